Background: an optimization exercise with open tools, aiming at small area. Do not read the settings as production practice.
Where RTL was checked, it was by simulation tests only, not by an equivalence proof against the original.
Runs are listed by start time; runs that overlapped did not see each other's results, and the first one shown may already differ from the original design.
Not every run is shown, and edits may drop behaviour that the tests do not exercise.
For runs 7 and 8, only the layout was checked, not whether the RTL still works.
No activity file was given, so power comes from the tool's default toggle rates.

### design/flow/run.sh
#!/bin/bash
# synth_recipe.tcl (not shown) runs the flow's synth.tcl, then flattens the netlist and writes it again
# the make line also repeats each setting of config.mk as NAME=value (left out here)
make -C /OpenROAD-flow-scripts/flow DESIGN_CONFIG=/design/flow/config.mk WORK_HOME=/design/flow/orfs CLKGATE_MAP_FILE= SYNTH_SCRIPT=/design/flow/synth_recipe.tcl finish
### design/flow/config.mk
export PLATFORM = sky130hd
export DESIGN_NAME = gf_vme_interface
export DESIGN_NICKNAME = gf_vme_interface
export VERILOG_FILES = /design/flow/design.v
export SDC_FILE = /design/flow/constraint.sdc
export NUM_CORES = 4
export LEC_CHECK = 0
export CAP_MARGIN = 20
export CORE_MARGIN = 2
export CORE_UTILIZATION = 30
export SLEW_MARGIN = 20
### design/flow/constraint.sdc
create_clock -name core_clock -period 4.0 [get_ports {clk}]
set_input_delay 0.8000 -clock core_clock [delete_from_list [all_inputs] [get_ports {clk}]]
set_output_delay 0.8000 -clock core_clock [all_outputs]
set_load 0.01 [all_outputs]
### design/flow/design.v
`timescale 1ns/1ps
module vme_slave_front
(
	input  logic                  clk,
	input  logic                  rst,
	input  logic                  mezzanine_sel,
	input  logic                  cmd_valid,
	input  logic                  cmd_write,
	input  logic                  cmd_mezzanine,
	input  logic [16-1:0] cmd_addr,
	input  logic [32-1:0] cmd_wdata,
	output logic                  cmd_ready,
	output logic                  rsp_valid,
	output logic [32-1:0] rsp_rdata,
	input  logic                  rsp_ready,
	output logic                  bus_write,
	output logic [16-1:0] bus_addr,
	output logic [32-1:0] bus_wdata,
	output logic                  cfg_req,
	input  logic                  cfg_ack,
	input  logic [32-1:0] cfg_rdata,
	output logic                  st_req,
	input  logic                  st_ack,
	input  logic [32-1:0] st_rdata,
	output logic                  spy_req,
	input  logic                  spy_ack,
	input  logic [32-1:0] spy_rdata
);
	localparam logic [1:0] FRONT_IDLE = 2'd0;
	localparam logic [1:0] FRONT_WAIT = 2'd1;
	localparam logic [1:0] FRONT_RESP = 2'd2;
	logic                  mezz_sel_q;
	logic                  cmd_take;
	logic                  cmd_match;
	logic [7:0]            page_code;
	logic                  hit_cfg;
	logic                  hit_st;
	logic                  hit_spy;
	logic                  no_page;
	logic                  write_q;
	logic [16-1:0] addr_q;
	logic [32-1:0] wdata_q;
	logic [1:0]            state;
	always_ff @(posedge clk)
	begin
		mezz_sel_q <= mezzanine_sel;
	end
	assign cmd_ready = (state == FRONT_IDLE);
	assign rsp_valid = (state == FRONT_RESP);
	assign cmd_take  = cmd_valid && cmd_ready;
	assign cmd_match = (cmd_mezzanine == mezz_sel_q);
	assign page_code = cmd_addr[16-1 -: 8];
	assign hit_cfg   = (page_code == 8'h80);
	assign hit_st    = (page_code == 8'h81);
	assign hit_spy   = (page_code == 8'h82) ||
		(cmd_addr[16-1 -: 5] == 5'b10001);
	always_ff @(posedge clk)
	begin
		if (rst)
		begin
			state   <= FRONT_IDLE;
			cfg_req <= 1'b0;
			st_req  <= 1'b0;
			spy_req <= 1'b0;
			no_page <= 1'b0;
		end
		else
		begin
			cfg_req <= 1'b0;
			st_req  <= 1'b0;
			spy_req <= 1'b0;
			no_page <= 1'b0;
			case (state)
				FRONT_IDLE:
				begin
					if (cmd_take && cmd_match)
					begin
						state   <= FRONT_WAIT;
						cfg_req <= hit_cfg;
						st_req  <= hit_st;
						spy_req <= hit_spy;
						no_page <= !(hit_cfg || hit_st || hit_spy);
					end
				end
				FRONT_WAIT:
				begin
					if (no_page || cfg_ack || st_ack || spy_ack)
						state <= FRONT_RESP;
				end
				FRONT_RESP:
				begin
					if (rsp_ready)
						state <= FRONT_IDLE;
				end
				default:
					state <= FRONT_IDLE;
			endcase
		end
	end
	always_ff @(posedge clk)
	begin
		if (cmd_take)
		begin
			write_q <= cmd_write;
			addr_q  <= cmd_addr;
			wdata_q <= cmd_wdata;
		end
		if (state == FRONT_WAIT)
		begin
			if (cfg_ack)
				rsp_rdata <= cfg_rdata;
			else if (st_ack)
				rsp_rdata <= st_rdata;
			else if (spy_ack)
				rsp_rdata <= spy_rdata;
			else
				rsp_rdata <= '0;
		end
	end
	assign bus_write = write_q;
	assign bus_addr  = addr_q;
	assign bus_wdata = wdata_q;
endmodule
`timescale 1ns/1ps
module vme_config_regs
(
	input  logic                  clk,
	input  logic                  rst,
	input  logic                  bus_req,
	input  logic                  bus_write,
	input  logic [16-1:0] bus_addr,
	input  logic [32-1:0] bus_wdata,
	output logic                  bus_ack,
	output logic [32-1:0] bus_rdata,
	output logic [32-1:0] local_add,
	output logic [32-1:0] control,
	output logic [32-1:0] dcm,
	output logic [32-1:0] chi2cut,
	output logic [32-1:0] phioffset_w0w1,
	output logic [32-1:0] phioffset_w2w3,
	output logic [32-1:0] sectors,
	output logic [32-1:0] cdf_error_mask,
	output logic [32-1:0] svt_error_mask,
	output logic                  dcm_write
);
	logic [7:0] off;
	assign off = bus_addr[7:0];
	always_ff @(posedge clk)
	begin
		if (rst)
		begin
			local_add      <= '0;
			control        <= '0;
			dcm            <= '0;
			chi2cut        <= '0;
			phioffset_w0w1 <= '0;
			phioffset_w2w3 <= '0;
			sectors        <= '0;
			cdf_error_mask <= '0;
			svt_error_mask <= '0;
			dcm_write      <= 1'b0;
			bus_ack        <= 1'b0;
		end
		else
		begin
			bus_ack   <= bus_req;
			dcm_write <= 1'b0;
			if (bus_req && bus_write)
			begin
				case (off)
					8'd0: local_add      <= bus_wdata;
					8'd1:   control        <= bus_wdata;
					8'd3:   chi2cut        <= bus_wdata;
					8'd4:  phioffset_w0w1 <= bus_wdata;
					8'd5:  phioffset_w2w3 <= bus_wdata;
					8'd6:   sectors        <= bus_wdata;
					8'd7:  cdf_error_mask <= bus_wdata;
					8'd8:  svt_error_mask <= bus_wdata;
					8'd2:
					begin
						dcm       <= bus_wdata;
						dcm_write <= 1'b1;
					end
					default: ;
				endcase
			end
		end
	end
	always_ff @(posedge clk)
	begin
		bus_rdata <= '0;
		if (bus_req && !bus_write)
		begin
			case (off)
				8'd0: bus_rdata <= local_add;
				8'd1:   bus_rdata <= control;
				8'd2:       bus_rdata <= dcm;
				8'd3:   bus_rdata <= chi2cut;
				8'd4:  bus_rdata <= phioffset_w0w1;
				8'd5:  bus_rdata <= phioffset_w2w3;
				8'd6:   bus_rdata <= sectors;
				8'd7:  bus_rdata <= cdf_error_mask;
				8'd8:  bus_rdata <= svt_error_mask;
				default:           bus_rdata <= '0;
			endcase
		end
	end
endmodule
`timescale 1ns/1ps
module vme_status_regs
(
	input  logic                       clk,
	input  logic                       rst,
	input  logic                       bus_req,
	input  logic                       bus_write,
	input  logic [16-1:0]      bus_addr,
	output logic                       bus_ack,
	output logic [32-1:0]      bus_rdata,
	input  logic [32-1:0]      gf_status,
	input  logic [32-1:0]      last_50h,
	input  logic [32-1:0]      error_reg,
	input  logic [3:0][32-1:0] wedge_status,
	output logic [3:0]                 clear_wedge_status,
	output logic                       clear_error
);
	logic [7:0] off;
	logic       is_wedge;
	logic [1:0] wsel;
	assign off      = bus_addr[7:0];
	assign is_wedge = (off >= 8'd3) && (off <= 8'd6);
	assign wsel     = 2'(off - 8'd3);
	always_ff @(posedge clk)
	begin
		if (rst)
		begin
			clear_wedge_status <= '0;
			clear_error        <= 1'b0;
			bus_ack            <= 1'b0;
		end
		else
		begin
			bus_ack            <= bus_req;
			clear_wedge_status <= '0;
			clear_error        <= 1'b0;
			if (bus_req && bus_write)
			begin
				if (is_wedge)
					clear_wedge_status <= 4'b0001 << wsel;
				clear_error <= (off == 8'd7);
			end
		end
	end
	always_ff @(posedge clk)
	begin
		bus_rdata <= '0;
		if (bus_req && !bus_write)
		begin
			if (is_wedge)
				bus_rdata <= wedge_status[wsel];
			else if (off == 8'd0)
				bus_rdata <= 32'h10011102;
			else if (off == 8'd1)
				bus_rdata <= gf_status;
			else if (off == 8'd2)
				bus_rdata <= last_50h;
			else if (off == 8'd7)
				bus_rdata <= error_reg;
		end
	end
endmodule
`timescale 1ns/1ps
module vme_spy_window
(
	input  logic                                clk,
	input  logic                                rst,
	input  logic                                bus_req,
	input  logic                                bus_write,
	input  logic [16-1:0]               bus_addr,
	output logic                                bus_ack,
	output logic [32-1:0]               bus_rdata,
	input  logic [4-1:0][32-1:0] spy_counter,
	input  logic [32-1:0]               spy_word,
	output logic                                spy_read,
	output logic [1:0]                          spy_sel,
	output logic [9-1:0]          spy_addr,
	output logic [4-1:0]              spy_reset
);
	logic [7:0] off;
	logic [1:0] cnt_sel;
	logic       in_window;
	logic       cnt_hit;
	logic       win_pend;
	assign off       = bus_addr[7:0];
	assign in_window = (bus_addr[16-1 -: 5] == 5'b10001);
	assign cnt_hit   = !in_window && (off < 4);
	assign cnt_sel   = off[1:0];
	assign spy_sel  = bus_addr[9 +: 2];
	assign spy_addr = bus_addr[9-1:0];
	assign spy_read = bus_req && in_window && !bus_write;
	always_ff @(posedge clk)
	begin
		if (rst)
		begin
			win_pend  <= 1'b0;
			spy_reset <= '0;
			bus_ack   <= 1'b0;
		end
		else
		begin
			win_pend  <= spy_read;
			bus_ack   <= (bus_req && !spy_read) || win_pend;
			spy_reset <= '0;
			if (bus_req && bus_write && cnt_hit)
				spy_reset <= 4'(1) << cnt_sel;
		end
	end
	always_ff @(posedge clk)
	begin
		if (win_pend)
			bus_rdata <= spy_word;
		else if (bus_req && !bus_write && cnt_hit)
			bus_rdata <= spy_counter[cnt_sel];
		else
			bus_rdata <= '0;
	end
endmodule
`timescale 1ns/1ps
module gf_vme_interface
(
	input  logic                                   clk,
	input  logic                                   rst,
	input  logic                                   mezzanine_sel,
	input  logic                                   cmd_valid,
	output logic                                   cmd_ready,
	input  logic                                   cmd_write,
	input  logic [16-1:0]                  cmd_addr,
	input  logic [32-1:0]                  cmd_wdata,
	input  logic                                   cmd_mezzanine,
	output logic                                   rsp_valid,
	input  logic                                   rsp_ready,
	output logic [32-1:0]                  rsp_rdata,
	output logic [32-1:0]                  local_add,
	output logic [32-1:0]                  control,
	output logic [32-1:0]                  dcm,
	output logic                                   dcm_write,
	output logic [32-1:0]                  chi2cut,
	output logic [32-1:0]                  phioffset_w0w1,
	output logic [32-1:0]                  phioffset_w2w3,
	output logic [32-1:0]                  sectors,
	output logic [32-1:0]                  cdf_error_mask,
	output logic [32-1:0]                  svt_error_mask,
	input  logic [32-1:0]                  gf_status,
	input  logic [32-1:0]                  last_50h,
	input  logic [3:0][32-1:0]             wedge_status,
	output logic [3:0]                             clear_wedge_status,
	input  logic [32-1:0]                  error_reg,
	output logic                                   clear_error,
	input  logic [4-1:0][32-1:0] spy_counter,
	input  logic [32-1:0]                  spy_word,
	output logic                                   spy_read,
	output logic [1:0]                             spy_sel,
	output logic [9-1:0]             spy_addr,
	output logic [4-1:0]                 spy_reset
);
	logic                  bus_write;
	logic [16-1:0] bus_addr;
	logic [32-1:0] bus_wdata;
	logic                  cfg_req, cfg_ack;
	logic                  st_req, st_ack;
	logic                  spy_req, spy_ack;
	logic [32-1:0] cfg_rdata, st_rdata, spy_rdata;
	vme_slave_front vme_slave_front_inst
	(
		.clk           (clk),
		.rst           (rst),
		.mezzanine_sel (mezzanine_sel),
		.cmd_valid     (cmd_valid),
		.cmd_write     (cmd_write),
		.cmd_mezzanine (cmd_mezzanine),
		.cmd_addr      (cmd_addr),
		.cmd_wdata     (cmd_wdata),
		.cmd_ready     (cmd_ready),
		.rsp_valid     (rsp_valid),
		.rsp_rdata     (rsp_rdata),
		.rsp_ready     (rsp_ready),
		.bus_write     (bus_write),
		.bus_addr      (bus_addr),
		.bus_wdata     (bus_wdata),
		.cfg_req       (cfg_req),
		.cfg_ack       (cfg_ack),
		.cfg_rdata     (cfg_rdata),
		.st_req        (st_req),
		.st_ack        (st_ack),
		.st_rdata      (st_rdata),
		.spy_req       (spy_req),
		.spy_ack       (spy_ack),
		.spy_rdata     (spy_rdata)
	);
	vme_config_regs vme_config_regs_inst
	(
		.clk            (clk),
		.rst            (rst),
		.bus_req        (cfg_req),
		.bus_write      (bus_write),
		.bus_addr       (bus_addr),
		.bus_wdata      (bus_wdata),
		.bus_ack        (cfg_ack),
		.bus_rdata      (cfg_rdata),
		.local_add      (local_add),
		.control        (control),
		.dcm            (dcm),
		.chi2cut        (chi2cut),
		.phioffset_w0w1 (phioffset_w0w1),
		.phioffset_w2w3 (phioffset_w2w3),
		.sectors        (sectors),
		.cdf_error_mask (cdf_error_mask),
		.svt_error_mask (svt_error_mask),
		.dcm_write      (dcm_write)
	);
	vme_status_regs vme_status_regs_inst
	(
		.clk                (clk),
		.rst                (rst),
		.bus_req            (st_req),
		.bus_write          (bus_write),
		.bus_addr           (bus_addr),
		.bus_ack            (st_ack),
		.bus_rdata          (st_rdata),
		.gf_status          (gf_status),
		.last_50h           (last_50h),
		.error_reg          (error_reg),
		.wedge_status       (wedge_status),
		.clear_wedge_status (clear_wedge_status),
		.clear_error        (clear_error)
	);
	vme_spy_window vme_spy_window_inst
	(
		.clk         (clk),
		.rst         (rst),
		.bus_req     (spy_req),
		.bus_write   (bus_write),
		.bus_addr    (bus_addr),
		.bus_ack     (spy_ack),
		.bus_rdata   (spy_rdata),
		.spy_counter (spy_counter),
		.spy_word    (spy_word),
		.spy_read    (spy_read),
		.spy_sel     (spy_sel),
		.spy_addr    (spy_addr),
		.spy_reset   (spy_reset)
	);
endmodule
==> flow_summary.ini, run 1 <==
[outcome]
status = timing/DRC/antenna clean

[sta]
max_freq_mhz = 299
tightestPinTransition_ps = 1190
hold_viol = 0
maxSlewHeadroom_pct = 20.2
finClkSkew_ps = 29.6
drv_slew = 0
rsz0062_at_grt = false
setup_viol = 0
period_minus_slack_ps = 3340
finalSetupTns_ps = 0
whs_ps = 470
fin_crit_sh_pct = 83.5

[die]
dieArea_um2 = 73000
coreArea_um2 = 70100
die_y_um = 270
rows = 97
initial_core_util_pct = 30.3
pin_count = 783
dieWidth_um = 270

[synthesis]
netlist_area_um2 = 21300
ys_ff_latch = 486
netlist.area_leader.share_pct = 38.1
ys.warnings.count = 4
synth_xor_area_share_pct = 0.0412
synth_comb_area_leader = compound AO/OA/AOI/OAI gates
seq_area_frac_synth_pct = 49.6
synthSimpleGateAreaFrac_pct = 16.5
synth_edf_count = 81
synth.distinct_cells = 61
syn_area_per_cell_um2 = 9.10
syn_nets = 2780
synth-compound-area-share_pct = 19.4
synth_mux_area_share_pct = 8.67
async_flop_share_pct = 0
synth_top_flop_cell = dfxtp_1
synth_fa_ha_area_share_pct = 0.235
synthTopCellsByArea = dfxtp_1 (38%), edfxtp_1 (11%), nand2_1 (11%), a21oi_1 (7.8%), mux4_2 (6.8%)
synth_largest_area_cell = dfxtp_1
synthCells = 2337

[critical_path]
worstSetupPathType = reg2out
critPathMaxStageDelay_ps = 550
cp.required_ps = 3200
crit_start = vme_slave_front_inst.write_q
cp-end-kind = output port
cp-start-kind = register
r2r_start = vme_slave_front_inst.addr_q[0]
cp_num_buf_inv = 2
cpMaxStageDelayCell = clkdlybuf4s50_1
arrival_ps = 2540
cp_max_fo = 5
critPathTopFamily = simple AND/OR/NAND/NOR gates
crit_chain = nand2b_1 > or4_1 > inv_1 > clkdlybuf4s50_1

[power]
netSwitchingPower_uw = 2930
cellLeakagePower_uw = 0.0103
p_clk_share_pct = 46.5
p_sw_share_pct = 24.4
powerDensity_nw_per_um2 = 376
pwr-share-comb_pct = 10.6
cell_internal_pwr_uw = 9060
seqPwrFrac_pct = 42.9
ir_worst_vdd_v = 0.000237

[clocking]
post_cts_buffers = 0
cts_made_buffers = 56
cts.sinks = 486
clk_path_buf_depth = 3
clock-root-buffer = clkbuf_16
tritoncts = built
holdBufCountCts = 0
cts.clk_slew.worst_paths_ps = 60
ctsResizeCount = 0
cts_htree_levels = 2
clock_latency_ps = 640

[cells_and_area]
postLayoutCoreUtil_pct = 45.4
multi_input_area_um2 = 9690
most-common-layout-cells = clkdlybuf4s50_1 (781), nand2_1 (634), dfxtp_1 (403)
drive_above_1_share_pct = 8.96
area_growth_pct = 49.8
final_nets = 3442
final-seq-area_um2 = 10500
nFillCells = 6660
design_area_um2 = 31900
final_common_cell = clkdlybuf4s50_1

[global_routing]
first_global_vias = 21500
grt_pass1_wl_mm = 177
antenna_found_initial = 57
track_usage_pct = 34.2
grt-ovfl-total = 0
grt_max_degree = 143

[min_path]
hold_start = vme_config_regs_inst.phioffset_w0w1[9]
hold_path_class = reg2reg

[placement]
dp_hpwl_mm = 98.8
place_area_um2 = 29800
place.gp.congestion = 0.971
port_buffers = 782

[route]
first_pass_iters = 8
wire_per_inst_um = 32.3
routed-via-count = 22300
wirelength_mm = 130
remaining_drc_errors = 0
vias_per_cell = 5.57
ant_nets = 0
first_iter_violations = 3002

[flow_run]
max_cap_viol_count = 0
## cells by family (layout without fill, tap and decap cells)
group / Yosys count / count (layout)
multiplexers: 103 / 103
other: 0 / 20
adder cells (fa/ha/maj): 4 / 4
flip-flops: 486 / 486
buffers and inverters: 252 / 962
AO/OA/AOI/OAI: 670 / 670
AND/OR/NAND/NOR: 821 / 821
XOR/XNOR: 1 / 1
## registers in the layout (all words and copies together), names as in the netlist, 2 cells and up
register and cells:
vme_config_regs_inst.chi2cut 32, vme_slave_front_inst.rsp_rdata 32, vme_status_regs_inst.clear_wedge_status 4, vme_spy_window_inst.bus_rdata 32, vme_spy_window_inst.spy_reset 4, vme_config_regs_inst.phioffset_w2w3 32, vme_slave_front_inst.wdata_q 32, vme_config_regs_inst.local_add 32
vme_config_regs_inst.svt_error_mask 32, vme_slave_front_inst.state 2, vme_config_regs_inst.phioffset_w0w1 32, vme_config_regs_inst.cdf_error_mask 32, vme_status_regs_inst.bus_rdata 32, vme_config_regs_inst.sectors 32, vme_config_regs_inst.dcm 32, vme_config_regs_inst.control 32
vme_config_regs_inst.bus_rdata 32, vme_slave_front_inst.addr_q 16
## synthesized netlist by cell type (4+ instances only)
cell and n:
a21oi_1 333, a221o_1 13, a221oi_1 12, a222oi_1 21
a22o_1 47, a22oi_1 66, a31oi_1 24, and2_1 6
and3_1 7, buf_1 15, buf_2 68, buf_4 12
buf_6 17, clkbuf_1 133, dfxtp_1 405, edfxtp_1 81
ha_1 4, inv_1 6, mux2_2 10, mux2i_1 29
mux4_2 64, nand2_1 634, nand2_2 9, nand2b_1 7
nand3_1 53, nand4_1 7, nor2_1 34, nor2b_1 12
nor3_1 11, nor3b_1 4, nor4_1 11, o21a_1 5
o21ai_0 98, o22a_1 16, o2bb2ai_1 11, o31ai_1 6
or4_1 5
## power by group through the flow
stage	registers (uW)	logic (uW)	clock network [uW]
final	5150	1260	5570
after global routing	5150	1310	5810
after CTS	5140	1260	5620
after detailed placement	5250	1250	0
after global placement	5250	1250	0
after floorplan	5180	501	0
## layer usage
metal	GRT usage, %	up-vias	share of wire (%)
met1	41.8	10800	38
li1	-	9682	-
met2	55.3	1462	46
met4	12.4	42	4.5
met5	0	-	0.23
met3	12.2	300	12
## final cells by class
cell class                      count  share of cell area (%)
Timing Repair Buffer              849                    26.3
Clock inverter                     28                    1.25
Antenna cell                       20                   0.157
Clock buffer                       78                    4.98
Sequential cell                   486                    33.1
Inverter                            7                  0.0825
Multi-Input combinational cell   1599                    30.4
Tap cell                          940                    3.69
## worst register-to-register path: stages, from the launching register on
cell and delay, ps:
edfxtp_1 480, inv_1 260, ha_4 360, buf_4 430
and2_1 720, o2bb2ai_1 220, nand2_1 80, a21oi_1 420
## through the flow
stage	worst slack (ps)	total power, uW	cells
3_5_place_dp	985	6500	3880
6_report	659	12000	4007
4_1_cts	593	12000	3986
2_1_floorplan	343	5680	2337
3_3_place_gp	919	6500	3879
5_1_grt	545	12300	3999
## final timing paths
check | to | slack (ps) | depth (start not counted)
setup / recovery | spy_read | 660 | 4
hold / removal | vme_config_regs_inst.phioffset_w0w1[9] | 470 | 2
setup reg to reg | vme_config_regs_inst.bus_rdata[25] | 880 | 7
hold reg to reg | vme_config_regs_inst.phioffset_w0w1[9] | 470 | 2
==> run 2: changes to the inputs <==
==> design/flow/design.v (replaced) <==
`timescale 1ns/1ps
module gf_vme_interface
(
	input  logic                                   clk,
	input  logic                                   rst,
	input  logic                                   mezzanine_sel,
	input  logic                                   cmd_valid,
	output logic                                   cmd_ready,
	input  logic                                   cmd_write,
	input  logic [16-1:0]                  cmd_addr,
	input  logic [32-1:0]                  cmd_wdata,
	input  logic                                   cmd_mezzanine,
	output logic                                   rsp_valid,
	input  logic                                   rsp_ready,
	output logic [32-1:0]                  rsp_rdata,
	output logic [32-1:0]                  local_add,
	output logic [32-1:0]                  control,
	output logic [32-1:0]                  dcm,
	output logic                                   dcm_write,
	output logic [32-1:0]                  chi2cut,
	output logic [32-1:0]                  phioffset_w0w1,
	output logic [32-1:0]                  phioffset_w2w3,
	output logic [32-1:0]                  sectors,
	output logic [32-1:0]                  cdf_error_mask,
	output logic [32-1:0]                  svt_error_mask,
	input  logic [32-1:0]                  gf_status,
	input  logic [32-1:0]                  last_50h,
	input  logic [3:0][32-1:0]             wedge_status,
	output logic [3:0]                             clear_wedge_status,
	input  logic [32-1:0]                  error_reg,
	output logic                                   clear_error,
	input  logic [4-1:0][32-1:0] spy_counter,
	input  logic [32-1:0]                  spy_word,
	output logic                                   spy_read,
	output logic [1:0]                             spy_sel,
	output logic [9-1:0]             spy_addr,
	output logic [4-1:0]                 spy_reset
);
	localparam int W = 32;
	logic [7:0] page, off;
	logic       hi0;
	logic       mezz_q;
	logic       w_q;         
	logic [3:0] off_q;       
	logic       cfg_q;       
	logic       st_q;        
	logic       cnt_q;       
	logic       win_q;       
	logic       nop_q;       
	assign page = cmd_addr[15:8];
	assign off  = cmd_addr[7:0];
	assign hi0  = (off[7:4] == 4'd0);
	always_ff @(posedge clk)
	begin
		mezz_q <= mezzanine_sel;
		w_q    <= cmd_write;
		off_q  <= off[3:0];
		cfg_q  <= (page == 8'h80) && hi0 && (!off[3] || (off[2:0] == 3'd0));
		st_q   <= (page == 8'h81) && hi0 && !off[3];
		cnt_q  <= (page == 8'h82) && hi0 && (off[3:2] == 2'd0);
		win_q  <= (cmd_addr[15:11] == 5'b10001);
		nop_q  <= !((page == 8'h80) || (page == 8'h81) ||
			(page == 8'h82) || (cmd_addr[15:11] == 5'b10001));
	end
	logic p1, p2, p2w, p3w, rv;
	logic idle, take;
	assign idle      = !(p1 || p2 || p2w || p3w || rv);
	assign take      = cmd_valid && idle && (cmd_mezzanine == mezz_q);
	assign cmd_ready = idle;
	assign rsp_valid = rv;
	always_ff @(posedge clk)
	begin
		if (rst)
		begin
			p1  <= 1'b0;
			p2  <= 1'b0;
			p2w <= 1'b0;
			p3w <= 1'b0;
			rv  <= 1'b0;
		end
		else
		begin
			p1  <= take;
			p2  <= p1 && !nop_q && !(win_q && !w_q);
			p2w <= p1 && win_q && !w_q;
			p3w <= p2w;
			rv  <= (p1 && nop_q) || p2 || p3w || (rv && !rsp_ready);
		end
	end
	logic [15:0] oh;         
	logic [8:0]  cfg_we, cfg_re;
	logic [3:0]  wedge_re, cnt_re;
	logic        fw_re, gfs_re, l50_re, err_re;
	logic        wr, rd;
	assign oh = 16'(1) << off_q;
	assign wr = p1 && w_q;
	assign rd = p1 && !w_q;
	assign cfg_we   = {9{wr && cfg_q}} & oh[8:0];
	assign cfg_re   = {9{rd && cfg_q}} & oh[8:0];
	assign fw_re    = rd && st_q && oh[0];
	assign gfs_re   = rd && st_q && oh[1];
	assign l50_re   = rd && st_q && oh[2];
	assign wedge_re = {4{rd && st_q}} & oh[6:3];
	assign err_re   = rd && st_q && oh[7];
	assign cnt_re   = {4{rd && cnt_q}} & oh[3:0];
	assign spy_read = rd && win_q;
	logic [W-1:0] d_q;
	logic [W-1:0] rdata;
	always_comb
	begin
		rdata = '0;
		if (fw_re) rdata = rdata | 32'h10011102;
		if (gfs_re) rdata = rdata | gf_status;
		if (l50_re) rdata = rdata | last_50h;
		if (err_re) rdata = rdata | error_reg;
		for (int i = 0; i < 4; i++)
		begin
			if (wedge_re[i]) rdata = rdata | wedge_status[i];
			if (cnt_re[i])   rdata = rdata | spy_counter[i];
		end
		if (cfg_re[0]) rdata = rdata | local_add;
		if (cfg_re[1]) rdata = rdata | control;
		if (cfg_re[2]) rdata = rdata | dcm;
		if (cfg_re[3]) rdata = rdata | chi2cut;
		if (cfg_re[4]) rdata = rdata | phioffset_w0w1;
		if (cfg_re[5]) rdata = rdata | phioffset_w2w3;
		if (cfg_re[6]) rdata = rdata | sectors;
		if (cfg_re[7]) rdata = rdata | cdf_error_mask;
		if (cfg_re[8]) rdata = rdata | svt_error_mask;
	end
	always_ff @(posedge clk)
	begin
		if (take)
			d_q <= cmd_write ? cmd_wdata : {cmd_wdata[W-1:11], cmd_addr[10:0]};
		else if (p1)
			d_q <= rdata;
		else if (p2w)
			d_q <= spy_word;
	end
	assign rsp_rdata = d_q;
	assign spy_sel   = d_q[10:9];
	assign spy_addr  = d_q[8:0];
	logic [W-1:0] wd;
	logic [8:0]   ld;
	assign wd = rst ? '0 : d_q;
	assign ld = cfg_we | {9{rst}};
	always_ff @(posedge clk) if (ld[0]) local_add      <= wd;
	always_ff @(posedge clk) if (ld[1]) control        <= wd;
	always_ff @(posedge clk) if (ld[2]) dcm            <= wd;
	always_ff @(posedge clk) if (ld[3]) chi2cut        <= wd;
	always_ff @(posedge clk) if (ld[4]) phioffset_w0w1 <= wd;
	always_ff @(posedge clk) if (ld[5]) phioffset_w2w3 <= wd;
	always_ff @(posedge clk) if (ld[6]) sectors        <= wd;
	always_ff @(posedge clk) if (ld[7]) cdf_error_mask <= wd;
	always_ff @(posedge clk) if (ld[8]) svt_error_mask <= wd;
	always_ff @(posedge clk)
	begin
		if (rst)
		begin
			dcm_write          <= 1'b0;
			clear_wedge_status <= '0;
			clear_error        <= 1'b0;
			spy_reset          <= '0;
		end
		else
		begin
			dcm_write          <= cfg_we[2];
			clear_wedge_status <= {4{wr && st_q}} & oh[6:3];
			clear_error        <= wr && st_q && oh[7];
			spy_reset          <= {4{wr && cnt_q}} & oh[3:0];
		end
	end
endmodule
==> run 2 against run 1 <==
Non-clock buffer count increased by 31; combinational power increased by about 70%; global-route usage increased by 7.0 points; hold slack improved by 11 ps; clock power decreased by 35%; total power decreased by 14%; setup slack improved by 150 ps; sequential power decreased by 11%; sequential cell count decreased by 140; cell area decreased by 14%; largest power group is now sequential cells; critical path depth decreased by 1; synthesized cell count decreased by 42%.
==> flow_summary.ini, run 2 <==
[sta]
setup_viol = 0
hold_viol = 0
whs_ps = 481
rsz0062_at_grt = false
finalSetupTns_ps = 0
finClkSkew_ps = 18.0
drv_slew = 0
maxSlewHeadroom_pct = 16.6
tightestPinTransition_ps = 1240
fin_crit_sh_pct = 79.9
period_minus_slack_ps = 3190
max_freq_mhz = 313

[route]
first_iter_violations = 2939
first_pass_iters = 8
ant_nets = 0
vias_per_cell = 6.27
wire_per_inst_um = 42.6
routed-via-count = 18500
wirelength_mm = 126
remaining_drc_errors = 0

[placement]
dp_hpwl_mm = 97.0
place_area_um2 = 26100
dp_cells = 2867
place.gp.congestion = 1.01
port_buffers = 782

[synthesis]
netlist_area_um2 = 17000
ys.warnings.count = 1
synth_largest_area_cell = edfxtp_1
synthTopCellsByArea = edfxtp_1 (56%), a22oi_1 (5.7%), mux2i_1 (3.5%), dfxtp_1 (3.1%), o21ai_0 (1.9%)
synthSimpleGateAreaFrac_pct = 10.9
synth_fa_ha_area_share_pct = 0
synth_xor_area_share_pct = 0.0514
ys_top_cells_by_count = edfxtp_1 (320), a22oi_1 (130), nand2_1 (69)
async_flop_share_pct = 0
synth_comb_area_leader = compound AO/OA/AOI/OAI gates
synth_most_common_cell = edfxtp_1
netlist.area_leader.share_pct = 56.4
synth.distinct_cells = 84
synth-compound-area-share_pct = 19.5
synth_top_flop_cell = edfxtp_1
synthCells = 1364
synth_mux_area_share_pct = 5.90
ys_ff_latch = 346
synth_edf_count = 320
syn_nets = 1803
syn_area_per_cell_um2 = 12.5
seq_area_frac_synth_pct = 59.5

[die]
initial_core_util_pct = 30.3
die_y_um = 242
dieArea_um2 = 58700
pin_count = 783
dieWidth_um = 242
rows = 87
coreArea_um2 = 56300

[clocking]
tritoncts = built
holdBufCountCts = 0
clock-root-buffer = clkbuf_16
cts.sinks = 346
ctsResizeCount = 0
cts.clk_slew.worst_paths_ps = 60
cts_htree_levels = 2
clk_path_buf_depth = 3
post_cts_buffers = 0
cts_made_buffers = 40
clock_latency_ps = 580

[cells_and_area]
postLayoutCoreUtil_pct = 48.7
drive_above_1_share_pct = 10.6
area_growth_pct = 60.9
fin_cells = 2956
final_nets = 2592
most-common-layout-cells = clkdlybuf4s50_1 (781), edfxtp_1 (320), a22oi_1 (130)
final_common_cell = clkdlybuf4s50_1
design_area_um2 = 27400

[outcome]
status = timing/DRC/antenna clean

[critical_path]
cp_max_fo = 14
arrival_ps = 2390
cp-start-kind = register
cp-end-kind = output port
worstSetupPathType = reg2out
cp.required_ps = 3200

[power]
pwr-share-comb_pct = 20.7
p_sw_share_pct = 28.6
netSwitchingPower_uw = 2960
seqPwrFrac_pct = 44.2
p_clk_share_pct = 35.2
cell_internal_pwr_uw = 7400
ir_worst_vdd_v = 0.000299
cellLeakagePower_uw = 0.00930
powerDensity_nw_per_um2 = 378

[global_routing]
antenna_found_initial = 25
first_global_vias = 18400
grt-ovfl-total = 0
grt_pass1_wl_mm = 165
track_usage_pct = 41.2
grt_max_degree = 48

[flow_run]
max_cap_viol_count = 0

[min_path]
hold_path_class = reg2reg
## run 2: changes by cell type after synthesis, sizes merged, moves of 21 or more
cell / change
a22oi: +64
nor2: +21
edfxtp: +239
o21ai: -30
nor3: +23
clkbuf: -83
a21oi: -290
buf: -29
nand2: -574
dfxtp: -379
a22o: -24
mux2i: +31
nor2b: +36
mux4: -60
## run 2: cells by family after synthesis
group                     after synthesis
buffers and inverters                 137
and+or+nand+nor                       330
muxes                                  92
AOI/OAI and AO/OA                     458
DFF                                   346
xor gates and xnor gates                1
## run 2: final timing paths
check                           startpoint  endpoint  slack, ps  depth (start not counted)
worst max-delay path                    p1  spy_read        810                          3
worst min-delay path                   p2w       p3w        480                          1
worst max register to register    off_q[2]   d_q[14]        850                          7
worst min register to register         p2w       p3w        480                          1
## run 2: metal layers
layer	GRT usage [%]	part of all wire, %
met2	66.4	46
met4	21.5	5.7
met5	0	0.029
met3	11.5	12
met1	50.1	36
## run 2: through the flow
step / power, uW / setup slack, ps
2_1_floorplan: 5150 / 673
3_3_place_gp: 6730 / 650
3_5_place_dp: 6720 / 839
4_1_cts: 10300 / 864
5_1_grt: 10500 / 789
6_report: 10400 / 806
## run 2: layout make-up
| class | instances | area, um2 |
|---|---|---|
| sequential | 346 | 10100 |
| clock inverter | 20 | 158 |
| inverter | 4 | 15.0 |
| timing repair buffer | 880 | 8660 |
| fill | 5181 | 28900 |
| multi-input combinational | 881 | 6350 |
| tap | 756 | 946 |
| antenna | 18 | 45.0 |
| clock buffer | 51 | 1080 |
## run 2: power by group through the flow
stage | Combinational, uW | Clock, uW | Sequential [uW]
detailed placement | 2090 | 0 | 4630
CTS | 2100 | 3610 | 4560
global route | 2170 | 3760 | 4580
finish | 2140 | 3640 | 4580
global placement | 2090 | 0 | 4640
floorplan | 543 | 0 | 4610
## run 2: worst max-delay path, cell delays in order (launching register included)
cell and delay [ps]:
dfxtp_2 470, nor2b_1 530, and2_1 270, clkdlybuf4s50_1 560
==> run 3: changes to the inputs <==
--- a/design/flow/design.v
+++ b/design/flow/design.v
@@ -90,6 +90,21 @@
 	logic [15:0] oh;         
-	logic [8:0]  cfg_we, cfg_re;
+	logic [8:0]  cfg_we;
+	logic        wr, rd;
+	logic [15:0] ohc;
+	logic        rtake;
+	logic [8:0]  cfg_re;
 	logic [3:0]  wedge_re, cnt_re;
 	logic        fw_re, gfs_re, l50_re, err_re;
-	logic        wr, rd;
+	assign ohc   = 16'(1) << off[3:0];
+	assign rtake = take && !cmd_write && hi0;
+	always_ff @(posedge clk)
+	begin
+		cfg_re   <= {9{rtake && (page == 8'h80)}} & ohc[8:0];
+		fw_re    <= rtake && (page == 8'h81) && ohc[0];
+		gfs_re   <= rtake && (page == 8'h81) && ohc[1];
+		l50_re   <= rtake && (page == 8'h81) && ohc[2];
+		wedge_re <= {4{rtake && (page == 8'h81)}} & ohc[6:3];
+		err_re   <= rtake && (page == 8'h81) && ohc[7];
+		cnt_re   <= {4{rtake && (page == 8'h82)}} & ohc[3:0];
+	end
 	assign oh = 16'(1) << off_q;
@@ -98,9 +113,2 @@
 	assign cfg_we   = {9{wr && cfg_q}} & oh[8:0];
-	assign cfg_re   = {9{rd && cfg_q}} & oh[8:0];
-	assign fw_re    = rd && st_q && oh[0];
-	assign gfs_re   = rd && st_q && oh[1];
-	assign l50_re   = rd && st_q && oh[2];
-	assign wedge_re = {4{rd && st_q}} & oh[6:3];
-	assign err_re   = rd && st_q && oh[7];
-	assign cnt_re   = {4{rd && cnt_q}} & oh[3:0];
 	assign spy_read = rd && win_q;
@@ -130,10 +138,12 @@
 	end
+	logic tw, tr;
+	logic [W-1:0] d_in;
+	assign tw   = take && cmd_write;
+	assign tr   = take && !cmd_write;
+	assign d_in = ({W{tw}} & cmd_wdata) | {{(W-11){1'b0}}, {11{tr}} & cmd_addr[10:0]} |
+		rdata | ({W{p2w}} & spy_word);
 	always_ff @(posedge clk)
 	begin
-		if (take)
-			d_q <= cmd_write ? cmd_wdata : {cmd_wdata[W-1:11], cmd_addr[10:0]};
-		else if (p1)
-			d_q <= rdata;
-		else if (p2w)
-			d_q <= spy_word;
+		if (take || p1 || p2w)
+			d_q <= d_in;
 	end
--- a/design/flow/config.mk
+++ b/design/flow/config.mk
@@ -9,3 +9,3 @@
 export CORE_MARGIN = 2
-export CORE_UTILIZATION = 30
+export CORE_UTILIZATION = 60
 export SLEW_MARGIN = 20
==> run 3 against run 2 <==
The flow now stops in I/O pin placement (3_2_place_iop); synthesized cell count decreased by 24%; area after synthesis shrank 11%.
==> flow_summary.ini, run 3 <==
[synthesis]
netlist_area_um2 = 15200
seq_area_frac_synth_pct = 69.5
synth.distinct_cells = 45
synth_top_flop_cell = edfxtp_1
synthTopCellsByArea = edfxtp_1 (63%), a22oi_1 (7.3%), dfxtp_1 (6.2%), a221oi_1 (4.3%), a22o_1 (4.3%)
synthCells = 1037
synth_largest_area_cell = edfxtp_1
ys.warnings.count = 1
synth_edf_count = 320
syn_nets = 1476
synth_most_common_cell = edfxtp_1
ys_top_cells_by_count = edfxtp_1 (320), a22oi_1 (147), a221oi_1 (74), a22o_1 (74), clkbuf_1 (65)
ys_ff_latch = 367
async_flop_share_pct = 0
netlist.area_leader.share_pct = 63.3
syn_area_per_cell_um2 = 14.6

[die]
initial_core_util_pct = 60.6
rows = 58
dieWidth_um = 163
die_y_um = 163

[outcome]
firstError = [ERROR PPL-0024] Number of IO pins (783) exceeds maximum number of available positions (582). Increase the die perimeter from 652.02um to 1064.88um.
stop_stage = I/O pin placement (3_2_place_iop)
status = aborted with a tool error
run 3: cell types whose count changed after synthesis, moves of 28 or more:
cell	before	now
mux2_2	28	0
a22o_1	23	74
buf_2	47	6
mux2i_1	60	0
a221oi_1	13	74
nand2_1	69	11
a21oi_1	43	6
o21ai_0	65	6
nand4_1	2	43
run 3: cells by family after synthesis:
family / count (synthesis) / share of synthesized area [%]
AND/OR/NAND/NOR: 205 / 7.62
XOR/XNOR: 1 / 0.0577
AO/OA/AOI/OAI: 370 / 20.1
buffers and inverters: 94 / 2.65
flip-flops: 367 / 69.5
==> run 4: changes to the inputs <==
--- a/design/flow/config.mk
+++ b/design/flow/config.mk
@@ -8,4 +8,4 @@
 export CAP_MARGIN = 20
-export CORE_MARGIN = 2
-export CORE_UTILIZATION = 60
+export CORE_AREA = 2.3 2.72 457.7 87.04
+export DIE_AREA = 0 0 460 90
 export SLEW_MARGIN = 20
==> run 4 against run 3 <==
Now clean on timing, DRC and antenna; area after synthesis stayed put; synthesized cell count is the same.
==> flow_summary.ini, run 4 <==
[outcome]
status = timing/DRC/antenna clean

[die]
rows = 31
die_y_um = 90
initial_core_util_pct = 39.5
coreArea_um2 = 38400
dieArea_um2 = 41400
dieWidth_um = 460
pin_count = 783

[route]
ant_nets = 0
wire_per_inst_um = 39.6
vias_per_cell = 6.53
remaining_drc_errors = 0
routed-via-count = 15300
first_iter_violations = 2864
first_pass_iters = 6
wirelength_mm = 93.0

[min_path]
hold_path_class = reg2reg
hold_depth = 1
whs_endpoint = p2
hold_start = nop_q

[synthesis]
netlist_area_um2 = 15200
synth_top_flop_cell = edfxtp_1
synthCells = 1037
ys_ff_latch = 367
seq_area_frac_synth_pct = 69.5
synth.distinct_cells = 45
syn_area_per_cell_um2 = 14.6
ys.warnings.count = 1
ys_top_cells_by_count = edfxtp_1 (320), a22oi_1 (147), a221oi_1 (74), a22o_1 (74), clkbuf_1 (65)
netlist.area_leader.share_pct = 63.3
async_flop_share_pct = 0
synth_largest_area_cell = edfxtp_1
synth_edf_count = 320
synthTopCellsByArea = edfxtp_1 (63%), a22oi_1 (7.3%), dfxtp_1 (6.2%), a221oi_1 (4.3%), a22o_1 (4.3%)
synth_most_common_cell = edfxtp_1
syn_nets = 1476

[global_routing]
first_global_vias = 14700
grt_pass1_wl_mm = 124
grt-ovfl-total = 0
track_usage_pct = 44.0
grt_max_degree = 38
antenna_found_initial = 10

[sta]
rsz0062_at_grt = false
setup_viol = 0
maxSlewHeadroom_pct = 31.4
fin_crit_sh_pct = 76.2
tightestPinTransition_ps = 1030
hold_viol = 0
finClkSkew_ps = 23.2
max_freq_mhz = 328
drv_slew = 0
period_minus_slack_ps = 3050
whs_ps = 437
finalSetupTns_ps = 0

[critical_path]
worstSetupPathType = reg2out
cpMaxStageDelayCell = or4_4
regToRegSetupSlack_ps = 1410
cp-end-kind = output port
cp_max_fo = 7
arrival_ps = 2250
r2r_start = p1
r2r_cells = 5
r2r_end = d_q[29]
crit_chain = or4_4 > nor2_1 > clkdlybuf4s50_1
cp.required_ps = 3200
cp-start-kind = register
critPathMaxStageDelay_ps = 580

[clocking]
post_cts_buffers = 0
cts_htree_levels = 1
cts.clk_slew.worst_paths_ps = 80
tritoncts = built
clock-root-buffer = clkbuf_16
clk_path_buf_depth = 3
clock_latency_ps = 600
cts.sinks = 367
ctsResizeCount = 0
cts_made_buffers = 25
holdBufCountCts = 0

[cells_and_area]
final_common_cell = clkdlybuf4s50_1
postLayoutCoreUtil_pct = 64.0
drive_above_1_share_pct = 6.83
final_nets = 2235
most-common-layout-cells = clkdlybuf4s50_1 (781), edfxtp_1 (320), a22oi_1 (147)
area_growth_pct = 61.9

[placement]
port_buffers = 782
dp_hpwl_mm = 70.2
place.gp.congestion = 1.11

[power]
cellLeakagePower_uw = 0.00864
powerDensity_nw_per_um2 = 369
ir_worst_vdd_v = 0.000296

[flow_run]
max_cap_viol_count = 0
==> run 4: final cells by class <==
type / count / area [um2]
Timing Repair Buffer: 822 / 8140
Tap cell: 528 / 661
Inverter: 4 / 15.0
Fill cell: 2971 / 13800
Clock buffer: 36 / 701
Antenna cell: 5 / 12.5
Multi-Input combinational cell: 576 / 4320
Clock inverter: 10 / 139
Sequential cell: 367 / 10600
==> run 4: how the worst max path moves through the flow <==
stage          slack, ps                 to          from  cells after the start
2_1_floorplan        110  phioffset_w0w1[0]      off_q[1]                      3
3_3_place_gp         940          cnt_re[2]  cmd_addr[13]                      6
3_5_place_dp         900              cnt_q  cmd_addr[12]                      6
4_1_cts              950          cmd_ready            p1                      3
5_1_grt              900          cmd_ready            p1                      3
6_report             950          cmd_ready            p1                      3
==> run 4: worst max-delay path, delay by kind of cell (launching register included) <==
kind	cells	cell delay [ps]
buf+inv	1	570
flops	1	380
simple gates	2	710
==> run 4: metrics by stage <==
stage	std cells	area (um2)	setup WS, ps	power (uW)
final	2348	24600	950	9060
after global routing	2345	24500	903	9240
after CTS	2343	24500	946	9000
after detailed placement	2297	23700	900	6200
after global placement	2297	23700	941	6200
after floorplan	1037	15200	115	4980
==> run 4: kinds of logic (layout without fill, tap and decap cells) <==
| group | after synthesis | after routing | share of synthesized area (%) |
|---|---|---|---|
| XOR/XNOR | 1 | 1 | 0.0577 |
| buffers and inverters | 94 | 872 | 2.65 |
| AO/OA/AOI/OAI | 370 | 370 | 20.1 |
| AND/OR/NAND/NOR | 205 | 205 | 7.62 |
| flip-flops | 367 | 367 | 69.5 |
| other | 0 | 5 | 0 |
==> run 4: layer usage <==
layer | vias to the layer above | global-route usage (%) | share of wire, %
li1 | 5940 | - | -
met1 | 7859 | 64.7 | 41
met2 | 1372 | 60.3 | 41
met3 | 151 | 18.7 | 16
met4 | 6 | 7.24 | 2.0
met5 | - | 0 | 0.051
==> run 4: where the power goes <==
part	total (uW)	switching [uW]	leakage [uW]	internal [uW]
clock	2890	1450	0.000415	1430
combinational	1510	677	0.00461	830
sequential	4660	184	0.00361	4480
==> run 5: changes to the inputs <==
==> design/flow/flow/run.sh (new file) <==
#!/bin/bash
# Standard ORFS layout (standard.sh), with the port buffers that
# buffer_ports inserts made of the smallest buffer cell instead of the
# library's default pick. Every tool's output goes to standard.log.
set -o pipefail
export BUFFER_PORTS_ARGS="-buffer_cell sky130_fd_sc_hd__buf_1"
bash standard.sh > standard.log 2>&1
==> design/flow/standard.sh (new file) <==
#!/bin/bash
# synth_recipe.tcl (not shown) runs the flow's synth.tcl, then flattens the netlist and writes it again
# the make line also repeats each setting of config.mk as NAME=value (left out here)
make -C /OpenROAD-flow-scripts/flow DESIGN_CONFIG=/design/flow/config.mk WORK_HOME=/design/flow/orfs CLKGATE_MAP_FILE= SYNTH_SCRIPT=/design/flow/synth_recipe.tcl "${@:-finish}"
--- a/design/flow/config.mk
+++ b/design/flow/config.mk
@@ -8,4 +8,4 @@
 export CAP_MARGIN = 20
-export CORE_AREA = 2.3 2.72 457.7 87.04
-export DIE_AREA = 0 0 460 90
+export CORE_AREA = 2.3 2.72 417.7 73.44
+export DIE_AREA = 0 0 420 76
 export SLEW_MARGIN = 20
removed: design/flow/run.sh
==> run 5 against run 4 <==
Largest power group unchanged; setup slack improved by 320 ps; routed wire length fell by 23%; sequential cell count unchanged; largest cell class unchanged; maximum frequency up 12%; critical endpoint unchanged; synthesized cell count is the same; total power fell by 11%; highest routed layer is now met4; clock skew shrank 2.5 ps.
==> flow_summary.ini, run 5 <==
[synthesis]
synth_edf_count = 320
syn_area_per_cell_um2 = 14.6
ys_top_cells_by_count = edfxtp_1 (320), a22oi_1 (147), a221oi_1 (74), a22o_1 (74), clkbuf_1 (65)
synth_top_flop_cell = edfxtp_1
netlist.area_leader.share_pct = 63.3
netlist_area_um2 = 15200
synth_most_common_cell = edfxtp_1
synth_largest_area_cell = edfxtp_1
seq_area_frac_synth_pct = 69.5
ys_ff_latch = 367
ys.warnings.count = 1
synth.distinct_cells = 45
async_flop_share_pct = 0
synthCells = 1037
syn_nets = 1476
synthTopCellsByArea = edfxtp_1 (63%), a22oi_1 (7.3%), dfxtp_1 (6.2%), a221oi_1 (4.3%), a22o_1 (4.3%)

[placement]
dp_hpwl_mm = 51.1
place.gp.congestion = 0.994
place_area_um2 = 18600
place_ws_ps = 1350
port_buffers = 782

[cells_and_area]
nFillCells = 2359
final_nets = 2223
final-seq-area_um2 = 10600
most-common-layout-cells = buf_1 (781), edfxtp_1 (320), a22oi_1 (147)
area_growth_pct = 27.4
design_area_um2 = 19300
final_common_cell = buf_1
multi_input_area_um2 = 4320
drive_above_1_share_pct = 5.77

[clocking]
clk_path_buf_depth = 3
tritoncts = built
cts.sinks = 367
cts.clk_slew.worst_paths_ps = 80
ctsResizeCount = 0
clock-root-buffer = clkbuf_16
cts_made_buffers = 25
cts_htree_levels = 1
post_cts_buffers = 0
clock_latency_ps = 580
holdBufCountCts = 0

[global_routing]
grt_use_met1_pct = 61.8
grt_pass1_wl_mm = 98.3
grt_util_met2_pct = 58.5
grt-ovfl-total = 0
grt_max_degree = 38
use_met3_pct = 23.7
track_usage_pct = 43.5
first_global_vias = 14300
antenna_found_initial = 1
grt.busiest_layer = met1

[route]
wire_per_inst_um = 32.3
remaining_drc_errors = 0
first_iter_violations = 2756
first_pass_iters = 9
ant_nets = 0
routed-via-count = 15300
wirelength_mm = 71.8
vias_per_cell = 6.87

[sta]
drv_slew = 0
fin_crit_sh_pct = 68.3
finClkSkew_ps = 20.8
setup_viol = 0
rsz0062_at_grt = false
finalSetupTns_ps = 0
fin_ws_ps = 1270
tightestPinTransition_ps = 1190
maxSlewHeadroom_pct = 20.4
hold_viol = 0
period_minus_slack_ps = 2730
max_freq_mhz = 366

[die]
pin_count = 783
die_y_um = 76
rows = 26
initial_core_util_pct = 51.6
coreArea_um2 = 29400
dieArea_um2 = 31900
dieWidth_um = 420

[critical_path]
r2r_start = p1
cp.required_ps = 3200
worstSetupPathType = reg2out
critPathTopFamily = simple AND/OR/NAND/NOR gates
crit_chain = or4_4 > nor2_1 > buf_1
cp_num_buf_inv = 1
cp_max_fo = 7
cp-start-kind = register
regToRegSetupSlack_ps = 1310
cpMaxStageDelayCell = or4_4
arrival_ps = 1930
r2r_cells = 5
critPathMaxStageDelay_ps = 580
r2r_end = d_q[1]
cp-end-kind = output port

[power]
powerDensity_nw_per_um2 = 416
cellLeakagePower_uw = 0.00641
power_uw = 8050
ir_worst_vdd_v = 0.000313

[outcome]
status = timing/DRC/antenna clean

[min_path]
whs_endpoint = mezz_q
hold_path_class = in2reg
hold_depth = 1
hold_start = mezzanine_sel

[flow_run]
max_cap_viol_count = 0
-- run 5: per-stage QoR --
step           utilization (%)  instances  hold slack [ps]
2_1_floorplan                -       1037              392
3_3_place_gp              63.3       2177              426
3_5_place_dp              63.3       2177              439
4_1_cts                   65.7       2222              306
5_1_grt                   65.8       2222              316
6_report                  65.8       2224              328
-- run 5: worst max-delay path by stage --
stage             startpoint           endpoint  cells after the start
4_1_cts                   p1          cmd_ready                      3
2_1_floorplan       off_q[1]  phioffset_w0w1[0]                      3
3_5_place_dp   cmd_mezzanine             d_q[1]                      6
3_3_place_gp   cmd_mezzanine            d_q[29]                      5
6_report                  p1          cmd_ready                      3
5_1_grt                   p1          cmd_ready                      3
-- run 5: layer usage --
layer  vias up  share of wire, %
met4         0               2.5
met2      1653                40
met3       230                19
met5         -                 0
li1       5908                 -
met1      7479                38
-- run 5: kinds of logic after synthesis --
group,after synthesis,share of synthesized area [%]
AOI/OAI and AO/OA,370,20.1
DFF,367,69.5
and+or+nand+nor,205,7.62
buffers and inverters,94,2.65
xor gates and xnor gates,1,0.0577
-- run 5: layout make-up --
class	instances	area share, %
Antenna cell	2	0.0259
Clock buffer	29	3.32
Clock inverter	16	0.453
Inverter	4	0.0777
Multi-Input combinational cell	576	22.3
Sequential cell	367	54.8
Tap cell	420	2.72
Timing Repair Buffer	810	16.3
-- run 5: power by group --
group / switching (uW) / internal (uW)
Sequential: 187 / 4480
Combinational: 568 / 240
Clock: 1410 / 1170
Total: 2160 / 5880
==> run 6: changes to the inputs <==
--- a/design/flow/config.mk
+++ b/design/flow/config.mk
@@ -9,2 +9,3 @@
 export CORE_AREA = 2.3 2.72 417.7 73.44
+export CTS_BUF_LIST = sky130_fd_sc_hd__clkbuf_4
 export DIE_AREA = 0 0 420 76
==> run 6 against run 5 <==
Cell area increased by 0.76%; register-to-register slack worse by 30 ps; critical endpoint unchanged; still clean; routed wire length increased by 1.5%; area after synthesis unchanged; highest routed layer unchanged; critical path type unchanged.
==> flow_summary.ini, run 6 <==
[sta]
fin_crit_sh_pct = 73.7
setup_viol = 0
maxSlewHeadroom_pct = 19.5
period_minus_slack_ps = 2950
max_freq_mhz = 339
finalSetupTns_ps = 0
rsz0062_at_grt = false
tightestPinTransition_ps = 1210
drv_slew = 0
finClkSkew_ps = 67.6
hold_viol = 0

[die]
initial_core_util_pct = 51.6
die_y_um = 76
rows = 26
pin_count = 783
dieWidth_um = 420
dieArea_um2 = 31900
coreArea_um2 = 29400

[critical_path]
crit_chain = or4_4 > nor2_1 > buf_1
cp-end-kind = output port
critPathMaxStageDelay_ps = 580
arrival_ps = 2150
cp_max_fo = 7
cp.required_ps = 3200
worstSetupPathType = reg2out
cpMaxStageDelayCell = or4_4
cp-start-kind = register
r2r_cells = 5
regToRegSetupSlack_ps = 1280

[synthesis]
seq_area_frac_synth_pct = 69.5
synthCells = 1037
synth.distinct_cells = 45
synth_edf_count = 320
synth_largest_area_cell = edfxtp_1
async_flop_share_pct = 0
synthTopCellsByArea = edfxtp_1 (63%), a22oi_1 (7.3%), dfxtp_1 (6.2%), a221oi_1 (4.3%), a22o_1 (4.3%)
syn_nets = 1476
synth_most_common_cell = edfxtp_1
syn_area_per_cell_um2 = 14.6
synth_top_flop_cell = edfxtp_1
netlist_area_um2 = 15200
ys_top_cells_by_count = edfxtp_1 (320), a22oi_1 (147), a221oi_1 (74), a22o_1 (74), clkbuf_1 (65)
ys_ff_latch = 367
ys.warnings.count = 1
netlist.area_leader.share_pct = 63.3

[placement]
place.gp.congestion = 0.994
dp_hpwl_mm = 51.1
port_buffers = 782
place_area_um2 = 18600

[power]
power_uw = 8350
ir_worst_vdd_v = 0.000229
powerDensity_nw_per_um2 = 429
cellLeakagePower_uw = 0.00659

[clocking]
ctsResizeCount = 0
clk_path_buf_depth = 3
holdBufCountCts = 0
cts.clk_slew.worst_paths_ps = 110
cts.sinks = 367
tritoncts = built
cts_htree_levels = 3
clock_latency_ps = 790
clock-root-buffer = clkbuf_4
post_cts_buffers = 0
cts_made_buffers = 68

[min_path]
hold_depth = 1
hold_path_class = in2reg

[route]
vias_per_cell = 6.74
wirelength_mm = 72.9
remaining_drc_errors = 0
first_pass_iters = 10
wire_per_inst_um = 31.7
ant_nets = 0
routed-via-count = 15500
first_iter_violations = 2915

[cells_and_area]
drive_above_1_share_pct = 9.55
area_growth_pct = 28.3
final_nets = 2266
design_area_um2 = 19500
postLayoutCoreUtil_pct = 66.3
most-common-layout-cells = buf_1 (781), edfxtp_1 (320), a22oi_1 (147)
nFillCells = 2382
final_common_cell = buf_1

[global_routing]
grt_pass1_wl_mm = 99.7
grt-ovfl-total = 0
first_global_vias = 14600
grt_max_degree = 38
antenna_found_initial = 3
track_usage_pct = 44.4

[flow_run]
max_cap_viol_count = 0

[outcome]
status = timing/DRC/antenna clean
[run 6: cell counts after synthesis]
Identical to the previous run, type by type.
[run 6: through the flow]
stage | hold WS, ps | setup slack, ps | instances
2_1_floorplan | 392 | 115 | 1037
3_3_place_gp | 426 | 1380 | 2177
3_5_place_dp | 439 | 1350 | 2177
4_1_cts | 77.3 | 1090 | 2295
5_1_grt | 52.0 | 1010 | 2297
6_report | 97.9 | 1050 | 2298
[run 6: area by class of cell]
class | instances | area, um2 | area share, %
clock inverters | 18 | 123 | 0.630
inverters | 4 | 15.0 | 0.0771
multi-input cells | 576 | 4320 | 22.2
repair buffers | 810 | 3150 | 16.2
flip-flops and latches | 367 | 10600 | 54.4
well taps | 420 | 526 | 2.70
clock buffers | 100 | 751 | 3.86
diodes | 3 | 7.51 | 0.0386
[run 6: cells by family after synthesis]
group / Yosys count / synth area share, %
flops: 367 / 69.5
buf+inv: 94 / 2.65
simple gates: 205 / 7.62
compound gates: 370 / 20.1
xor+xnor: 1 / 0.0577
[run 6: critical path, delay by kind of cell, from the launching register on]
family	cells	cell delay [ps]
buffers and inverters	1	190
DFF	1	390
and+or+nand+nor	2	790
[run 6: per-layer routing]
metal | routed length [um] | up-vias | track usage (%)
li1 | - | 6037 | -
met1 | 28000 | 7584 | 62.6
met2 | 28900 | 1660 | 58.2
met3 | 14200 | 216 | 26.3
met4 | 1720 | 0 | 9.03
met5 | 0 | - | 0.770
[run 6: where the power goes]
group | switching, uW | total (uW) | leakage (uW) | internal, uW
clock network | 1600 | 2880 | 0.000529 | 1280
registers | 187 | 4660 | 0.00361 | 4480
logic | 568 | 808 | 0.00245 | 240
total | 2350 | 8350 | 0.00659 | 6000
[run 6: path summary, 6_finish.rpt]
| check | from | end |
|---|---|---|
| hold reg to reg | nop_q | p2 |
| setup / recovery | p1 | cmd_ready |
| hold / removal | mezzanine_sel | mezz_q |
| setup reg to reg | p1 | d_q[1] |
==> run 7: changes to the inputs <==
--- a/design/flow/design.v
+++ b/design/flow/design.v
@@ -142,9 +142,8 @@
 	assign tr   = take && !cmd_write;
+	logic hold;
+	assign hold = !(take || p1 || p2w);
 	assign d_in = ({W{tw}} & cmd_wdata) | {{(W-11){1'b0}}, {11{tr}} & cmd_addr[10:0]} |
-		rdata | ({W{p2w}} & spy_word);
+		rdata | ({W{p2w}} & spy_word) | ({W{hold}} & d_q);
 	always_ff @(posedge clk)
-	begin
-		if (take || p1 || p2w)
-			d_q <= d_in;
-	end
+		d_q <= d_in;
 	assign rsp_rdata = d_q;
==> design/flow/flow/run.sh (replaced) <==
#!/bin/bash
# Standard ORFS layout (standard.sh) with two changes:
#  - the port buffers that buffer_ports inserts use the smallest buffer cell
#    instead of the library's default pick;
#  - pins may sit one routing track apart, so that a square die fits them.
# Every tool's output goes to standard.log.
set -o pipefail
export BUFFER_PORTS_ARGS="-buffer_cell sky130_fd_sc_hd__buf_1"
export PLACE_PINS_ARGS="-min_distance 1 -min_distance_in_tracks"
bash standard.sh > standard.log 2>&1
--- a/design/flow/config.mk
+++ b/design/flow/config.mk
@@ -8,5 +8,4 @@
 export CAP_MARGIN = 20
-export CORE_AREA = 2.3 2.72 417.7 73.44
-export CTS_BUF_LIST = sky130_fd_sc_hd__clkbuf_4
-export DIE_AREA = 0 0 420 76
+export CORE_AREA = 2.3 2.72 177.7 176.8
+export DIE_AREA = 0 0 180 180
 export SLEW_MARGIN = 20
==> run 7 against run 6 <==
Count of clock-buffer cells in the layout fell by 53; die area is 1.5% higher; maximum frequency is 6.1% higher; critical path type unchanged; still clean on timing, DRC and antenna; largest power group unchanged; cell area rose by 0.79%; synthesized cell count increased by 4.8%.
==> flow_summary.ini, run 7 <==
[power]
pwr-share-comb_pct = 10.6
netSwitchingPower_uw = 2420
p_clk_share_pct = 37.8
ir_worst_vdd_v = 0.000304
seqPwrFrac_pct = 51.6
powerDensity_nw_per_um2 = 474
cell_internal_pwr_uw = 6880
p_sw_share_pct = 26.0
cellLeakagePower_uw = 0.00671

[placement]
place_area_um2 = 18400
dp_hpwl_mm = 46.5
place.gp.congestion = 0.976
port_buffers = 782
place_ws_ps = 1340
dp_cells = 2193

[sta]
fin_crit_sh_pct = 69.5
setup_viol = 0
drv_slew = 0
fin_ws_ps = 1220
whs_ps = 423
hold_viol = 0
finClkSkew_ps = 29.7
maxSlewHeadroom_pct = 14.9
max_freq_mhz = 360
tightestPinTransition_ps = 1280
period_minus_slack_ps = 2780
rsz0062_at_grt = false

[synthesis]
syn_nets = 1526
synth_most_common_cell = edfxtp_1
ys_top_cells_by_count = edfxtp_1 (288), a22oi_1 (253), dfxtp_1 (79)
synth_largest_area_cell = edfxtp_1
synth_edf_count = 288
synth.distinct_cells = 45
synthCells = 1087
async_flop_share_pct = 0
synth_top_flop_cell = edfxtp_1
ys_ff_latch = 367
syn_area_per_cell_um2 = 13.9
seq_area_frac_synth_pct = 67.6
synthTopCellsByArea = edfxtp_1 (57%), a22oi_1 (13%), dfxtp_1 (10%), nand3_1 (2.2%), a221o_1 (1.8%)
netlist.area_leader.share_pct = 57.2
ys.warnings.count = 1
netlist_area_um2 = 15100

[global_routing]
grt.busiest_layer = met2
grt_use_met1_pct = 53.3
first_global_vias = 15000
grt_pass1_wl_mm = 100
track_usage_pct = 42.5
grt_util_met2_pct = 62.8
grt-ovfl-total = 0
grt_max_degree = 39
antenna_found_initial = 9
use_met3_pct = 15.9

[critical_path]
crit_chain = or3_4 > nor2_2 > buf_1
critPathMaxStageDelay_ps = 460
arrival_ps = 1980
critPathTopFamily = simple AND/OR/NAND/NOR gates
worstSetupPathType = reg2out
cp_num_buf_inv = 1
cp-start-kind = register
cp_max_fo = 9
cp-end-kind = output port
cpMaxStageDelayCell = or3_4
cp.required_ps = 3200

[route]
wirelength_mm = 71.6
wire_per_inst_um = 31.6
remaining_drc_errors = 0
routed-via-count = 15500
vias_per_cell = 6.84
first_iter_violations = 2338
first_pass_iters = 14
ant_nets = 0

[cells_and_area]
final_nets = 2276
final_common_cell = buf_1
drive_above_1_share_pct = 6.54
most-common-layout-cells = buf_1 (781), edfxtp_1 (288), a22oi_1 (253)
fin_cells = 2264
design_area_um2 = 19600
postLayoutCoreUtil_pct = 64.3
area_growth_pct = 29.8

[clocking]
post_cts_buffers = 0
cts_htree_levels = 2
tritoncts = built
clock-root-buffer = clkbuf_16
clock_latency_ps = 530
cts_made_buffers = 38
holdBufCountCts = 0
ctsResizeCount = 0
cts.sinks = 367
cts.clk_slew.worst_paths_ps = 60
clk_path_buf_depth = 3

[die]
coreArea_um2 = 30500
initial_core_util_pct = 49.6
dieWidth_um = 180
rows = 64
pin_count = 783
dieArea_um2 = 32400
die_y_um = 180

[flow_run]
max_cap_viol_count = 0

[min_path]
hold_path_class = in2reg

[outcome]
status = timing/DRC/antenna clean
[run 7: metal layers]
layer	wire, um	vias to the layer above
li1	-	6066
met1	24400	7308
met2	31000	1633
met3	11100	455
met4	4900	14
met5	137	-
[run 7: worst register-to-register path, stage by stage, from the launching register on]
cell and delay, ps:
dfxtp_1 480, nand3_1 360, or4_1 620, nand2_2 790
[run 7: kinds of logic after synthesis]
group,count (synthesis),synth area share [%]
mux,11,0.819
simple gates,241,9.06
flops,367,67.6
xor+xnor,2,0.116
buf+inv,93,2.69
compound gates,373,19.7
[run 7: worst paths after layout]
kind	start	end	slack [ps]	cells after the start
hold / removal	mezzanine_sel	mezz_q	420	1
setup reg to reg	p1	dcm[22]	1310	3
hold reg to reg	nop_q	p2	440	1
setup / recovery	p1	cmd_ready	1220	3
[run 7: final cells by class]
type	instances	area (um2)
Clock buffer	47	1040
Antenna cell	2	5.00
Clock inverter	22	200
Timing Repair Buffer	798	3060
Tap cell	396	495
Inverter	5	18.8
Multi-Input combinational cell	627	4550
Fill cell	2481	10900
Sequential cell	367	10300
[run 7: through the flow]
stage | setup TNS, ps | total power, uW
finish | 0 | 9300
global route | 0 | 9540
CTS | 0 | 9270
detailed placement | 0 | 5810
global placement | 0 | 5810
floorplan | -62990 | 5170
[run 7: power by group through the flow]
stage / registers (uW) / logic (uW) / clock network (uW)
after floorplan: 4900 / 268 / 0
after global placement: 4860 / 946 / 0
after detailed placement: 4850 / 954 / 0
after CTS: 4780 / 960 / 3520
after global routing: 4820 / 1030 / 3680
final: 4800 / 987 / 3510
==> run 8: changes to the inputs <==
==> design/flow/flow/run.sh (replaced) <==
#!/bin/bash
# Standard ORFS layout (standard.sh) with two changes:
#  - the port buffers that buffer_ports inserts use the smallest buffer cell
#    instead of the library's default pick;
#  - clock tree synthesis does not add dummy loads.
# Every tool's output goes to standard.log.
set -o pipefail
export BUFFER_PORTS_ARGS="-buffer_cell sky130_fd_sc_hd__buf_1"
export CTS_ARGS="-sink_clustering_enable -repair_clock_nets -dont_use_dummy_load"
bash standard.sh > standard.log 2>&1
--- a/design/flow/config.mk
+++ b/design/flow/config.mk
@@ -8,4 +8,4 @@
 export CAP_MARGIN = 20
-export CORE_AREA = 2.3 2.72 177.7 176.8
-export DIE_AREA = 0 0 180 180
+export CORE_AREA = 2.3 2.72 417.7 73.44
+export DIE_AREA = 0 0 420 76
 export SLEW_MARGIN = 20
==> run 8 against run 7 <==
Clock power is 32% lower; sequential power hardly changed; critical path depth is 1 higher; critical path type is now reg2reg.
==> flow_summary.ini, run 8 <==
[clocking]
clk_path_buf_depth = 3
cts_htree_levels = 1
tritoncts = built
holdBufCountCts = 0
clock-root-buffer = clkbuf_16
cts_made_buffers = 26
post_cts_buffers = 0
ctsResizeCount = 0
clock_latency_ps = 560
cts.clk_slew.worst_paths_ps = 70
cts.sinks = 367

[sta]
finClkSkew_ps = 45.4
maxSlewHeadroom_pct = 12.8
whs_ps = 394
drv_slew = 0
rsz0062_at_grt = false
period_minus_slack_ps = 2800
fin_ws_ps = 1200
setup_viol = 0
hold_viol = 0
fin_crit_sh_pct = 70.0
tightestPinTransition_ps = 1310
max_freq_mhz = 357
finalSetupTns_ps = 0

[global_routing]
first_global_vias = 14300
antenna_found_initial = 4
grt_pass1_wl_mm = 98.4
track_usage_pct = 43.5
grt_max_degree = 35
grt-ovfl-total = 0

[synthesis]
netlist_area_um2 = 15100
synth_edf_count = 288
synthTopCellsByArea = edfxtp_1 (57%), a22oi_1 (13%), dfxtp_1 (10%), nand3_1 (2.2%), a221o_1 (1.8%)
ys.warnings.count = 1
syn_nets = 1526
netlist.area_leader.share_pct = 57.2
seq_area_frac_synth_pct = 67.6
async_flop_share_pct = 0
synthCells = 1087
synth_most_common_cell = edfxtp_1
synth_largest_area_cell = edfxtp_1
synth.distinct_cells = 45
ys_ff_latch = 367
ys_top_cells_by_count = edfxtp_1 (288), a22oi_1 (253), dfxtp_1 (79)
synth_top_flop_cell = edfxtp_1
syn_area_per_cell_um2 = 13.9

[die]
dieWidth_um = 420
dieArea_um2 = 31900
die_y_um = 76
coreArea_um2 = 29400
initial_core_util_pct = 51.5
pin_count = 783
rows = 26

[outcome]
status = timing/DRC/antenna clean

[power]
ir_worst_vdd_v = 0.000402
powerDensity_nw_per_um2 = 426
cellLeakagePower_uw = 0.00649

[critical_path]
cp-start-kind = register
arrival_ps = 3050
worstSetupPathType = reg2reg
cp.required_ps = 4250
cpMaxStageDelayCell = a31o_2
critPathMaxStageDelay_ps = 880
cp-end-kind = register
crit_chain = nand3_1 > nor3_1 > a31o_2 > buf_4
regToRegSetupSlack_ps = 1200
cp_max_fo = 23

[min_path]
hold_path_class = in2reg

[flow_run]
max_cap_viol_count = 0

[placement]
dp_hpwl_mm = 50.1
place_ws_ps = 1240
place.gp.congestion = 1.03
port_buffers = 782

[cells_and_area]
final_nets = 2275
postLayoutCoreUtil_pct = 65.3
drive_above_1_share_pct = 5.56
area_growth_pct = 26.8
final_common_cell = buf_1
most-common-layout-cells = buf_1 (781), edfxtp_1 (288), a22oi_1 (253)
nFillCells = 2372

[route]
wire_per_inst_um = 31.8
first_iter_violations = 3038
ant_nets = 0
remaining_drc_errors = 0
wirelength_mm = 71.8
routed-via-count = 15300
first_pass_iters = 9
vias_per_cell = 6.76
[run 8: cell types whose count changed in the layout (fill, tap and decap cells not counted), sizes merged]
cell | before | now
bufinv | 3 | 0
clkinv | 14 | 0
buf | 797 | 808
inv | 7 | 5
clkbuf | 48 | 27
clkinvlp | 3 | 0
diode | 2 | 4
[run 8: final timing paths]
path	from	end	depth (start not counted)
max	p1	svt_error_mask[12]	4
min	mezzanine_sel	mezz_q	1
max reg2reg	p1	svt_error_mask[12]	4
min reg2reg	nop_q	p2	1
[run 8: final cells by class]
cell class,count,area (um2),area share (%)
repair buffers,809,3150,16.4
multi-input cells,627,4550,23.8
well taps,420,526,2.74
diodes,4,10.0,0.0522
clock buffers,26,651,3.39
inverters,5,18.8,0.0979
flip-flops and latches,367,10300,53.5
[run 8: worst max-delay path: cells and delay by family, from the launching register on]
kind / cells / cell delay (ps)
buffers and inverters: 1 / 320
flip-flops: 1 / 490
AO/OA/AOI/OAI: 1 / 880
AND/OR/NAND/NOR: 2 / 760
[run 8: logic make-up after synthesis]
kind of cell / count (synthesis) / share of synthesized area (%)
simple gates: 241 / 9.06
buf+inv: 93 / 2.69
mux: 11 / 0.819
compound gates: 373 / 19.7
flops: 367 / 67.6
xor+xnor: 2 / 0.116
[run 8: through the flow]
step	area, um2	std cells	power [uW]
floorplan	15100	1087	5170
global placement	18500	2227	5790
detailed placement	18500	2227	5790
CTS	19100	2253	8130
global route	19200	2254	8390
finish	19200	2258	8160
[run 8: metal layers]
layer | share of wire (%) | routed length, um | GRT usage (%) | vias to the layer above
met3 | 20 | 14000 | 25.2 | 232
met2 | 40 | 28500 | 58.3 | 1527
met5 | 0 | 0 | 0 | -
li1 | - | - | - | 6041
met4 | 2.3 | 1690 | 7.30 | 0
met1 | 38 | 27500 | 61.2 | 7463
[run 8: power breakdown]
part | switching [uW] | total (uW) | internal [uW] | leakage, uW
registers | 261 | 4770 | 4510 | 0.00362
clock network | 1250 | 2400 | 1150 | 0.000320
logic | 671 | 995 | 324 | 0.00255
total | 2190 | 8160 | 5980 | 0.00649
==> run 9: changes to the inputs <==
==> design/flow/design.v (replaced) <==
`timescale 1ns/1ps
module gf_vme_interface
(
	input  logic                                   clk,
	input  logic                                   rst,
	input  logic                                   mezzanine_sel,
	input  logic                                   cmd_valid,
	output logic                                   cmd_ready,
	input  logic                                   cmd_write,
	input  logic [16-1:0]                  cmd_addr,
	input  logic [32-1:0]                  cmd_wdata,
	input  logic                                   cmd_mezzanine,
	output logic                                   rsp_valid,
	input  logic                                   rsp_ready,
	output logic [32-1:0]                  rsp_rdata,
	output logic [32-1:0]                  local_add,
	output logic [32-1:0]                  control,
	output logic [32-1:0]                  dcm,
	output logic                                   dcm_write,
	output logic [32-1:0]                  chi2cut,
	output logic [32-1:0]                  phioffset_w0w1,
	output logic [32-1:0]                  phioffset_w2w3,
	output logic [32-1:0]                  sectors,
	output logic [32-1:0]                  cdf_error_mask,
	output logic [32-1:0]                  svt_error_mask,
	input  logic [32-1:0]                  gf_status,
	input  logic [32-1:0]                  last_50h,
	input  logic [3:0][32-1:0]             wedge_status,
	output logic [3:0]                             clear_wedge_status,
	input  logic [32-1:0]                  error_reg,
	output logic                                   clear_error,
	input  logic [4-1:0][32-1:0] spy_counter,
	input  logic [32-1:0]                  spy_word,
	output logic                                   spy_read,
	output logic [1:0]                             spy_sel,
	output logic [9-1:0]             spy_addr,
	output logic [4-1:0]                 spy_reset
);
	localparam int W = 32;
	logic [7:0]  page, off;
	logic [15:0] ohc;
	logic        hi0, pg_cfg, pg_st, pg_cnt, pg_win;
	assign page   = cmd_addr[15:8];
	assign off    = cmd_addr[7:0];
	assign hi0    = (off[7:4] == 4'd0);
	assign ohc    = {16{hi0}} & (16'(1) << off[3:0]);
	assign pg_cfg = (page == 8'h80);
	assign pg_st  = (page == 8'h81);
	assign pg_cnt = (page == 8'h82);
	assign pg_win = (cmd_addr[15:11] == 5'b10001);
	logic mezz_q, w_q, win_q, nop_q;
	logic p1, p2r, p2x, p2w, p3w, rv;
	logic idle, take;
	assign idle      = !(p1 || p2r || p2x || p2w || p3w || rv);
	assign take      = cmd_valid && idle && (cmd_mezzanine == mezz_q);
	assign cmd_ready = idle;
	assign rsp_valid = rv;
	always_ff @(posedge clk)
	begin
		mezz_q <= mezzanine_sel;
		w_q    <= cmd_write;
		win_q  <= pg_win;
		nop_q  <= !(pg_cfg || pg_st || pg_cnt || pg_win);
	end
	always_ff @(posedge clk)
	begin
		if (rst)
		begin
			p1  <= 1'b0;
			p2r <= 1'b0;
			p2x <= 1'b0;
			p2w <= 1'b0;
			p3w <= 1'b0;
			rv  <= 1'b0;
		end
		else
		begin
			p1  <= take;
			p2r <= p1 && !nop_q && !w_q && !win_q;
			p2x <= p1 && !nop_q && w_q;
			p2w <= p1 && win_q && !w_q;
			p3w <= p2w;
			rv  <= (p1 && nop_q) || p2r || p2x || p3w || (rv && !rsp_ready);
		end
	end
	logic [8:0] s_cfg;
	logic [3:0] s_wedge, s_cnt;
	logic       s_fw, s_gfs, s_l50, s_err;
	logic       tk;
	assign tk = take && !rst;
	always_ff @(posedge clk)
	begin
		s_cfg   <= {9{tk && pg_cfg}} & ohc[8:0];
		s_fw    <= tk && !cmd_write && pg_st && ohc[0];
		s_gfs   <= tk && !cmd_write && pg_st && ohc[1];
		s_l50   <= tk && !cmd_write && pg_st && ohc[2];
		s_wedge <= {4{tk && pg_st}} & ohc[6:3];
		s_err   <= tk && pg_st && ohc[7];
		s_cnt   <= {4{tk && pg_cnt}} & ohc[3:0];
	end
	assign spy_read = p1 && win_q && !w_q;
	logic [W-1:0] d_q, d_in, rdata;
	logic         tw, tr, hold;
	always_comb
	begin
		rdata = '0;
		if (s_fw)  rdata = rdata | 32'h10011102;
		if (s_gfs) rdata = rdata | gf_status;
		if (s_l50) rdata = rdata | last_50h;
		if (s_err) rdata = rdata | error_reg;
		for (int i = 0; i < 4; i++)
		begin
			if (s_wedge[i]) rdata = rdata | wedge_status[i];
			if (s_cnt[i])   rdata = rdata | spy_counter[i];
		end
		if (s_cfg[0]) rdata = rdata | local_add;
		if (s_cfg[1]) rdata = rdata | control;
		if (s_cfg[2]) rdata = rdata | dcm;
		if (s_cfg[3]) rdata = rdata | chi2cut;
		if (s_cfg[4]) rdata = rdata | phioffset_w0w1;
		if (s_cfg[5]) rdata = rdata | phioffset_w2w3;
		if (s_cfg[6]) rdata = rdata | sectors;
		if (s_cfg[7]) rdata = rdata | cdf_error_mask;
		if (s_cfg[8]) rdata = rdata | svt_error_mask;
	end
	assign tw   = idle && cmd_write;
	assign tr   = idle && !cmd_write;
	assign hold = p2r || p3w || rv;
	assign d_in = ({W{tw}} & cmd_wdata) | {{(W-11){1'b0}}, {11{tr}} & cmd_addr[10:0]} |
		rdata | ({W{p2w}} & spy_word) | ({W{hold}} & d_q);
	always_ff @(posedge clk)
		d_q <= d_in;
	assign rsp_rdata = d_q;
	assign spy_sel   = d_q[10:9];
	assign spy_addr  = d_q[8:0];
	logic [W-1:0] wd;
	logic [8:0]   ld;
	assign wd = rst ? '0 : d_q;
	assign ld = ({9{w_q}} & s_cfg) | {9{rst}};
	always_ff @(posedge clk) if (ld[0]) local_add      <= wd;
	always_ff @(posedge clk) if (ld[1]) control        <= wd;
	always_ff @(posedge clk) if (ld[2]) dcm            <= wd;
	always_ff @(posedge clk) if (ld[3]) chi2cut        <= wd;
	always_ff @(posedge clk) if (ld[4]) phioffset_w0w1 <= wd;
	always_ff @(posedge clk) if (ld[5]) phioffset_w2w3 <= wd;
	always_ff @(posedge clk) if (ld[6]) sectors        <= wd;
	always_ff @(posedge clk) if (ld[7]) cdf_error_mask <= wd;
	always_ff @(posedge clk) if (ld[8]) svt_error_mask <= wd;
	always_ff @(posedge clk)
	begin
		if (rst)
		begin
			dcm_write          <= 1'b0;
			clear_wedge_status <= '0;
			clear_error        <= 1'b0;
			spy_reset          <= '0;
		end
		else
		begin
			dcm_write          <= w_q && s_cfg[2];
			clear_wedge_status <= {4{w_q}} & s_wedge;
			clear_error        <= w_q && s_err;
			spy_reset          <= {4{w_q}} & s_cnt;
		end
	end
endmodule
==> run 9 against run 8 <==
Cell area fell by 2.2%; area after synthesis fell by 1.5%; sequential cell count fell by 6; combinational power fell by 23%; critical endpoint is now cmd_ready.
==> flow_summary.ini, run 9 <==
[synthesis]
ys_top_cells_by_count = edfxtp_1 (288), a22oi_1 (165), clkbuf_1 (84)
synth.distinct_cells = 39
netlist.area_leader.share_pct = 58.1
ys.warnings.count = 1
netlist_area_um2 = 14900
synth_largest_area_cell = edfxtp_1
synth_edf_count = 288
synth_most_common_cell = edfxtp_1
async_flop_share_pct = 0
ys_ff_latch = 361
synthTopCellsByArea = edfxtp_1 (58%), dfxtp_1 (9.8%), a22oi_1 (8.3%), a221oi_1 (3.8%), a22o_1 (3.8%)
seq_area_frac_synth_pct = 67.9
syn_nets = 1496
synthCells = 1057
synth_top_flop_cell = edfxtp_1
syn_area_per_cell_um2 = 14.1

[clocking]
cts.sinks = 361
clock-root-buffer = clkbuf_16
clk_path_buf_depth = 3
post_cts_buffers = 0
cts_htree_levels = 1
clock_latency_ps = 570
ctsResizeCount = 0
holdBufCountCts = 0
cts.clk_slew.worst_paths_ps = 70
tritoncts = built
cts_made_buffers = 25

[cells_and_area]
area_growth_pct = 25.9
final_common_cell = buf_1
antenna_cells = 0
drive_above_1_share_pct = 4.66
nFillCells = 2385
fin_cells = 2202
most-common-layout-cells = buf_1 (781), edfxtp_1 (288), a22oi_1 (165)
final_nets = 2223

[die]
dieWidth_um = 420
coreArea_um2 = 29400
die_y_um = 76
initial_core_util_pct = 50.7
rows = 26
dieArea_um2 = 31900
pin_count = 783

[sta]
period_minus_slack_ps = 3130
hold_viol = 0
rsz0062_at_grt = false
fin_crit_sh_pct = 78.1
finClkSkew_ps = 28.7
tightestPinTransition_ps = 1300
setup_viol = 0
drv_slew = 0
maxSlewHeadroom_pct = 13.6
max_freq_mhz = 320
finalSetupTns_ps = 0

[critical_path]
arrival_ps = 2330
worstSetupPathType = reg2out
cp-start-kind = register
cp.required_ps = 3200
regToRegSetupSlack_ps = 1600
cp_max_fo = 17
cp-end-kind = output port

[power]
cellLeakagePower_uw = 0.00619
ir_worst_vdd_v = 0.000293
powerDensity_nw_per_um2 = 406

[placement]
place.gp.congestion = 1.05
dp_cells = 2177
dp_hpwl_mm = 50.1
port_buffers = 782

[flow_run]
max_cap_viol_count = 0

[route]
ant_nets = 0
wire_per_inst_um = 32.0
vias_per_cell = 6.81
first_pass_iters = 7
routed-via-count = 15000
remaining_drc_errors = 0
wirelength_mm = 70.4
first_iter_violations = 2632

[min_path]
hold_path_class = in2reg

[global_routing]
grt-ovfl-total = 0
grt_pass1_wl_mm = 97.7
track_usage_pct = 43.1
antenna_found_initial = 0
grt_max_degree = 34
first_global_vias = 14000

[outcome]
status = timing/DRC/antenna clean
run 9: cell types whose count changed after synthesis, moves of 11 or more:
cell / change
a221o_1: -27
a211oi_1: +18
nand4_1: +18
nand3_1: -40
or3_1: -25
a22o_1: +44
nand2_1: +15
a221oi_1: +43
clkbuf_1: +16
a22oi_1: -88
mux2_2: -11
run 9: layer usage:
metal	track usage [%]	vias up	part of all wire, %
met3	22.4	226	19
li1	-	5873	-
met5	0	-	0
met2	57.5	1527	39
met1	62.1	7367	40
met4	8.27	0	2.3
run 9: metrics by stage:
| step | utilization, % | total power (uW) | area (um2) | setup WS [ps] | hold slack, ps |
|---|---|---|---|---|---|
| 3_5_place_dp | 61.7 | 5330 | 18100 | 1260 | 447 |
| 6_report | 63.8 | 7610 | 18700 | 875 | 355 |
| 2_1_floorplan | - | 4820 | 14900 | 1530 | 391 |
| 4_1_cts | 63.8 | 7600 | 18700 | 955 | 344 |
| 5_1_grt | 63.8 | 7830 | 18700 | 796 | 339 |
| 3_3_place_gp | 61.7 | 5330 | 18100 | 1320 | 458 |
run 9: cell families (layout without fill, tap and decap cells):
| kind of cell | after synthesis | count (layout) | synth area share, % |
|---|---|---|---|
| xor+xnor | 1 | 1 | 0.0588 |
| flops | 361 | 361 | 67.9 |
| buf+inv | 106 | 831 | 2.97 |
| simple gates | 198 | 198 | 7.62 |
| compound gates | 381 | 381 | 20.8 |
| mux | 10 | 10 | 0.672 |
run 9: worst max-delay path, stage by stage (launching register included):
cell	delay (ps)
dfxtp_2	590
or3_1	200
or2_1	670
inv_1	140
buf_1	170
run 9: cell type report:
cell class                      instances  area, um2  share of cell area [%]
Multi-Input combinational cell        590       4360                    23.2
Timing Repair Buffer                  802       3090                    16.5
Sequential cell                       361      10100                    54.1
Clock buffer                           25        626                    3.34
Inverter                                4       15.0                  0.0801
Tap cell                              420        526                    2.80
run 9: power breakdown:
part / total, uW / internal (uW) / switching (uW)
clock network: 2330 / 1110 / 1220
logic: 768 / 247 / 521
registers: 4520 / 4330 / 190
total: 7610 / 5680 / 1930
run 9: final timing paths:
check / from / endpoint / cells past startpoint
max: p2w / cmd_ready / 4
min: mezzanine_sel / mezz_q / 1
max reg2reg: rv / d_q[21] / 6
min reg2reg: win_q / p2r / 1
==> run 10: changes to the inputs <==
--- a/design/flow/config.mk
+++ b/design/flow/config.mk
@@ -10,2 +10,3 @@
 export DIE_AREA = 0 0 420 76
+export GPL_TIMING_DRIVEN = 0
 export SLEW_MARGIN = 20
==> run 10 against run 9 <==
First-iteration DRC count up 16%; sequential cell count unchanged; synthesized cell count unchanged; still clean; non-clock buffer count increased by 92; utilization grew 1.4 points; highest routed layer is now met5; combinational power up 11%; total power grew 1.3%; via count increased by 5.4%; critical path depth up 1.
==> flow_summary.ini, run 10 <==
[power]
netSwitchingPower_uw = 2050
p_sw_share_pct = 26.5
seqPwrFrac_pct = 58.2
pwr-share-comb_pct = 11.1
ir_worst_vdd_v = 0.000244
cell_internal_pwr_uw = 5670
cellLeakagePower_uw = 0.00635
powerDensity_nw_per_um2 = 403
p_clk_share_pct = 30.7

[cells_and_area]
drive_above_1_share_pct = 3.74
multi_input_area_um2 = 4350
final-seq-area_um2 = 10100
most-common-layout-cells = buf_1 (787), edfxtp_1 (288), a22oi_1 (165)
fin_cells = 2294
nFillCells = 2404
design_area_um2 = 19200
postLayoutCoreUtil_pct = 65.2
final_common_cell = buf_1
area_growth_pct = 28.7
final_nets = 2314

[synthesis]
synth_most_common_cell = edfxtp_1
synthCells = 1057
synth_largest_area_cell = edfxtp_1
ys_ff_latch = 361
async_flop_share_pct = 0
ys.warnings.count = 1
netlist_area_um2 = 14900
synth.distinct_cells = 39
netlist.area_leader.share_pct = 58.1
synthTopCellsByArea = edfxtp_1 (58%), dfxtp_1 (9.8%), a22oi_1 (8.3%), a221oi_1 (3.8%), a22o_1 (3.8%)
ys_top_cells_by_count = edfxtp_1 (288), a22oi_1 (165), clkbuf_1 (84)
synth_edf_count = 288
synth_top_flop_cell = edfxtp_1
syn_area_per_cell_um2 = 14.1
syn_nets = 1496
seq_area_frac_synth_pct = 67.9

[min_path]
hold_path_class = in2reg

[placement]
place.gp.congestion = 1.04
port_buffers = 782
place_area_um2 = 18500
dp_hpwl_mm = 59.2
dp_cells = 2268

[critical_path]
worstSetupPathType = reg2reg
cp-start-kind = register
arrival_ps = 4100
cp_max_fo = 10
cp.required_ps = 4490
cp-end-kind = register

[route]
routed-via-count = 15800
remaining_drc_errors = 0
ant_nets = 0
first_pass_iters = 9
vias_per_cell = 6.89
first_iter_violations = 3040
wire_per_inst_um = 34.1
wirelength_mm = 78.2

[clocking]
holdBufCountCts = 0
cts.clk_slew.worst_paths_ps = 80
clock_latency_ps = 570
cts_htree_levels = 1
clk_path_buf_depth = 3
cts_made_buffers = 24
cts.sinks = 361
clock-root-buffer = clkbuf_16
post_cts_buffers = 0
tritoncts = built
ctsResizeCount = 0

[sta]
max_freq_mhz = 277
rsz0062_at_grt = false
maxSlewHeadroom_pct = 15.5
fin_crit_sh_pct = 90.2
drv_slew = 0
setup_viol = 0
hold_viol = 0
finClkSkew_ps = 23.1
tightestPinTransition_ps = 1270
period_minus_slack_ps = 3610
finalSetupTns_ps = 0

[die]
dieArea_um2 = 31900
initial_core_util_pct = 50.7
rows = 26
die_y_um = 76
dieWidth_um = 420
coreArea_um2 = 29400
pin_count = 783

[global_routing]
antenna_found_initial = 4
track_usage_pct = 47.5
grt-ovfl-total = 0
grt_max_degree = 23
first_global_vias = 14600
grt_pass1_wl_mm = 105

[flow_run]
max_cap_viol_count = 0

[outcome]
status = timing/DRC/antenna clean
[run 10: cell counts after synthesis]
No cell type changed its count.
[run 10: through the flow]
step	worst slack (ps)	hold WS [ps]	total power, uW
3_3_place_gp	-48.8	434	5360
4_1_cts	611	330	7630
2_1_floorplan	1530	391	4820
5_1_grt	454	333	7850
3_5_place_dp	766	448	5380
6_report	393	338	7720
[run 10: path summary, 6_finish.rpt]
path	start	endpoint	slack (ps)	depth (start not counted)
worst max register to register	s_cnt[3]	d_q[17]	390	5
worst max-delay path	s_cnt[3]	d_q[17]	390	5
worst min register to register	win_q	p2r	460	1
worst min-delay path	mezzanine_sel	mezz_q	340	1
[run 10: final cells by class]
| type | count | area share (%) |
|---|---|---|
| Multi-Input combinational cell | 590 | 22.7 |
| Antenna cell | 1 | 0.0131 |
| Sequential cell | 361 | 52.7 |
| Buffer | 102 | 2.28 |
| Timing Repair Buffer | 792 | 16.3 |
| Inverter | 4 | 0.0783 |
| Tap cell | 420 | 2.74 |
| Clock buffer | 24 | 3.13 |
[run 10: worst max-delay path, stage by stage, from the launching register on]
cell      delay, ps
dfxtp_1         510
clkbuf_1        870
clkbuf_1        910
clkbuf_1        810
a222oi_1        240
nand4_1         150
[run 10: power groups by stage]
stage | logic [uW] | clock network (uW) | registers (uW)
detailed placement | 817 | 0 | 4560
global route | 877 | 2460 | 4510
floorplan | 191 | 0 | 4630
CTS | 822 | 2330 | 4480
global placement | 787 | 0 | 4570
finish | 853 | 2370 | 4490
[run 10: cell families (layout without fill, tap and decap cells)]
family	after synthesis	count (layout)	synth area share [%]
mux	10	10	0.672
flops	361	361	67.9
compound gates	381	381	20.8
other cells	0	1	0
xor+xnor	1	1	0.0588
simple gates	198	198	7.62
buf+inv	106	922	2.97
[run 10: layer usage]
layer	routed length, um	global-route usage [%]	vias up
li1	-	-	6064
met1	29200	65.5	7691
met2	30100	62.0	1780
met3	16600	29.7	254
met4	2120	9.89	8
met5	159	3.08	-
==> run 11: changes to the inputs <==
--- a/design/flow/config.mk
+++ b/design/flow/config.mk
@@ -8,5 +8,4 @@
 export CAP_MARGIN = 20
-export CORE_AREA = 2.3 2.72 417.7 73.44
-export DIE_AREA = 0 0 420 76
-export GPL_TIMING_DRIVEN = 0
+export CORE_AREA = 2.3 2.72 417.7 59.84
+export DIE_AREA = 0 0 420 64
 export SLEW_MARGIN = 20
==> run 11 against run 10 <==
Hold slack improved by 3.4 ps; clock skew grew 41 ps; die area down 16%; still clean on timing, DRC and antenna; critical path depth rose by 1; total power is 0.69% lower.
==> flow_summary.ini, run 11 <==
[sta]
setup_viol = 0
drv_slew = 0
finClkSkew_ps = 63.7
hold_viol = 0
maxSlewHeadroom_pct = 13.4
max_freq_mhz = 304
rsz0062_at_grt = false
fin_ws_ps = 715
whs_ps = 341
finalSetupTns_ps = 0
period_minus_slack_ps = 3280
tightestPinTransition_ps = 1300
fin_crit_sh_pct = 82.1

[synthesis]
synth_largest_area_cell = edfxtp_1
syn_nets = 1496
syn_area_per_cell_um2 = 14.1
ys_top_cells_by_count = edfxtp_1 (288), a22oi_1 (165), clkbuf_1 (84)
synth_most_common_cell = edfxtp_1
netlist.area_leader.share_pct = 58.1
synth.distinct_cells = 39
synth_edf_count = 288
netlist_area_um2 = 14900
async_flop_share_pct = 0
synthTopCellsByArea = edfxtp_1 (58%), dfxtp_1 (9.8%), a22oi_1 (8.3%), a221oi_1 (3.8%), a22o_1 (3.8%)
ys.warnings.count = 1
ys_ff_latch = 361
synth_top_flop_cell = edfxtp_1
synthCells = 1057
seq_area_frac_synth_pct = 67.9

[cells_and_area]
most-common-layout-cells = buf_1 (781), edfxtp_1 (288), a22oi_1 (165)
final_nets = 2217
final_common_cell = buf_1
drive_above_1_share_pct = 4.39
area_growth_pct = 25.0

[global_routing]
grt-ovfl-total = 0
grt_pass1_wl_mm = 102
grt_util_met2_pct = 67.5
track_usage_pct = 55.3
grt.busiest_layer = met1
first_global_vias = 14600
use_met3_pct = 39.4
grt_max_degree = 35
grt_use_met1_pct = 74.0
antenna_found_initial = 7

[route]
wirelength_mm = 75.8
routed-via-count = 16000
vias_per_cell = 7.51
ant_nets = 0
wire_per_inst_um = 35.7
first_pass_iters = 9
first_iter_violations = 3701
remaining_drc_errors = 0

[die]
pin_count = 783
rows = 21
dieArea_um2 = 26900
die_y_um = 64
initial_core_util_pct = 62.8
coreArea_um2 = 23700
dieWidth_um = 420

[critical_path]
cpMaxStageDelayCell = or3_2
cp-end-kind = output port
cp_common_cell = buf_4
r2r_cells = 6
cp.required_ps = 3200
crit_chain = or3_2 > buf_4 > or2_1 > buf_4 > inv_1 > buf_1
cp-start-kind = register
r2r_start = rv
regToRegSetupSlack_ps = 1210
critPathTopFamily = buffers and inverters
cp_num_buf_inv = 4
worstSetupPathType = reg2out
arrival_ps = 2480
cp_max_fo = 34
r2r_end = d_q[25]
critPathMaxStageDelay_ps = 480

[clocking]
cts_made_buffers = 23
tritoncts = built
cts_htree_levels = 1
cts.sinks = 361
clk_path_buf_depth = 3
clock-root-buffer = clkbuf_16
clock_latency_ps = 600
ctsResizeCount = 0
cts.clk_slew.worst_paths_ps = 80
holdBufCountCts = 0
post_cts_buffers = 0

[outcome]
status = timing/DRC/antenna clean

[placement]
place.gp.congestion = 1.17
place_ws_ps = 1310
dp_hpwl_mm = 54.7
port_buffers = 782

[min_path]
hold_depth = 1
whs_endpoint = mezz_q
hold_path_class = in2reg
hold_start = mezzanine_sel

[power]
cellLeakagePower_uw = 0.00615
ir_worst_vdd_v = 0.000301
powerDensity_nw_per_um2 = 412

[flow_run]
max_cap_viol_count = 0
-- run 11: cell counts after synthesis --
No cell type changed its count.
-- run 11: area by class of cell --
type,count,area (um2)
repair buffers,798,3070
fillers,1454,5120
flip-flops and latches,361,10100
multi-input cells,590,4360
diodes,4,10.0
clock buffers,23,576
well taps,345,432
inverters,4,15.0
-- run 11: worst max-delay path by stage --
stage                             from           endpoint  slack, ps  depth (start not counted)
after floorplan                    rst  cdf_error_mask[0]       1530                          3
after global placement              rv          cmd_ready       1380                          6
after detailed placement  cmd_addr[12]           s_cnt[3]       1310                          5
after CTS                           rv          cmd_ready        770                          6
after global routing                rv          cmd_ready        670                          6
final                               rv          cmd_ready        720                          6
-- run 11: where the power goes --
group	internal (uW)	switching (uW)
registers	4330	203
clock network	1020	1280
logic	249	587
-- run 11: per-stage QoR --
step	total power (uW)	util [%]	cells	instance area, um2
2_1_floorplan	4820	-	1057	14900
5_1_grt	7790	78.4	2122	18600
4_1_cts	7530	78.2	2120	18600
3_3_place_gp	5350	75.8	2097	18000
6_report	7660	78.4	2125	18600
3_5_place_dp	5370	75.8	2097	18000
-- run 11: cell families (layout without fill, tap and decap cells) --
family | Yosys count | after routing | share of synthesized area [%]
compound gates | 381 | 381 | 20.8
xor+xnor | 1 | 1 | 0.0588
buf+inv | 106 | 825 | 2.97
flops | 361 | 361 | 67.9
mux | 10 | 10 | 0.672
other cells | 0 | 4 | 0
simple gates | 198 | 198 | 7.62
-- run 11: routing by layer --
metal | vias to the layer above | part of all wire, %
li1 | 5874 | -
met1 | 7567 | 35
met2 | 2103 | 37
met3 | 411 | 24
met4 | 10 | 4.0
met5 | - | 0.42
-- run 11: worst register-to-register path, cell delays in order (launching register included) --
cell      delay [ps]
dfxtp_1          340
or3_2            120
buf_4            530
nor3_2           120
buf_4            300
a211oi_1        1040
nand4_1          180
==> run 12: changes to the inputs <==
==> design/flow/flow/run.sh (replaced) <==
#!/bin/bash
# Standard ORFS layout (standard.sh) with these changes:
#  - the port buffers that buffer_ports inserts use the smallest buffer cell
#    instead of the library's default pick;
#  - clock tree synthesis adds no dummy loads and clusters up to 25 sinks
# Every tool's output goes to standard.log.
set -o pipefail
export BUFFER_PORTS_ARGS="-buffer_cell sky130_fd_sc_hd__buf_1"
export CTS_ARGS="-sink_clustering_enable -repair_clock_nets -dont_use_dummy_load -sink_clustering_size 25 -sink_clustering_max_diameter 45"
bash standard.sh > standard.log 2>&1
--- a/design/flow/config.mk
+++ b/design/flow/config.mk
@@ -8,4 +8,4 @@
 export CAP_MARGIN = 20
-export CORE_AREA = 2.3 2.72 417.7 59.84
-export DIE_AREA = 0 0 420 64
+export CORE_AREA = 2.3 2.72 417.7 73.44
+export DIE_AREA = 0 0 420 76
 export SLEW_MARGIN = 20
==> run 12 against run 11 <==
Sequential share of layout area increased by 0.095 points; non-clock buffer count rose by 4; critical endpoint unchanged; highest routed layer is now met4; synthesized cell count unchanged; critical path type unchanged; area after synthesis stayed put; combinational power down 8.1%.
==> flow_summary.ini, run 12 <==
[outcome]
status = timing/DRC/antenna clean

[sta]
tightestPinTransition_ps = 1300
rsz0062_at_grt = false
maxSlewHeadroom_pct = 13.1
max_freq_mhz = 322
fin_crit_sh_pct = 77.7
hold_viol = 0
period_minus_slack_ps = 3110
finClkSkew_ps = 26.9
finalSetupTns_ps = 0
setup_viol = 0
drv_slew = 0
whs_ps = 358

[route]
wirelength_mm = 70.5
remaining_drc_errors = 0
vias_per_cell = 6.81
ant_nets = 0
first_iter_violations = 2774
wire_per_inst_um = 32.1
first_pass_iters = 9
routed-via-count = 14900

[critical_path]
crit_end = cmd_ready
cp-end-kind = output port
r2r_start = rv
r2r_end = d_q[17]
cp_max_fo = 17
crit_start = p2w
worstSetupPathType = reg2out
regToRegSetupSlack_ps = 1570
cp-start-kind = register
arrival_ps = 2310
r2r_cells = 6
cp.required_ps = 3200

[die]
rows = 26
initial_core_util_pct = 50.7
dieWidth_um = 420
dieArea_um2 = 31900
pin_count = 783
coreArea_um2 = 29400
die_y_um = 76

[clocking]
clk_path_buf_depth = 3
cts.clk_slew.worst_paths_ps = 110
ctsResizeCount = 0
cts_made_buffers = 18
cts.sinks = 361
clock_latency_ps = 530
tritoncts = built
clock-root-buffer = clkbuf_16
holdBufCountCts = 0
cts_htree_levels = 1
post_cts_buffers = 0

[global_routing]
track_usage_pct = 42.8
antenna_found_initial = 0
grt_pass1_wl_mm = 97.3
first_global_vias = 14000
grt_max_degree = 34
grt-ovfl-total = 0

[power]
powerDensity_nw_per_um2 = 391
cell_internal_pwr_uw = 5390
pwr-share-comb_pct = 10.6
seqPwrFrac_pct = 62.2
p_clk_share_pct = 27.2
p_sw_share_pct = 25.8
netSwitchingPower_uw = 1870
ir_worst_vdd_v = 0.000316
cellLeakagePower_uw = 0.00611

[cells_and_area]
area_growth_pct = 24.7
drive_above_1_share_pct = 4.28
final_common_cell = buf_1
final_nets = 2216
antenna_cells = 0
postLayoutCoreUtil_pct = 63.2
nFillCells = 2403
most-common-layout-cells = buf_1 (781), edfxtp_1 (288), a22oi_1 (165)

[synthesis]
netlist_area_um2 = 14900
synth_top_flop_cell = edfxtp_1
ys_ff_latch = 361
ys.warnings.count = 1
async_flop_share_pct = 0
synth_largest_area_cell = edfxtp_1
syn_area_per_cell_um2 = 14.1
synth_edf_count = 288
synthCells = 1057
synth.distinct_cells = 39
synthTopCellsByArea = edfxtp_1 (58%), dfxtp_1 (9.8%), a22oi_1 (8.3%), a221oi_1 (3.8%), a22o_1 (3.8%)
syn_nets = 1496
seq_area_frac_synth_pct = 67.9
ys_top_cells_by_count = edfxtp_1 (288), a22oi_1 (165), clkbuf_1 (84)
synth_most_common_cell = edfxtp_1
netlist.area_leader.share_pct = 58.1

[placement]
place.gp.congestion = 1.05
port_buffers = 782
dp_hpwl_mm = 50.1

[min_path]
hold_path_class = in2reg

[flow_run]
max_cap_viol_count = 0
[run 12: layout make-up]
class | instances | area, um2 | area share [%]
Tap cell | 420 | 526 | 2.83
Inverter | 4 | 15.0 | 0.0808
Sequential cell | 361 | 10100 | 54.6
Multi-Input combinational cell | 590 | 4360 | 23.4
Timing Repair Buffer | 802 | 3090 | 16.6
Clock buffer | 18 | 450 | 2.43
[run 12: logic make-up after synthesis]
| group | after synthesis | synth area share [%] |
|---|---|---|
| simple gates | 198 | 7.62 |
| buf+inv | 106 | 2.97 |
| compound gates | 381 | 20.8 |
| flops | 361 | 67.9 |
| xor+xnor | 1 | 0.0588 |
| mux | 10 | 0.672 |
[run 12: through the flow]
stage / instance area (um2) / std cells / total power (uW) / setup WS [ps]
global route: 18600 / 2195 / 7460 / 833
floorplan: 14900 / 1057 / 4820 / 1530
CTS: 18600 / 2195 / 7230 / 986
detailed placement: 18100 / 2177 / 5330 / 1260
global placement: 18100 / 2177 / 5330 / 1320
finish: 18600 / 2195 / 7260 / 891
[run 12: critical path: stages, from the launching register on]
cell     delay [ps]
dfxtp_2         600
or3_1           200
or2_1           660
inv_1           150
buf_1           170
[run 12: how the worst min path moves through the flow]
stage / startpoint / to / slack (ps) / depth (start not counted)
after floorplan: win_q / p2r / 390 / 1
after global placement: d_q[11] / d_q[11] / 460 / 2
after detailed placement: win_q / p2r / 450 / 1
after CTS: mezzanine_sel / mezz_q / 360 / 1
after global routing: mezzanine_sel / mezz_q / 350 / 1
final: mezzanine_sel / mezz_q / 360 / 1
[run 12: metal layers]
layer | up-vias | global-route usage (%) | routed length (um)
met2 | 1477 | 57.3 | 27900
met1 | 7425 | 62.4 | 28000
met5 | - | 0 | 0
met3 | 183 | 21.3 | 13000
li1 | 5852 | - | -
met4 | 0 | 7.77 | 1580
[run 12: power groups by stage]
stage | sequential [uW] | combinational, uW | clock, uW
finish | 4520 | 768 | 1980
detailed placement | 4580 | 747 | 0
global placement | 4590 | 737 | 0
CTS | 4500 | 752 | 1980
global route | 4530 | 811 | 2120
floorplan | 4630 | 191 | 0
==> run 13: changes to the inputs <==
==> design/flow/run.sh (new file) <==
#!/bin/bash
# synth_recipe.tcl (not shown) runs the flow's synth.tcl, then flattens the netlist and writes it again
# the make line also repeats each setting of config.mk as NAME=value (left out here)
make -C /OpenROAD-flow-scripts/flow DESIGN_CONFIG=/design/flow/config.mk WORK_HOME=/design/flow/orfs CLKGATE_MAP_FILE= SYNTH_SCRIPT=/design/flow/synth_recipe.tcl finish
--- a/design/flow/config.mk
+++ b/design/flow/config.mk
@@ -8,4 +8,4 @@
 export CAP_MARGIN = 20
-export CORE_AREA = 2.3 2.72 417.7 73.44
-export DIE_AREA = 0 0 420 76
+export CORE_AREA = 2.3 2.72 457.7 87.04
+export DIE_AREA = 0 0 460 90
 export SLEW_MARGIN = 20
removed: design/flow/flow/run.sh
removed: design/flow/standard.sh
==> run 13 against run 12 <==
Still clean; area after synthesis unchanged; register-to-register slack better by 80 ps; synthesized cell count stayed put; via count is 0.69% higher; clock skew shrank 9.4 ps; sequential cell count did not move; sequential share of layout area down 13 points; routed wire length increased by 24%; maximum frequency up 1.6%; critical path type unchanged.
==> flow_summary.ini, run 13 <==
[critical_path]
cp.required_ps = 3200
cp_max_fo = 3
worstSetupPathType = reg2out
r2r_end = d_q[13]
r2r_start = rv
r2r_cells = 6
regToRegSetupSlack_ps = 1650
arrival_ps = 2260
cp-end-kind = output port
cp-start-kind = register

[route]
wl_met1_mm = 37.9
ant_nets = 0
wire_per_inst_um = 37.1
routed-via-count = 15000
first_iter_violations = 2461
top_layer = met5
met3WireLength_mm = 13.5
remaining_drc_errors = 0
dr_wl_met2_mm = 34.8
first_pass_iters = 10
vias_per_cell = 6.39
wirelength_mm = 87.3

[synthesis]
seq_area_frac_synth_pct = 67.9
synth_largest_area_cell = edfxtp_1
synthTopCellsByArea = edfxtp_1 (58%), dfxtp_1 (9.8%), a22oi_1 (8.3%), a221oi_1 (3.8%), a22o_1 (3.8%)
ys.warnings.count = 1
synth_most_common_cell = edfxtp_1
ys_top_cells_by_count = edfxtp_1 (288), a22oi_1 (165), clkbuf_1 (84)
synthCells = 1057
syn_area_per_cell_um2 = 14.1
ys_ff_latch = 361
synth_edf_count = 288
synth.distinct_cells = 39
netlist_area_um2 = 14900
netlist.area_leader.share_pct = 58.1
synth_top_flop_cell = edfxtp_1
syn_nets = 1496
async_flop_share_pct = 0

[sta]
rsz0062_at_grt = false
period_minus_slack_ps = 3060
fin_crit_sh_pct = 76.5
setup_viol = 0
hold_viol = 0
finClkSkew_ps = 17.5
maxSlewHeadroom_pct = 17.1
tightestPinTransition_ps = 1240
whs_ps = 451
finalSetupTns_ps = 0
max_freq_mhz = 327
drv_slew = 0

[clocking]
clock-root-buffer = clkbuf_16
cts.sinks = 361
clk_path_buf_depth = 3
ctsResizeCount = 0
cts.clk_slew.worst_paths_ps = 90
post_cts_buffers = 0
clock_latency_ps = 580
holdBufCountCts = 0
cts_htree_levels = 1
tritoncts = built
cts_made_buffers = 25

[global_routing]
antenna_found_initial = 11
first_global_vias = 13900
track_usage_pct = 40.9
grt-ovfl-total = 0
grt_max_degree = 34
grt_pass1_wl_mm = 117

[placement]
dp_hpwl_mm = 66.4
place.gp.congestion = 1.11
dp_cells = 2301
port_buffers = 782
place_area_um2 = 23300

[flow_run]
max_cap_viol_count = 0

[cells_and_area]
area_growth_pct = 61.9
final_nets = 2239
postLayoutCoreUtil_pct = 62.8
design_area_um2 = 24100
drive_above_1_share_pct = 6.21
most-common-layout-cells = clkdlybuf4s50_1 (781), edfxtp_1 (288), a22oi_1 (165)
fin_cells = 2354
final_common_cell = clkdlybuf4s50_1

[power]
powerDensity_nw_per_um2 = 362
ir_worst_vdd_v = 0.000325
cellLeakagePower_uw = 0.00844

[min_path]
hold_depth = 1
whs_endpoint = p2r
hold_path_class = reg2reg
hold_start = win_q

[die]
initial_core_util_pct = 38.8
pin_count = 783
dieArea_um2 = 41400
coreArea_um2 = 38400
rows = 31
die_y_um = 90
dieWidth_um = 460

[outcome]
status = timing/DRC/antenna clean
## run 13: routing by layer
metal | up-vias | GRT usage, %
li1 | 5943 | -
met1 | 7746 | 63.1
met2 | 1233 | 54.4
met3 | 112 | 16.2
met4 | 6 | 4.52
met5 | - | 0
## run 13: kinds of logic (layout without fill, tap and decap cells)
group,after synthesis,after routing,share of synthesized area (%)
flops,361,361,67.9
buf+inv,106,868,2.97
simple gates,198,198,7.62
xor+xnor,1,1,0.0588
mux,10,10,0.672
compound gates,381,381,20.8
other cells,0,7,0
## run 13: worst max-delay path by stage
| stage | from | end | slack (ps) | cells past startpoint |
|---|---|---|---|---|
| final | rv | cmd_ready | 940 | 4 |
| after global routing | rv | cmd_ready | 880 | 4 |
| after CTS | rv | cmd_ready | 940 | 4 |
| after detailed placement | cmd_addr[6] | s_fw | 1120 | 5 |
| after global placement | cmd_addr[6] | s_fw | 1120 | 5 |
| after floorplan | rst | cdf_error_mask[0] | 1530 | 3 |
## run 13: per-stage QoR
step	setup slack, ps	total power [uW]
floorplan	1530	4820
global placement	1120	5980
detailed placement	1120	5980
CTS	938	8680
global route	876	8920
finish	939	8720
## run 13: final cells by class
class	count	area, um2
fillers	3044	14300
clock buffers	29	651
well taps	528	661
diodes	7	17.5
inverters	4	15.0
multi-input cells	590	4360
flip-flops and latches	361	10100
clock inverters	17	168
repair buffers	818	8090
## run 13: critical path, stage by stage (launching register included)
cell             delay (ps)
dfxtp_1                 340
or3_2                   480
or2_1                   250
inv_1                    70
clkdlybuf4s50_1         540
## run 13: power by group
| group | total [uW] | switching (uW) | internal, uW |
|---|---|---|---|
| Clock | 2780 | 1450 | 1330 |
| Sequential | 4500 | 180 | 4320 |
| Combinational | 1440 | 622 | 816 |
| Total | 8720 | 2260 | 6470 |
==> run 14: changes to the inputs <==
==> design/flow/flow/run.sh (new file) <==
#!/bin/bash
# Standard ORFS layout (standard.sh) with these changes:
#  - the port buffers that buffer_ports inserts use the smallest buffer cell
#    instead of the library's default pick;
#  - clock tree synthesis adds no dummy loads and clusters up to 14 sinks under clkbuf_8 leaf buffers
# Every tool's output goes to standard.log.
set -o pipefail
export BUFFER_PORTS_ARGS="-buffer_cell sky130_fd_sc_hd__buf_1"
export CTS_ARGS="-sink_clustering_enable -repair_clock_nets -dont_use_dummy_load -root_buf sky130_fd_sc_hd__clkbuf_16 -buf_list sky130_fd_sc_hd__clkbuf_8 -sink_clustering_size 14 -sink_clustering_max_diameter 35"
bash standard.sh > standard.log 2>&1
==> design/flow/standard.sh (new file) <==
#!/bin/bash
# synth_recipe.tcl (not shown) runs the flow's synth.tcl, then flattens the netlist and writes it again
# the make line also repeats each setting of config.mk as NAME=value (left out here)
make -C /OpenROAD-flow-scripts/flow DESIGN_CONFIG=/design/flow/config.mk WORK_HOME=/design/flow/orfs CLKGATE_MAP_FILE= SYNTH_SCRIPT=/design/flow/synth_recipe.tcl "${@:-finish}"
--- a/design/flow/config.mk
+++ b/design/flow/config.mk
@@ -8,4 +8,4 @@
 export CAP_MARGIN = 20
-export CORE_AREA = 2.3 2.72 457.7 87.04
-export DIE_AREA = 0 0 460 90
+export CORE_AREA = 2.3 2.72 417.7 73.44
+export DIE_AREA = 0 0 420 76
 export SLEW_MARGIN = 20
removed: design/flow/run.sh
==> run 14 against run 13 <==
Non-clock buffer count decreased by 16; sequential power about the same; cell area is 23% lower; largest power group unchanged; sequential cell count is the same; register-to-register slack got worse by 40 ps; critical path depth unchanged.
==> flow_summary.ini, run 14 <==
[outcome]
status = timing/DRC/antenna clean

[sta]
setup_viol = 0
hold_viol = 0
finalSetupTns_ps = 0
tightestPinTransition_ps = 1290
finClkSkew_ps = 28.4
rsz0062_at_grt = false
drv_slew = 0
fin_crit_sh_pct = 77.4
max_freq_mhz = 323
maxSlewHeadroom_pct = 14.2
whs_ps = 356
period_minus_slack_ps = 3100

[flow_run]
max_cap_viol_count = 0

[clocking]
clk_path_buf_depth = 3
cts_htree_levels = 1
cts.clk_slew.worst_paths_ps = 120
clock-root-buffer = clkbuf_16
holdBufCountCts = 0
tritoncts = built
ctsResizeCount = 0
cts.sinks = 361
clock_latency_ps = 550
post_cts_buffers = 0
cts_made_buffers = 29

[route]
dr_wl_met2_mm = 27.5
ant_nets = 0
met3WireLength_mm = 13.4
routed-via-count = 15100
wire_per_inst_um = 32.0
top_layer = met4
wl_met1_mm = 27.9
wirelength_mm = 70.6
remaining_drc_errors = 0
first_iter_violations = 2755
first_pass_iters = 9
vias_per_cell = 6.84

[global_routing]
grt_pass1_wl_mm = 97.7
track_usage_pct = 43.0
grt-ovfl-total = 0
antenna_found_initial = 0
first_global_vias = 14100
grt_max_degree = 34

[critical_path]
cp.required_ps = 3200
cp-end-kind = output port
cp_max_fo = 17
cp-start-kind = register
arrival_ps = 2300
worstSetupPathType = reg2out

[die]
rows = 26
dieArea_um2 = 31900
initial_core_util_pct = 50.7
die_y_um = 76
pin_count = 783
coreArea_um2 = 29400
dieWidth_um = 420

[synthesis]
synthCells = 1057
netlist_area_um2 = 14900
synth_most_common_cell = edfxtp_1
synthTopCellsByArea = edfxtp_1 (58%), dfxtp_1 (9.8%), a22oi_1 (8.3%), a221oi_1 (3.8%), a22o_1 (3.8%)
netlist.area_leader.share_pct = 58.1
synth_edf_count = 288
ys.warnings.count = 1
ys_top_cells_by_count = edfxtp_1 (288), a22oi_1 (165), clkbuf_1 (84)
synth.distinct_cells = 39
async_flop_share_pct = 0
ys_ff_latch = 361
seq_area_frac_synth_pct = 67.9
syn_nets = 1496
syn_area_per_cell_um2 = 14.1
synth_top_flop_cell = edfxtp_1
synth_largest_area_cell = edfxtp_1

[cells_and_area]
nFillCells = 2424
antenna_cells = 0
final-seq-area_um2 = 10100
multi_input_area_um2 = 4360
final_common_cell = buf_1
drive_above_1_share_pct = 4.87
final_nets = 2227
most-common-layout-cells = buf_1 (781), edfxtp_1 (288), a22oi_1 (165)
area_growth_pct = 24.6

[power]
cellLeakagePower_uw = 0.00611
ir_worst_vdd_v = 0.000256
powerDensity_nw_per_um2 = 389

[placement]
port_buffers = 782
dp_hpwl_mm = 50.1
place.gp.congestion = 1.05

[min_path]
hold_path_class = in2reg
[run 14: cell count changes in the layout (fill, tap and decap cells not counted), sizes merged]
| cell | before | now |
|---|---|---|
| inv | 7 | 4 |
| clkinv | 9 | 0 |
| clkdlybuf4s50 | 781 | 0 |
| clkbuf | 29 | 30 |
| buf | 37 | 801 |
| bufinv | 2 | 0 |
| clkinvlp | 3 | 0 |
| diode | 7 | 0 |
[run 14: power breakdown]
part / switching (uW) / internal, uW
logic: 521 / 247
registers: 191 / 4320
clock network: 1200 / 724
[run 14: worst max-delay path, stage by stage (launching register included)]
cell and delay, ps:
dfxtp_2 590, or3_1 200, or2_1 660, inv_1 150
buf_1 170
[run 14: final timing paths]
kind	to	slack [ps]	cells after the start	startpoint
setup / recovery	cmd_ready	900	4	p2w
hold / removal	mezz_q	360	1	mezzanine_sel
setup reg to reg	d_q[18]	1610	6	rv
hold reg to reg	p2r	500	1	win_q
[run 14: metal layers]
| layer | GRT usage (%) | vias to the layer above |
|---|---|---|
| met5 | 0 | - |
| met4 | 8.85 | 0 |
| met3 | 21.3 | 207 |
| met2 | 57.1 | 1528 |
| met1 | 62.8 | 7487 |
| li1 | - | 5872 |
[run 14: cell families (layout without fill, tap and decap cells)]
group | after synthesis | in the layout | share of synthesized area, %
DFF | 361 | 361 | 67.9
AOI/OAI and AO/OA | 381 | 381 | 20.8
and+or+nand+nor | 198 | 198 | 7.62
xor gates and xnor gates | 1 | 1 | 0.0588
muxes | 10 | 10 | 0.672
buffers and inverters | 106 | 835 | 2.97
[run 14: layout make-up]
class / instances / share of cell area, %
well taps: 420 / 2.83
flip-flops and latches: 361 / 54.6
inverters: 4 / 0.0809
clock buffers: 29 / 2.33
repair buffers: 802 / 16.6
multi-input cells: 590 / 23.5
[run 14: stage by stage]
stage	setup slack [ps]	std cells	power, uW	util, %	cell area (um2)
final	904	2206	7210	63.2	18600
after global routing	831	2206	7430	63.2	18600
after CTS	980	2206	7180	63.2	18600
after detailed placement	1260	2177	5330	61.7	18100
after global placement	1320	2177	5330	61.7	18100
after floorplan	1530	1057	4820	-	14900
==> run 15: changes to the inputs <==
==> design/flow/flow/run.sh (replaced) <==
#!/bin/bash
# Standard ORFS layout (standard.sh) with these changes:
#  - the port buffers that buffer_ports inserts use the smallest buffer cell
#    instead of the library's default pick;
#  - clock tree synthesis adds no dummy loads and clusters up to 25 sinks
# Every tool's output goes to standard.log.
set -o pipefail
export BUFFER_PORTS_ARGS="-buffer_cell sky130_fd_sc_hd__buf_1"
export CTS_ARGS="-sink_clustering_enable -repair_clock_nets -dont_use_dummy_load -sink_clustering_size 25 -sink_clustering_max_diameter 45"
bash standard.sh > standard.log 2>&1
--- a/design/flow/config.mk
+++ b/design/flow/config.mk
@@ -7,5 +7,5 @@
 export LEC_CHECK = 0
-export CAP_MARGIN = 20
+export CAP_MARGIN = 10
 export CORE_AREA = 2.3 2.72 417.7 73.44
 export DIE_AREA = 0 0 420 76
-export SLEW_MARGIN = 20
+export SLEW_MARGIN = 10
==> run 15 against run 14 <==
Via count is 0.98% lower; setup slack better by 7.0 ps; non-clock buffer count stayed put; clock skew is 0.73 ps higher; critical path depth stayed put; largest power group unchanged; utilization hardly changed; register-to-register slack worse by 40 ps; sequential cell count stayed put.
==> flow_summary.ini, run 15 <==
[power]
powerDensity_nw_per_um2 = 391
cell_internal_pwr_uw = 5390
p_clk_share_pct = 27.3
cellLeakagePower_uw = 0.00611
p_sw_share_pct = 25.8
netSwitchingPower_uw = 1880
seqPwrFrac_pct = 62.2
ir_worst_vdd_v = 0.000317
pwr-share-comb_pct = 10.6

[clocking]
clock_latency_ps = 540
cts_htree_levels = 1
cts.sinks = 361
holdBufCountCts = 0
cts_made_buffers = 18
post_cts_buffers = 0
clock-root-buffer = clkbuf_16
clk_path_buf_depth = 3
tritoncts = built
ctsResizeCount = 0
cts.clk_slew.worst_paths_ps = 110

[route]
routed-via-count = 14900
first_pass_iters = 12
wire_per_inst_um = 32.0
remaining_drc_errors = 0
first_iter_violations = 2765
wirelength_mm = 70.3
ant_nets = 0
vias_per_cell = 6.81

[die]
dieWidth_um = 420
initial_core_util_pct = 50.7
rows = 26
pin_count = 783
die_y_um = 76
dieArea_um2 = 31900
coreArea_um2 = 29400

[cells_and_area]
final_common_cell = buf_1
most-common-layout-cells = buf_1 (781), edfxtp_1 (288), a22oi_1 (165)
nFillCells = 2402
final_nets = 2216
drive_above_1_share_pct = 4.28
design_area_um2 = 18600
antenna_cells = 0
area_growth_pct = 24.7
fin_cells = 2195

[synthesis]
synth_most_common_cell = edfxtp_1
ys_top_cells_by_count = edfxtp_1 (288), a22oi_1 (165), clkbuf_1 (84)
netlist_area_um2 = 14900
async_flop_share_pct = 0
netlist.area_leader.share_pct = 58.1
ys.warnings.count = 1
syn_nets = 1496
synth_largest_area_cell = edfxtp_1
synthTopCellsByArea = edfxtp_1 (58%), dfxtp_1 (9.8%), a22oi_1 (8.3%), a221oi_1 (3.8%), a22o_1 (3.8%)
synthCells = 1057
ys_ff_latch = 361
synth.distinct_cells = 39
synth_top_flop_cell = edfxtp_1
syn_area_per_cell_um2 = 14.1
synth_edf_count = 288
seq_area_frac_synth_pct = 67.9

[sta]
hold_viol = 0
tightestPinTransition_ps = 1360
fin_crit_sh_pct = 77.2
maxSlewHeadroom_pct = 9.22
max_freq_mhz = 324
finClkSkew_ps = 29.1
finalSetupTns_ps = 0
setup_viol = 0
rsz0062_at_grt = false
drv_slew = 0
period_minus_slack_ps = 3090

[critical_path]
worstSetupPathType = reg2out
cp-start-kind = register
r2r_end = d_q[17]
r2r_cells = 6
r2r_start = rv
critPathMaxStageDelay_ps = 650
cp_max_fo = 17
cp-end-kind = output port
cp.required_ps = 3200
cp_num_buf_inv = 2
regToRegSetupSlack_ps = 1570
arrival_ps = 2290
critPathTopFamily = simple AND/OR/NAND/NOR gates
cpMaxStageDelayCell = or2_1
crit_chain = or3_1 > or2_1 > inv_1 > buf_1

[global_routing]
antenna_found_initial = 0
grt_max_degree = 34
first_global_vias = 14000
grt_pass1_wl_mm = 97.3
grt-ovfl-total = 0
track_usage_pct = 42.8

[placement]
port_buffers = 782
dp_cells = 2177
dp_hpwl_mm = 50.1
place.gp.congestion = 1.05
place_area_um2 = 18100

[flow_run]
max_cap_viol_count = 0

[min_path]
hold_start = mezzanine_sel
hold_path_class = in2reg
whs_endpoint = mezz_q
hold_depth = 1

[outcome]
status = timing/DRC/antenna clean
==> run 15: cell counts after synthesis <==
Identical to the previous run, type by type.
==> run 15: cell families after synthesis <==
family	Yosys count	share of synthesized area (%)
AOI/OAI and AO/OA	381	20.8
DFF	361	67.9
and+or+nand+nor	198	7.62
buffers and inverters	106	2.97
muxes	10	0.672
xor gates and xnor gates	1	0.0588
==> run 15: how the worst max path moves through the flow <==
stage	from	endpoint	slack (ps)	depth (start not counted)
2_1_floorplan	rst	cdf_error_mask[0]	1530	3
3_3_place_gp	rst	control[24]	1320	2
3_5_place_dp	rst	control[24]	1260	2
4_1_cts	rv	cmd_ready	990	4
5_1_grt	p2w	cmd_ready	830	4
6_report	p2w	cmd_ready	910	4
==> run 15: worst register-to-register path, delay by kind of cell, from the launching register on <==
| kind | cells | cell delay [ps] |
|---|---|---|
| AO/OA/AOI/OAI | 1 | 130 |
| buffers and inverters | 2 | 720 |
| AND/OR/NAND/NOR | 3 | 1180 |
| flip-flops | 1 | 330 |
==> run 15: power groups by stage <==
stage	Sequential (uW)	Combinational (uW)	Clock, uW
after global routing	4530	811	2120
final	4520	767	1980
after floorplan	4630	191	0
after CTS	4500	752	1980
after detailed placement	4580	747	0
after global placement	4590	737	0
==> run 15: layout make-up <==
cell class | instances | area [um2] | area share [%]
multi-input combinational | 590 | 4360 | 23.5
sequential | 361 | 10100 | 54.6
clock buffer | 18 | 450 | 2.43
inverter | 4 | 15.0 | 0.0809
tap | 420 | 526 | 2.83
timing repair buffer | 802 | 3090 | 16.6
==> run 15: per-layer routing <==
| layer | part of all wire (%) | routed length [um] | global-route usage [%] |
|---|---|---|---|
| met1 | 39 | 27600 | 62.4 |
| met2 | 40 | 27800 | 57.3 |
| met3 | 19 | 13300 | 21.3 |
| met4 | 2.3 | 1620 | 7.77 |
| met5 | 0 | 0 | 0 |
==> run 15: metrics by stage <==
step / total power, uW / setup slack (ps) / hold WS (ps) / utilization (%)
after floorplan: 4820 / 1530 / 391 / -
after global placement: 5330 / 1320 / 458 / 61.7
after detailed placement: 5330 / 1260 / 447 / 61.7
after CTS: 7230 / 986 / 358 / 63.2
after global routing: 7460 / 833 / 346 / 63.2
final: 7260 / 912 / 354 / 63.2

port drivers added, routing unchanged:
How much do the figures lean on ideal ports? The routed layouts below were timed once more, with nothing changed but the port constraints. Step 1 (the two cells are an assumption about what drives the block):
set clk [get_ports {clk}]
set_driving_cell -lib_cell sky130_fd_sc_hd__clkbuf_16 $clk
set_driving_cell -lib_cell sky130_fd_sc_hd__buf_2 [delete_from_list [all_inputs] $clk]
Step 2 also shifts input and output timing later by t, the mid clock arrival at the registers, as if the neighbouring blocks saw the same clock. a / b / c = ideal / step 1 / step 2; a / b = the first two.
run	t, ns	setup slack, ns	worst hold slack (ns)
run 1	0.692	0.659 / 0.591 / 0.884	0.470 / 0.470 / 0.470
run 2	0.630	0.806 / 0.745 / 0.851	0.481 / 0.481 / 0.481
run 4	0.645	0.950 / 0.891 / 0.824	0.437 / 0.437 / 0.437
run 5	0.635	1.270 / 1.206 / 1.235	0.328 / 0.292 / 0.453
run 6	0.801	1.050 / 1.002 / 1.237	0.098 / 0.077 / 0.454
run 7	0.570	1.220 / 1.165 / 1.276	0.423 / 0.393 / 0.444
run 8	0.607	1.198 / 1.171 / 1.198	0.394 / 0.351 / 0.416
run 9	0.599	0.875 / 0.827 / 1.194	0.355 / 0.354 / 0.489
run 10	0.598	0.393 / 0.393 / 0.393	0.338 / 0.324 / 0.464
run 11	0.635	0.715 / 0.647 / 1.009	0.341 / 0.297 / 0.457
run 12	0.566	0.891 / 0.846 / 1.220	0.358 / 0.353 / 0.501
run 13	0.635	0.939 / 0.879 / 1.050	0.451 / 0.451 / 0.451
run 14	0.575	0.904 / 0.861 / 1.237	0.356 / 0.353 / 0.501
run 15	0.570	0.912 / 0.867 / 1.222	0.354 / 0.350 / 0.500
After both steps setup and hold are still met in every run listed. The setup slack of run 4, which loses most, moves by -0.059 ns with the drivers and by -0.126 ns with both steps.
